Context: an optimization exercise on an open-source flow, tuned for small area, a short achievable clock period and few clock cycles per item. The choices shown serve that exercise and are no tape-out recipe.
Where RTL was checked, it was by simulation tests only, not by an equivalence proof against the original.
The runs stand in the order in which they began. Some may have run side by side, so a run need not build on the results above it, and the first need not be the original design.
Not every run is shown, and edits may drop behaviour that the tests do not exercise.
No functional check of the RTL was part of run 2.
Power and IR drop assume default switching activity.

===== flow/config.mk =====
export PLATFORM = sky130hd
export DESIGN_NAME = tbpf_top
export DESIGN_NICKNAME = tbpf_top
export VERILOG_FILES = /design/flow/design.v
export SDC_FILE = /design/flow/constraint.sdc
export NUM_CORES = 4
export LEC_CHECK = 0
export CAP_MARGIN = 20
export CORE_MARGIN = 2
export CORE_UTILIZATION = 40
export SLEW_MARGIN = 20

===== flow/constraint.sdc =====
create_clock -name core_clock -period 8.0 [get_ports {clk_i}]
set_input_delay 1.6000 -clock core_clock [delete_from_list [all_inputs] [get_ports {clk_i}]]
set_output_delay 1.6000 -clock core_clock [all_outputs]
set_load 0.01 [all_outputs]

===== flow/design.v =====
`default_nettype none
package tbpf_pkg;
  localparam int unsigned EntryW   = 11;
  localparam int unsigned SampleW  = 8;
  localparam int unsigned IndexW   = 8;
  localparam int unsigned TotalW   = 15;
  localparam int unsigned SumW     = 22;
  localparam int unsigned ProdW    = 2 * EntryW;
  localparam int unsigned WeightW  = 14;
  localparam logic [1:0] FuncFilter = 2'd0;
  localparam logic [1:0] FuncRange  = 2'd1;
  localparam logic [1:0] FuncTap    = 2'd2;
  localparam logic [TotalW-1:0] TotalMax = {TotalW{1'b1}};
  localparam logic [SumW-1:0]   SumMax   = {SumW{1'b1}};
  typedef struct packed {
    logic [1:0]         func;
    logic [IndexW-1:0]  index;
    logic [SampleW-1:0] sample;
    logic [SampleW-1:0] center_sample;
    logic [EntryW-1:0]  weight_value;
    logic               last;
  } in_t;
  typedef struct packed {
    logic [SampleW-1:0] filtered_sample;
    logic               took_center;
  } out_t;
  typedef enum logic [2:0] {
    StIdle,
    StMult,
    StRecip,
    StCorr,
    StAccum,
    StDivide,
    StResult
  } state_e;
  typedef struct packed {
    logic               range_we;
    logic               tap_we;
    logic               rd_en;
    logic [IndexW-1:0]  range_addr;
    logic [IndexW-1:0]  tap_addr;
    logic [EntryW-1:0]  wdata;
  } mem_req_t;
  typedef struct packed {
    logic              start;
    logic [SumW-1:0]   dividend;
    logic [TotalW-1:0] divisor;
  } div_req_t;
  typedef struct packed {
    logic               done;
    logic [SampleW-1:0] quotient;
  } div_rsp_t;
endpackage
`default_nettype wire
`default_nettype none
module tbpf_weight_mem #(
  parameter int unsigned MAX_TAPS = 16
) (
  input  wire logic                          clk_i,
  input  wire tbpf_pkg::mem_req_t            req_i,
  output logic [tbpf_pkg::EntryW-1:0]        range_rdata_o,
  output logic [tbpf_pkg::EntryW-1:0]        tap_rdata_o
);
  localparam int unsigned TapAddrW = (MAX_TAPS > 1) ? $clog2(MAX_TAPS) : 1;
  localparam int unsigned RangeDepth = 1 << tbpf_pkg::IndexW;
  logic [tbpf_pkg::EntryW-1:0] range_mem [RangeDepth];
  logic [tbpf_pkg::EntryW-1:0] tap_mem   [MAX_TAPS];
  always_ff @(posedge clk_i) begin
    if (req_i.range_we) begin
      range_mem[req_i.range_addr] <= req_i.wdata;
    end
    if (req_i.tap_we) begin
      tap_mem[req_i.tap_addr[TapAddrW-1:0]] <= req_i.wdata;
    end
    if (req_i.rd_en) begin
      range_rdata_o <= range_mem[req_i.range_addr];
      tap_rdata_o   <= tap_mem[req_i.tap_addr[TapAddrW-1:0]];
    end
  end
endmodule
`default_nettype wire
`default_nettype none
module tbpf_divider (
  input  wire logic               clk_i,
  input  wire logic               rst_ni,
  input  wire tbpf_pkg::div_req_t req_i,
  output tbpf_pkg::div_rsp_t      rsp_o
);
  localparam int unsigned SumW   = tbpf_pkg::SumW;
  localparam int unsigned TotalW = tbpf_pkg::TotalW;
  localparam int unsigned CntW   = $clog2(SumW);
  localparam logic [CntW-1:0] CntLast = CntW'(SumW - 1);
  logic              busy_q, done_q;
  logic [CntW-1:0]   cnt_q;
  logic [TotalW:0]   rem_q;
  logic [SumW-1:0]   quo_q;
  logic [TotalW-1:0] dvs_q;
  logic [TotalW:0]   rem_shift, rem_d;
  logic [SumW-1:0]   quo_d;
  logic              ge;
  always_comb begin
    rem_shift = {rem_q[TotalW-1:0], quo_q[SumW-1]};
    ge        = rem_shift >= {1'b0, dvs_q};
    rem_d     = ge ? (rem_shift - {1'b0, dvs_q}) : rem_shift;
    quo_d     = {quo_q[SumW-2:0], ge};
  end
  always_ff @(posedge clk_i or negedge rst_ni) begin
    if (!rst_ni) begin
      busy_q <= 1'b0;
      done_q <= 1'b0;
      cnt_q  <= '0;
    end else begin
      done_q <= busy_q && (cnt_q == CntLast);
      if (req_i.start) begin
        busy_q <= 1'b1;
        cnt_q  <= '0;
      end else if (busy_q) begin
        cnt_q <= cnt_q + 1'b1;
        if (cnt_q == CntLast) begin
          busy_q <= 1'b0;
        end
      end
    end
  end
  always_ff @(posedge clk_i) begin
    if (req_i.start) begin
      quo_q <= req_i.dividend;
      rem_q <= '0;
      dvs_q <= req_i.divisor;
    end else if (busy_q) begin
      quo_q <= quo_d;
      rem_q <= rem_d;
    end
  end
  assign rsp_o.done     = done_q;
  assign rsp_o.quotient = (quo_q[SumW-1:tbpf_pkg::SampleW] != '0) ?
                          {tbpf_pkg::SampleW{1'b1}} : quo_q[tbpf_pkg::SampleW-1:0];
endmodule
`default_nettype wire
`default_nettype none
module temporal_bilateral_pixel_filter #(
  parameter int unsigned MAX_TAPS     = 16,
  parameter int unsigned WEIGHT_SCALE = 1024
) (
  input  wire logic           clk_i,
  input  wire logic           rst_ni,
  input  wire logic           in_valid_i,
  output logic                in_stall_o,
  input  wire tbpf_pkg::in_t  in_data_i,
  output logic                out_valid_o,
  input  wire logic           out_stall_i,
  output tbpf_pkg::out_t      out_data_o
);
  localparam int unsigned EntryW   = tbpf_pkg::EntryW;
  localparam int unsigned SampleW  = tbpf_pkg::SampleW;
  localparam int unsigned TotalW   = tbpf_pkg::TotalW;
  localparam int unsigned SumW     = tbpf_pkg::SumW;
  localparam int unsigned ProdW    = tbpf_pkg::ProdW;
  localparam int unsigned WeightW  = tbpf_pkg::WeightW;
  localparam int unsigned RecipSh  = 32;
  localparam int unsigned RecipW   = 25;
  localparam int unsigned PmW      = ProdW + RecipW;
  localparam logic [RecipW-1:0] RecipM =
    RecipW'((64'd1 << RecipSh) / 64'(WEIGHT_SCALE));
  localparam logic [EntryW-1:0] ScaleV = EntryW'(WEIGHT_SCALE);
  localparam logic [tbpf_pkg::IndexW-1:0] TapLimit = tbpf_pkg::IndexW'(MAX_TAPS);
  tbpf_pkg::state_e state_q, state_d;
  logic [SampleW-1:0] sample_q, center_q;
  logic               last_q, tap_ok_q;
  logic [ProdW-1:0]   prod_q;
  logic [PmW-1:0]     pm_q;
  logic [WeightW-1:0] weight_q;
  logic [TotalW-1:0]  total_q;
  logic [SumW-1:0]    sum_q;
  logic               took_q;
  logic               out_valid_q;
  tbpf_pkg::out_t     out_q;
  logic [EntryW-1:0]  range_rdata, tap_rdata, tw;
  logic               accept, is_filter, tap_ok, out_load;
  tbpf_pkg::mem_req_t mem_req;
  tbpf_pkg::div_req_t div_req;
  tbpf_pkg::div_rsp_t div_rsp;
  logic [SampleW-1:0] diff;
  logic [WeightW-1:0] q0;
  logic [ProdW-1:0]   q0_scaled, rem;
  logic [SumW-1:0]    wprod;
  logic [TotalW:0]    total_add;
  logic [SumW:0]      sum_add;
  logic [TotalW-1:0]  total_new;
  logic [SumW-1:0]    sum_new;
  assign is_filter = in_data_i.func == tbpf_pkg::FuncFilter;
  assign tap_ok    = in_data_i.index < TapLimit;
  assign diff      = (in_data_i.sample >= in_data_i.center_sample) ?
                     (in_data_i.sample - in_data_i.center_sample) :
                     (in_data_i.center_sample - in_data_i.sample);
  always_comb begin
    tw        = tap_ok_q ? tap_rdata : '0;
    q0        = pm_q[RecipSh +: WeightW];
    q0_scaled = ProdW'(q0) * ProdW'(ScaleV);
    rem       = prod_q - q0_scaled;
    wprod     = SumW'(weight_q) * SumW'(sample_q);
    total_add = {1'b0, total_q} + (TotalW + 1)'(weight_q);
    sum_add   = {1'b0, sum_q} + {1'b0, wprod};
    total_new = total_add[TotalW] ? tbpf_pkg::TotalMax : total_add[TotalW-1:0];
    sum_new   = sum_add[SumW] ? tbpf_pkg::SumMax : sum_add[SumW-1:0];
  end
  always_comb begin
    state_d = state_q;
    case (state_q)
      tbpf_pkg::StIdle: begin
        if (in_valid_i && is_filter) begin
          state_d = tbpf_pkg::StMult;
        end
      end
      tbpf_pkg::StMult:  state_d = tbpf_pkg::StRecip;
      tbpf_pkg::StRecip: state_d = tbpf_pkg::StCorr;
      tbpf_pkg::StCorr:  state_d = tbpf_pkg::StAccum;
      tbpf_pkg::StAccum: begin
        if (!last_q) begin
          state_d = tbpf_pkg::StIdle;
        end else if (total_new == '0) begin
          state_d = tbpf_pkg::StResult;
        end else begin
          state_d = tbpf_pkg::StDivide;
        end
      end
      tbpf_pkg::StDivide: begin
        if (div_rsp.done) begin
          state_d = tbpf_pkg::StResult;
        end
      end
      tbpf_pkg::StResult: begin
        if (!out_valid_q || !out_stall_i) begin
          state_d = tbpf_pkg::StIdle;
        end
      end
      default: state_d = tbpf_pkg::StIdle;
    endcase
  end
  always_comb begin
    in_stall_o         = 1'b1;
    out_load           = 1'b0;
    div_req.start      = 1'b0;
    div_req.dividend   = sum_new;
    div_req.divisor    = total_new;
    case (state_q)
      tbpf_pkg::StIdle:   in_stall_o = 1'b0;
      tbpf_pkg::StAccum:  div_req.start = last_q && (total_new != '0);
      tbpf_pkg::StResult: out_load = !out_valid_q || !out_stall_i;
      default: begin
        in_stall_o = 1'b1;
      end
    endcase
  end
  assign accept = in_valid_i && !in_stall_o;
  always_comb begin
    mem_req.range_we   = accept && (in_data_i.func == tbpf_pkg::FuncRange);
    mem_req.tap_we     = accept && (in_data_i.func == tbpf_pkg::FuncTap) && tap_ok;
    mem_req.rd_en      = accept && is_filter;
    mem_req.range_addr = (in_data_i.func == tbpf_pkg::FuncRange) ? in_data_i.index : diff;
    mem_req.tap_addr   = tap_ok ? in_data_i.index : '0;
    mem_req.wdata      = in_data_i.weight_value;
  end
  tbpf_weight_mem #(
    .MAX_TAPS (MAX_TAPS)
  ) u_mem (
    .clk_i         (clk_i),
    .req_i         (mem_req),
    .range_rdata_o (range_rdata),
    .tap_rdata_o   (tap_rdata)
  );
  tbpf_divider u_div (
    .clk_i  (clk_i),
    .rst_ni (rst_ni),
    .req_i  (div_req),
    .rsp_o  (div_rsp)
  );
  always_ff @(posedge clk_i or negedge rst_ni) begin
    if (!rst_ni) begin
      state_q     <= tbpf_pkg::StIdle;
      total_q     <= '0;
      sum_q       <= '0;
      out_valid_q <= 1'b0;
    end else begin
      state_q <= state_d;
      if (state_q == tbpf_pkg::StAccum) begin
        total_q <= last_q ? '0 : total_new;
        sum_q   <= last_q ? '0 : sum_new;
      end
      if (out_load) begin
        out_valid_q <= 1'b1;
      end else if (!out_stall_i) begin
        out_valid_q <= 1'b0;
      end
    end
  end
  always_ff @(posedge clk_i) begin
    if (mem_req.rd_en) begin
      sample_q <= in_data_i.sample;
      center_q <= in_data_i.center_sample;
      last_q   <= in_data_i.last;
      tap_ok_q <= tap_ok;
    end
    if (state_q == tbpf_pkg::StMult) begin
      prod_q <= tw * range_rdata;
    end
    if (state_q == tbpf_pkg::StRecip) begin
      pm_q <= prod_q * RecipM;
    end
    if (state_q == tbpf_pkg::StCorr) begin
      weight_q <= q0 + WeightW'(rem >= ProdW'(ScaleV));
    end
    if (state_q == tbpf_pkg::StAccum) begin
      took_q <= total_new == '0;
    end
    if (out_load) begin
      out_q.filtered_sample <= took_q ? center_q : div_rsp.quotient;
      out_q.took_center     <= took_q;
    end
  end
  assign out_valid_o = out_valid_q;
  assign out_data_o  = out_q;
endmodule
`default_nettype wire
`default_nettype none
module tbpf_top (
  input  wire logic        clk_i,
  input  wire logic        rst_ni,
  input  wire logic        in_valid_i,
  output logic             in_stall_o,
  input  wire logic [1:0]  in_func_i,
  input  wire logic [7:0]  in_index_i,
  input  wire logic [7:0]  in_sample_i,
  input  wire logic [7:0]  in_center_i,
  input  wire logic [10:0] in_weight_i,
  input  wire logic        in_last_i,
  output logic             out_valid_o,
  input  wire logic        out_stall_i,
  output logic [7:0]       out_sample_o,
  output logic             out_took_center_o
);
  tbpf_pkg::in_t  in_data;
  tbpf_pkg::out_t out_data;
  assign in_data.func          = in_func_i;
  assign in_data.index         = in_index_i;
  assign in_data.sample        = in_sample_i;
  assign in_data.center_sample = in_center_i;
  assign in_data.weight_value  = in_weight_i;
  assign in_data.last          = in_last_i;
  temporal_bilateral_pixel_filter #(
    .MAX_TAPS     (16),
    .WEIGHT_SCALE (1024)
  ) u_filter (
    .clk_i       (clk_i),
    .rst_ni      (rst_ni),
    .in_valid_i  (in_valid_i),
    .in_stall_o  (in_stall_o),
    .in_data_i   (in_data),
    .out_valid_o (out_valid_o),
    .out_stall_i (out_stall_i),
    .out_data_o  (out_data)
  );
  assign out_sample_o      = out_data.filtered_sample;
  assign out_took_center_o = out_data.took_center;
endmodule
`default_nettype wire

===== flow/run.sh =====
#!/bin/bash
# synth_recipe.tcl (not shown) runs the flow's synth.tcl, then flattens the netlist and writes it again
# the make line also repeats each setting of config.mk as NAME=value (left out here)
make -C /OpenROAD-flow-scripts/flow DESIGN_CONFIG=/design/flow/config.mk WORK_HOME=/design/flow/orfs CLKGATE_MAP_FILE= SYNTH_SCRIPT=/design/flow/synth_recipe.tcl finish

==> flow_metrics.tcl, run 1 <==
set metrics [dict create \
    clk_latency_ns 0.96 \
    finalCriticalPeriod_ns 7.04 \
    grt_usage 0.212 \
    p_leak_nw 57.0 \
    grt_max_degree 177 \
    synth_area_leader_cell "edfxtp_1" \
    syn_area_per_cell_um2 13.8 \
    grt_pass1_wl_um 557000 \
    io_buffers 52 \
    min_to "u_filter.pm_q[39]" \
    fill_cells 30200 \
    first_pass_iters 6 \
    rsz0062_at_grt "false" \
    timing.rr.end "u_filter.prod_q[20]" \
    finalNonFillerCells 15200 \
    fp-row-count 216 \
    overflow 0 \
    fin_util 0.456 \
    switching_share 0.259 \
    syn_inst 10000 \
    clockBufferDepth 4 \
    cp_data_required_time_ns 8.64 \
    startpoint_type "input pin" \
    synth_area_leaders "edfxtp_1 68%, mux2i_1 6.1%, nand2_1 5.1%" \
    r2r_slack_ns 1.04 \
    fin_crit_sh 0.880 \
    drc 0 \
    routed_wl_um 380000 \
    end_kind "flop" \
    globalplace.congestion 0.883 \
    synth_flop_cell "edfxtp_1" \
    die_area_um2 351000 \
    async_flop_share 0.0151 \
    multi_input_comb_area_um2 39800 \
    outcome "finished clean" \
    fp.coreArea_um2 345000 \
    pin_count 53 \
    worst_pin_slew_ns 1.26 \
    min_delay_path_depth 0 \
    post-cts-setup-buffers 0 \
    netlist_area_um2 138000 \
    crit_type "input pin to flop" \
    maxSlewHeadroom 0.149 \
    viasPerCell 5.60 \
    nets 10700 \
    fmax_mhz 142 \
    vias 84900 \
    drtIter0Drc 8765 \
    seq_area_frac_synth 0.687 \
    pwr-share-seq 0.474 \
    die-height_um 592 \
    ir_drop_mv 0.195 \
    hold_class "flop to flop" \
    worstSetupStartpoint "in_sample_i[0]" \
    post-dp-hpwl_um 230000 \
    synth_cell_types 79 \
    die_w_um 592 \
    synthesis.nets 10400 \
    synth-edff-count 3116 \
    cp.arrival_ns 7.68 \
    clk_pin_slew_ns 0.06 \
    synth_common_cells "3116 x edfxtp_1, 1873 x nand2_1, 840 x mux2i_1, 499 x nand3_1, 468 x clkbuf_1" \
    setup_viol 0 \
    yosysMostFrequentCell "edfxtp_1" \
    synth_top_area_share 0.676 \
    antenna_found_initial 10 \
    layout.area.seq_um2 95100 \
    worstRegToRegCells 18 \
    initial_utilization 0.401 \
    post_cts_resized 0 \
    dp.cells 14500 \
    yosysWarnings 3 \
    cts_buffers 336 \
    hold_violations 0 \
    area_growth_pct 13.8 \
    cts-root-buf "clkbuf_16" \
    synth-seq-cells 3179 \
    intPower_mw 28.6 \
    clkPwrFrac 0.395 \
    switching_power_mw 9.98 \
    layout-drive-gt1-share 0.124 \
    htreeDepth 5 \
    cts_tree "done" \
    timing.rr.start "u_filter.tap_ok_q" \
    comb_power_share 0.132 \
    maxCapViolations 0 \
    cts_sinks 3179 \
    wire_per_inst_um 25.1 \
    holdCritStartpoint "u_filter.prod_q[17]" \
    final_antenna_net_count 0 \
    ctsHoldBuffers 0 \
    worstPathMaxFanout 18 \
    fin_skew_ns 0.0964 \
    grt_pass1_vias 83300 \
    power_density_nw_per_um2 245 \
    slew_violations 0 \
]
-- kinds of logic (layout without fill, tap and decap cells) --
kind of cell	after synthesis	in the layout	share of synthesized area
AO/OA/AOI/OAI	989	989	0.0521
XOR/XNOR	61	61	0.00386
adder cells (fa/ha/maj)	333	333	0.0393
buffers and inverters	964	1491	0.0275
flip-flops	3179	3179	0.687
multiplexers	1089	1089	0.0810
other	0	9	0
AND/OR/NAND/NOR	3421	3421	0.110
-- stage by stage --
stage / hold WS, ns / instance area [um2] / TNS [ns] / power, mW / setup WS (ns)
final: 0.471 / 158000 / 0 / 38.6 / 0.962
after global routing: 0.486 / 158000 / 0 / 39.7 / 0.536
after CTS: 0.474 / 158000 / 0 / 38.8 / 1.08
after detailed placement: 0.460 / 147000 / 0 / 23.7 / 0.0823
after global placement: 0.447 / 147000 / -1.73 / 23.7 / -0.316
after floorplan: 0.424 / 138000 / 0 / 21.5 / 2.38
-- critical path: stages --
cell	delay, ns
clkdlybuf4s50_1	0.47
inv_1	0.10
ha_1	0.18
inv_1	0.06
fa_1	0.40
and3_1	0.28
o41ai_4	0.49
o21a_1	0.35
nand4b_1	0.13
nand4_1	0.21
buf_12	0.26
buf_4	0.32
mux2_2	0.41
a211oi_1	0.73
o22ai_1	0.20
nor4_1	1.08
buf_4	0.25
nand3_1	0.07
-- state kept, by name, summed over array words and instances (netlist names), 3 cells and up --
| signal | cells |
|---|---|
| u_filter.u_div.dvs_q | 15 |
| u_filter.out_q | 9 |
| u_filter.weight_q | 13 |
| u_filter.u_mem.range_rdata_o | 11 |
| u_filter.total_q | 15 |
| u_filter.u_div.cnt_q | 5 |
| u_filter.sum_q | 22 |
| u_filter.prod_q | 12 |
| u_filter.u_mem.range_mem | 2816 |
| u_filter.u_mem.tap_rdata_o | 11 |
| u_filter.u_mem.tap_mem | 176 |
| u_filter.u_div.quo_q | 22 |
| u_filter.u_div.rem_q | 15 |
| u_filter.state_q | 3 |
| u_filter.center_q | 8 |
| u_filter.pm_q | 12 |
| u_filter.sample_q | 8 |
-- cells in the final DEF (no fill, tap or decap), types with 21 or more instances in the layout --
cell type and instances:
clkdlybuf4s50_1 38, clkbuf_1 80, nand2_1 1860, xnor2_1 38, a311oi_1 267, buf_12 55
a21o_1 21, edfxtp_1 3116, nand3_1 494, a22o_1 33, and2_1 82, nor4_1 39
inv_1 327, nor2b_1 24, clkbuf_16 341, and3_1 296, ha_1 163, o22ai_1 60
nor2_1 435, dfrtp_1 48, a21oi_1 125, mux2i_1 840, fa_1 170, mux2_2 249
nor3_1 30, and4b_1 44, a31oi_1 101, a2111oi_0 47, clkinv_1 59, o21ai_0 94
a211oi_1 151, bufinv_16 26, xor2_1 23, clkinv_2 55, buf_4 455
-- power by group through the flow --
stage               clock (mW)  combinational [mW]  sequential [mW]
finish                    15.2                5.09             18.3
global route              16.1                5.34             18.3
CTS                       15.5                5.06             18.3
detailed placement           0                5.05             18.6
global placement             0                5.02             18.6
floorplan                    0                2.84             18.6
-- how the worst max path moves through the flow --
stage / end / slack (ns) / cells after the start
2_1_floorplan: u_filter.prod_q[20] / 2.38 / 20
3_3_place_gp: u_filter.u_mem.range_rdata_o[9] / -0.32 / 15
3_5_place_dp: u_filter.u_mem.range_rdata_o[8] / 0.08 / 15
4_1_cts: u_filter.prod_q[20] / 1.08 / 18
5_1_grt: u_filter.prod_q[20] / 0.54 / 18
6_report: u_filter.u_mem.range_rdata_o[7] / 0.96 / 18
-- metal layers --
layer	share of wire	GRT usage
met1	0.41	0.287
met2	0.48	0.348
met3	0.071	0.0299
met4	0.036	0.0761
met5	0.000063	0
-- cell type report --
type,count,share of cell area
Clock inverter,178,0.0112
Antenna cell,9,0.000143
Inverter,327,0.00779
Tap cell,4578,0.0364
Sequential cell,3179,0.603
Timing Repair Buffer,562,0.0324
Multi-Input combinational cell,5893,0.253
Clock buffer,424,0.0563
Testbench counts, summed over its fixed seeds: cycles 161,328, pixels 2,400.
==> inputs of run 2 (changes only) <==
==> flow/design.v (replaced) <==
`default_nettype none
package tbpf_pkg;
  localparam int unsigned EntryW   = 11;
  localparam int unsigned SampleW  = 8;
  localparam int unsigned IndexW   = 8;
  localparam int unsigned TotalW   = 15;
  localparam int unsigned SumW     = 22;
  localparam int unsigned WeightW  = 12;
  localparam int unsigned WsW      = WeightW + SampleW;
  localparam logic [1:0] FuncFilter = 2'd0;
  localparam logic [1:0] FuncRange  = 2'd1;
  localparam logic [1:0] FuncTap    = 2'd2;
endpackage
`default_nettype wire
`default_nettype none
module tbpf_weight_mem (
  input  wire logic                          clk_i,
  input  wire logic                          range_we_i,
  input  wire logic                          tap_we_i,
  input  wire logic [7:0]                    waddr_i,
  input  wire logic [tbpf_pkg::EntryW-1:0]   wdata_i,
  input  wire logic [7:0]                    range_raddr_i,
  input  wire logic [3:0]                    tap_raddr_i,
  output logic      [tbpf_pkg::EntryW-1:0]   range_rdata_o,
  output logic      [tbpf_pkg::EntryW-1:0]   tap_rdata_o
);
  logic [tbpf_pkg::EntryW-1:0] range_mem [256];
  logic [tbpf_pkg::EntryW-1:0] tap_mem   [16];
  always_ff @(posedge clk_i) begin
    if (range_we_i) begin
      range_mem[waddr_i] <= wdata_i;
    end
    if (tap_we_i) begin
      tap_mem[waddr_i[3:0]] <= wdata_i;
    end
  end
  assign range_rdata_o = range_mem[range_raddr_i];
  assign tap_rdata_o   = tap_mem[tap_raddr_i];
endmodule
`default_nettype wire
`default_nettype none
module tbpf_div_step #(
  parameter bit STEP = 1'b1,
  parameter bit REG  = 1'b1
) (
  input  wire logic        clk_i,
  input  wire logic        rst_ni,
  input  wire logic        v_i,
  input  wire logic [56:0] d_i,
  output logic             v_o,
  output logic [56:0]      d_o
);
  logic [15:0] rem;
  logic [14:0] dvs;
  logic [7:0]  lo, q, c;
  logic        sat, zero;
  assign {rem, dvs, lo, q, sat, zero, c} = d_i;
  logic [15:0] sh;
  logic [16:0] diff;
  logic [56:0] n;
  assign sh   = {rem[14:0], lo[7]};
  assign diff = {1'b0, sh} - {2'b00, dvs};
  assign n    = STEP ? {diff[16] ? sh : diff[15:0], dvs, lo[6:0], 1'b0,
                        q[6:0], !diff[16], sat, zero, c}
                     : d_i;
  if (REG) begin : g_reg
    always_ff @(posedge clk_i or negedge rst_ni) begin
      if (!rst_ni) v_o <= 1'b0;
      else         v_o <= v_i;
    end
    always_ff @(posedge clk_i) begin
      d_o <= n;
    end
  end else begin : g_wire
    assign v_o = v_i;
    assign d_o = n;
  end
endmodule
module tbpf_divider #(
  parameter logic [8:0] STAGE_MASK = 9'b1_1010_1010
) (
  input  wire logic                          clk_i,
  input  wire logic                          rst_ni,
  input  wire logic                          valid_i,
  input  wire logic [tbpf_pkg::SumW-1:0]     sum_i,
  input  wire logic                          sum_sat_i,
  input  wire logic [tbpf_pkg::TotalW-1:0]   total_i,
  input  wire logic                          total_sat_i,
  input  wire logic [7:0]                    center_i,
  output logic                               valid_o,
  output logic [7:0]                         sample_o,
  output logic                               took_o
);
  logic [21:0] sum_f;
  logic [14:0] dvs;
  logic        zero, sat;
  assign sum_f = sum_sat_i ? 22'h3fffff : sum_i;
  assign dvs   = total_sat_i ? 15'h7fff : total_i;
  assign zero  = !total_sat_i && (total_i == '0);
  assign sat   = {1'b0, sum_f[21:8]} >= dvs;
  logic [9:0]      v;
  logic [9*57-1:0] d;
  tbpf_div_step #(.STEP(1'b0), .REG(STAGE_MASK[8])) u_fmt (
    .clk_i  (clk_i),
    .rst_ni (rst_ni),
    .v_i    (valid_i),
    .d_i    ({2'b00, sum_f[21:8], dvs, sum_f[7:0], 8'h00, sat, zero, center_i}),
    .v_o    (v[0]),
    .d_o    (d[0 +: 57])
  );
  for (genvar k = 0; k < 8; k++) begin : g_step
    tbpf_div_step #(.STEP(1'b1), .REG(STAGE_MASK[k])) u_step (
      .clk_i  (clk_i),
      .rst_ni (rst_ni),
      .v_i    (v[k]),
      .d_i    (d[k*57 +: 57]),
      .v_o    (v[k+1]),
      .d_o    (d[(k+1)*57 +: 57])
    );
  end
  logic [56:0] last;
  assign last     = d[8*57 +: 57];
  assign valid_o  = v[8];
  assign took_o   = last[8];
  assign sample_o = last[8] ? last[7:0] : (last[9] ? 8'hff : last[17:10]);
endmodule
`default_nettype wire
`default_nettype none
module temporal_bilateral_pixel_filter #(
  parameter int unsigned FIFO_DEPTH = 6
) (
  input  wire logic        clk_i,
  input  wire logic        rst_ni,
  input  wire logic        in_valid_i,
  output logic             in_stall_o,
  input  wire logic [1:0]  in_func_i,
  input  wire logic [7:0]  in_index_i,
  input  wire logic [7:0]  in_sample_i,
  input  wire logic [7:0]  in_center_i,
  input  wire logic [10:0] in_weight_i,
  input  wire logic        in_last_i,
  output logic             out_valid_o,
  input  wire logic        out_stall_i,
  output logic [7:0]       out_sample_o,
  output logic             out_took_center_o
);
  localparam int unsigned EntryW  = tbpf_pkg::EntryW;
  localparam int unsigned TotalW  = tbpf_pkg::TotalW;
  localparam int unsigned SumW    = tbpf_pkg::SumW;
  localparam int unsigned WeightW = tbpf_pkg::WeightW;
  localparam int unsigned WsW     = tbpf_pkg::WsW;
  localparam int unsigned CntW    = $clog2(FIFO_DEPTH + 1);
  logic stall_q;
  logic accept;
  assign accept = in_valid_i && !stall_q;
  logic              a_v;
  logic [1:0]        a_func;
  logic [7:0]        a_idx, a_s, a_c;
  logic [EntryW-1:0] a_wt;
  logic              a_last;
  always_ff @(posedge clk_i or negedge rst_ni) begin
    if (!rst_ni) a_v <= 1'b0;
    else         a_v <= accept;
  end
  always_ff @(posedge clk_i) begin
    a_func <= in_func_i;
    a_idx  <= in_index_i;
    a_s    <= in_sample_i;
    a_c    <= in_center_i;
    a_wt   <= in_weight_i;
    a_last <= in_last_i;
  end
  logic              a_tapok, range_we, tap_we, a_filt;
  logic [7:0]        diff;
  logic [EntryW-1:0] range_rdata, tap_rdata;
  assign a_tapok  = a_idx[7:4] == 4'd0;
  assign range_we = a_v && (a_func == tbpf_pkg::FuncRange);
  assign tap_we   = a_v && (a_func == tbpf_pkg::FuncTap) && a_tapok;
  assign a_filt   = a_v && (a_func == tbpf_pkg::FuncFilter);
  assign diff     = (a_s >= a_c) ? (a_s - a_c) : (a_c - a_s);
  logic              b_v, b_last;
  logic [7:0]        b_s, b_c, b_diff;
  logic [EntryW-1:0] b_tw;
  always_ff @(posedge clk_i or negedge rst_ni) begin
    if (!rst_ni) b_v <= 1'b0;
    else         b_v <= a_filt;
  end
  always_ff @(posedge clk_i) begin
    b_last <= a_last;
    b_s    <= a_s;
    b_c    <= a_c;
    b_diff <= diff;
    b_tw   <= a_tapok ? tap_rdata : '0;
  end
  tbpf_weight_mem u_mem (
    .clk_i         (clk_i),
    .range_we_i    (range_we),
    .tap_we_i      (tap_we),
    .waddr_i       (a_idx),
    .wdata_i       (a_wt),
    .range_raddr_i (b_diff),
    .tap_raddr_i   (a_idx[3:0]),
    .range_rdata_o (range_rdata),
    .tap_rdata_o   (tap_rdata)
  );
  logic              c_v, c_last;
  logic [7:0]        c_s, c_c;
  logic [EntryW-1:0] c_tw, c_r;
  always_ff @(posedge clk_i or negedge rst_ni) begin
    if (!rst_ni) c_v <= 1'b0;
    else         c_v <= b_v;
  end
  always_ff @(posedge clk_i) begin
    c_last <= b_last;
    c_s    <= b_s;
    c_c    <= b_c;
    c_tw   <= b_tw;
    c_r    <= range_rdata;
  end
  logic [2*EntryW-1:0] prod;
  assign prod = c_tw * c_r;
  logic               d_v, d_last;
  logic [7:0]         d_s, d_c;
  logic [WeightW-1:0] d_w;
  always_ff @(posedge clk_i or negedge rst_ni) begin
    if (!rst_ni) d_v <= 1'b0;
    else         d_v <= c_v;
  end
  always_ff @(posedge clk_i) begin
    d_last <= c_last;
    d_s    <= c_s;
    d_c    <= c_c;
    d_w    <= prod[2*EntryW-1:10];
  end
  logic               e_v, e_last;
  logic [7:0]         e_c;
  logic [WeightW-1:0] e_w;
  logic [WsW-1:0]     e_ws;
  always_ff @(posedge clk_i or negedge rst_ni) begin
    if (!rst_ni) e_v <= 1'b0;
    else         e_v <= d_v;
  end
  always_ff @(posedge clk_i) begin
    e_last <= d_last;
    e_c    <= d_c;
    e_w    <= d_w;
    e_ws   <= d_w * d_s;
  end
  logic [TotalW-1:0] acc_t;
  logic [SumW-1:0]   acc_s;
  logic              st_t, st_s;
  logic [TotalW:0]   add_t;
  logic [SumW:0]     add_s;
  logic              nst_t, nst_s;
  assign add_t = {1'b0, acc_t} + (TotalW + 1)'(e_w);
  assign add_s = {1'b0, acc_s} + (SumW + 1)'(e_ws);
  assign nst_t = st_t || add_t[TotalW];
  assign nst_s = st_s || add_s[SumW];
  always_ff @(posedge clk_i or negedge rst_ni) begin
    if (!rst_ni) begin
      acc_t <= '0;
      acc_s <= '0;
      st_t  <= 1'b0;
      st_s  <= 1'b0;
    end else if (e_v) begin
      acc_t <= e_last ? '0 : add_t[TotalW-1:0];
      acc_s <= e_last ? '0 : add_s[SumW-1:0];
      st_t  <= !e_last && nst_t;
      st_s  <= !e_last && nst_s;
    end
  end
  logic              f_v, f_st_t, f_st_s;
  logic [TotalW-1:0] f_t;
  logic [SumW-1:0]   f_s;
  logic [7:0]        f_c;
  always_ff @(posedge clk_i or negedge rst_ni) begin
    if (!rst_ni) f_v <= 1'b0;
    else         f_v <= e_v && e_last;
  end
  always_ff @(posedge clk_i) begin
    f_t    <= add_t[TotalW-1:0];
    f_s    <= add_s[SumW-1:0];
    f_st_t <= nst_t;
    f_st_s <= nst_s;
    f_c    <= e_c;
  end
  logic       r_v, r_took;
  logic [7:0] r_sample;
  tbpf_divider u_div (
    .clk_i       (clk_i),
    .rst_ni      (rst_ni),
    .valid_i     (f_v),
    .sum_i       (f_s),
    .sum_sat_i   (f_st_s),
    .total_i     (f_t),
    .total_sat_i (f_st_t),
    .center_i    (f_c),
    .valid_o     (r_v),
    .sample_o    (r_sample),
    .took_o      (r_took)
  );
  localparam int unsigned FD = FIFO_DEPTH - 1;
  localparam int unsigned PW = (FD > 1) ? $clog2(FD) : 1;
  logic       out_v_q;
  logic [8:0] out_q;
  logic [8:0] fifo_q [FD];
  logic [PW-1:0] wr_q, rd_q;
  logic [CntW-1:0] fcnt_q;
  logic pop, out_free, fifo_nonempty, push, fifo_rd;
  assign pop           = out_v_q && !out_stall_i;
  assign out_free      = !out_v_q || !out_stall_i;
  assign fifo_nonempty = fcnt_q != '0;
  assign fifo_rd       = out_free && fifo_nonempty;
  assign push          = r_v && !(out_free && !fifo_nonempty);
  always_ff @(posedge clk_i or negedge rst_ni) begin
    if (!rst_ni) begin
      out_v_q <= 1'b0;
      wr_q    <= '0;
      rd_q    <= '0;
      fcnt_q  <= '0;
    end else begin
      if (out_free) begin
        out_v_q <= fifo_nonempty || r_v;
      end
      if (push) begin
        wr_q <= (wr_q == PW'(FD - 1)) ? '0 : wr_q + 1'b1;
      end
      if (fifo_rd) begin
        rd_q <= (rd_q == PW'(FD - 1)) ? '0 : rd_q + 1'b1;
      end
      fcnt_q <= fcnt_q + CntW'(push) - CntW'(fifo_rd);
    end
  end
  always_ff @(posedge clk_i) begin
    if (out_free) begin
      out_q <= fifo_nonempty ? fifo_q[rd_q] : {r_took, r_sample};
    end
    if (push) begin
      fifo_q[wr_q] <= {r_took, r_sample};
    end
  end
  assign out_valid_o       = out_v_q;
  assign out_took_center_o = out_q[8];
  assign out_sample_o      = out_q[7:0];
  logic [CntW-1:0] owed_q, owed_d;
  logic            take_last;
  assign take_last = accept && (in_func_i == tbpf_pkg::FuncFilter) && in_last_i;
  assign owed_d    = owed_q + CntW'(take_last) - CntW'(pop);
  always_ff @(posedge clk_i or negedge rst_ni) begin
    if (!rst_ni) begin
      owed_q  <= '0;
      stall_q <= 1'b0;
    end else begin
      owed_q  <= owed_d;
      stall_q <= owed_d >= CntW'(FIFO_DEPTH);
    end
  end
  assign in_stall_o = stall_q;
endmodule
`default_nettype wire
`default_nettype none
module tbpf_top (
  input  wire logic        clk_i,
  input  wire logic        rst_ni,
  input  wire logic        in_valid_i,
  output logic             in_stall_o,
  input  wire logic [1:0]  in_func_i,
  input  wire logic [7:0]  in_index_i,
  input  wire logic [7:0]  in_sample_i,
  input  wire logic [7:0]  in_center_i,
  input  wire logic [10:0] in_weight_i,
  input  wire logic        in_last_i,
  output logic             out_valid_o,
  input  wire logic        out_stall_i,
  output logic [7:0]       out_sample_o,
  output logic             out_took_center_o
);
  temporal_bilateral_pixel_filter u_filter (
    .clk_i             (clk_i),
    .rst_ni            (rst_ni),
    .in_valid_i        (in_valid_i),
    .in_stall_o        (in_stall_o),
    .in_func_i         (in_func_i),
    .in_index_i        (in_index_i),
    .in_sample_i       (in_sample_i),
    .in_center_i       (in_center_i),
    .in_weight_i       (in_weight_i),
    .in_last_i         (in_last_i),
    .out_valid_o       (out_valid_o),
    .out_stall_i       (out_stall_i),
    .out_sample_o      (out_sample_o),
    .out_took_center_o (out_took_center_o)
  );
endmodule
`default_nettype wire
==> run 2 against run 1 <==
- die area is 3.5% higher
- flip-flop and latch count is 370 higher
- clock skew increased by 0.0014 ns
- sequential share of layout area rose by 2.5 points
- fmax increased by 10%
- routed wire length decreased by 12%
- synthesized area is 3.5% higher
- register-to-register slack gained 0.59 ns
- core utilization decreased by 0.11 points
- highest routed layer unchanged
- combinational power grew 150%
- critical endpoint is now u_filter.u_div.g_step[3].u_step.d_o[53]
- still clean
- largest power group unchanged
- sequential power grew 17%
==> flow_metrics.tcl, run 2 <==
set metrics [dict create \
    holdCritStartpoint "u_filter.u_div.g_step[3].u_step.d_o[3]" \
    io_buffers 52 \
    cts_buffers 366 \
    maxCapViolations 0 \
    holdWs_ns 0.305 \
    post_cts_resized 0 \
    cts-root-buf "clkbuf_16" \
    first_pass_iters 5 \
    comb_power_share 0.250 \
    grt_pass1_wl_um 491000 \
    globalplace.congestion 0.813 \
    synth_cell_types 73 \
    synthesis.nets 7756 \
    drtIter0Drc 6710 \
    yosysMostFrequentCell "edfxtp_1" \
    yosysWarnings 4 \
    clk_latency_ns 0.96 \
    syn_inst 7277 \
    rsz0062_at_grt "false" \
    hold_violations 0 \
    worst_pin_slew_ns 1.16 \
    worstRegToRegCells 22 \
    vias 68800 \
    end_kind "flop" \
    timing.rr.end "u_filter.u_div.g_step[3].u_step.d_o[53]" \
    overflow 0 \
    dp.cells 11900 \
    slew_violations 0 \
    wire_per_inst_um 26.6 \
    maxSlewHeadroom 0.227 \
    die_area_um2 363000 \
    viasPerCell 5.46 \
    mostFrequentLayoutCells "3046 x edfxtp_1, 999 x mux4_2, 420 x dfxtp_1" \
    layout-drive-gt1-share 0.255 \
    fin_crit_sh 0.797 \
    cts_tree "done" \
    die-height_um 603 \
    grt_usage 0.183 \
    synth_flop_cell "edfxtp_1" \
    finalCriticalPeriod_ns 6.37 \
    async_flop_share 0.0180 \
    die_w_um 603 \
    fill_cells 29900 \
    crit_type "flop to flop" \
    clk_pin_slew_ns 0.06 \
    post-cts-setup-buffers 0 \
    synth-seq-cells 3549 \
    fp-row-count 219 \
    area_growth_pct 13.2 \
    timing.rr.start "u_filter.u_div.g_step[1].u_step.d_o[25]" \
    setup_viol 0 \
    antenna_found_initial 18 \
    cts_sinks 3549 \
    ir_drop_mv 0.327 \
    clkPwrFrac 0.325 \
    synth_common_cells "3046 x edfxtp_1, 999 x mux4_2, 439 x dfxtp_1, 370 x nor2_1, 315 x inv_1" \
    largest_reg_flops 2816 \
    nets 8017 \
    min_delay_path_depth 0 \
    r2r_slack_ns 1.63 \
    routed_wl_um 335000 \
    synth_area_leaders "edfxtp_1 64%, mux4_2 16%, dfxtp_1 6.1%" \
    seq_area_frac_synth 0.711 \
    regMostFlops "u_filter.u_mem.range_mem" \
    finalNonFillerCells 12600 \
    crit_path_cell_trace "inv_1 > ha_1 > inv_1 > fa_1 > a21o_1 > a21oi_1 > o21ai_1 > a221oi_1 > a21oi_1 > nand2_1 > and2_1 > mux2_2 > ha_1 > a21o_1 > a21oi_1 > o21ai_0 > o21ai_0 > o21ai_0 > o41ai_1 > nand2b_1 > nand2b_1 > mux2_2" \
    layout_commonest_cell "edfxtp_1" \
    switching_power_mw 14.4 \
    critPathSlowestCell "and2_1" \
    cp_data_required_time_ns 8.79 \
    drc 0 \
    cp.arrival_ns 7.16 \
    grt_max_degree 184 \
    power_density_nw_per_um2 313 \
    synth_area_leader_cell "edfxtp_1" \
    pin_count 53 \
    htreeDepth 5 \
    fin_util 0.455 \
    p_total_mw 50.7 \
    fin_skew_ns 0.0978 \
    synth_top_area_share 0.638 \
    fmax_mhz 157 \
    ctsHoldBuffers 0 \
    clockBufferDepth 4 \
    p_leak_nw 53.6 \
    intPower_mw 36.3 \
    switching_share 0.284 \
    hold_class "flop to flop" \
    post-dp-hpwl_um 206000 \
    max_stage_delay_ns 0.61 \
    min_to "u_filter.u_div.g_step[5].u_step.d_o[3]" \
    synth-edff-count 3046 \
    fp.coreArea_um2 356000 \
    netlist_area_um2 143000 \
    outcome "finished clean" \
    initial_utilization 0.402 \
    syn_area_per_cell_um2 19.7 \
    grt_pass1_vias 70500 \
    pwr-share-seq 0.425 \
    final_antenna_net_count 0 \
    final.setup.tns_ns 0 \
    startpoint_type "flop" \
    worstPathMaxFanout 15 \
]
run 2: cell count changes after synthesis, moves of 70 or more:
| cell | change |
|---|---|
| mux2i_1 | -815 |
| a311oi_1 | -265 |
| mux2_2 | -173 |
| mux4_2 | +999 |
| clkbuf_1 | -249 |
| nor2_1 | -81 |
| nand3_1 | -460 |
| a211oi_1 | -138 |
| ha_1 | +122 |
| edfxtp_1 | -70 |
| nand2_1 | -1663 |
| and3_1 | -287 |
| dfxtp_1 | +424 |
| a31oi_1 | -89 |
run 2: worst max-delay path by stage:
stage | from | to | slack, ns
floorplan | u_filter.u_div.g_step[3].u_step.d_o[25] | u_filter.u_div.g_step[5].u_step.d_o[47] | 2.70
detailed placement | u_filter.u_div.g_step[1].u_step.d_o[25] | u_filter.u_div.g_step[3].u_step.d_o[53] | 1.67
global route | u_filter.u_div.g_step[1].u_step.d_o[25] | u_filter.u_div.g_step[3].u_step.d_o[53] | 1.00
finish | u_filter.u_div.g_step[1].u_step.d_o[25] | u_filter.u_div.g_step[3].u_step.d_o[53] | 1.63
global placement | u_filter.u_div.g_step[1].u_step.d_o[25] | u_filter.u_div.g_step[3].u_step.d_o[42] | 1.57
CTS | u_filter.u_div.g_step[1].u_step.d_o[25] | u_filter.u_div.g_step[3].u_step.d_o[53] | 1.62
run 2: worst max-delay path, delay by kind of cell (launching register included):
kind / cells / cell delay (ns)
mux: 2 / 0.89
fa+ha+maj: 3 / 0.91
compound gates: 11 / 2.67
simple gates: 4 / 1.36
buf+inv: 2 / 0.13
flops: 1 / 0.30
run 2: layout make-up:
cell class | instances | area, um2 | share of cell area
Timing Repair Buffer | 213 | 2090 | 0.0129
Clock inverter | 200 | 1660 | 0.0102
Inverter | 315 | 1180 | 0.00729
Clock buffer | 461 | 9860 | 0.0608
Tap cell | 4751 | 5940 | 0.0367
Antenna cell | 2 | 5.00 | 0.0000309
Multi-Input combinational cell | 3093 | 39500 | 0.243
Sequential cell | 3549 | 102000 | 0.629
run 2: stage by stage:
stage | setup slack [ns] | instance area (um2)
4_1_cts | 1.62 | 162000
5_1_grt | 1.00 | 162000
3_5_place_dp | 1.67 | 150000
6_report | 1.63 | 162000
3_3_place_gp | 1.57 | 150000
2_1_floorplan | 2.70 | 143000
run 2: routing by layer:
| layer | up-vias | track usage | routed length, um |
|---|---|---|---|
| li1 | 29500 | - | - |
| met1 | 36800 | 0.261 | 145000 |
| met2 | 2019 | 0.294 | 161000 |
| met3 | 491 | 0.0258 | 19600 |
| met4 | 10 | 0.0513 | 9400 |
| met5 | - | 0 | 69 |
run 2: logic make-up (layout without fill, tap and decap cells):
family,count (synthesis),in the layout,share of synthesized area
buf+inv,635,1189,0.0172
xor+xnor,147,147,0.00899
compound gates,420,420,0.0195
other cells,0,2,0
mux,1100,1100,0.165
flops,3549,3549,0.711
fa+ha+maj,437,437,0.0461
simple gates,989,989,0.0326
run 2: power by group through the flow:
stage / clock network, mW / registers, mW / logic (mW)
3_5_place_dp: 0 / 22.0 / 12.6
5_1_grt: 17.5 / 21.6 / 13.9
2_1_floorplan: 0 / 21.6 / 9.37
3_3_place_gp: 0 / 21.9 / 12.4
4_1_cts: 16.8 / 21.6 / 12.7
6_report: 16.5 / 21.5 / 12.6
==> inputs of run 3 (changes only) <==
--- a/flow/design.v
+++ b/flow/design.v
@@ -21,3 +21,4 @@
   input  wire logic [tbpf_pkg::EntryW-1:0]   wdata_i,
-  input  wire logic [7:0]                    range_raddr_i,
+  input  wire logic [15:0]                   range_rhi_i,
+  input  wire logic [15:0]                   range_rlo_i,
   input  wire logic [3:0]                    tap_raddr_i,
@@ -26,4 +27,5 @@
 );
-  logic [tbpf_pkg::EntryW-1:0] range_mem [256];
-  logic [tbpf_pkg::EntryW-1:0] tap_mem   [16];
+  localparam int unsigned EW = tbpf_pkg::EntryW;
+  logic [EW-1:0] range_mem [256];
+  logic [EW-1:0] tap_mem   [16];
   always_ff @(posedge clk_i) begin
@@ -36,4 +38,16 @@
   end
-  assign range_rdata_o = range_mem[range_raddr_i];
-  assign tap_rdata_o   = tap_mem[tap_raddr_i];
+  logic [EW-1:0] grp [16];
+  always_comb begin
+    for (int g = 0; g < 16; g++) begin
+      grp[g] = '0;
+      for (int j = 0; j < 16; j++) begin
+        grp[g] = grp[g] | ({EW{range_rlo_i[j]}} & range_mem[16*g + j]);
+      end
+    end
+    range_rdata_o = '0;
+    for (int g = 0; g < 16; g++) begin
+      range_rdata_o = range_rdata_o | ({EW{range_rhi_i[g]}} & grp[g]);
+    end
+  end
+  assign tap_rdata_o = tap_mem[tap_raddr_i];
 endmodule
@@ -48,18 +62,16 @@
   input  wire logic        v_i,
-  input  wire logic [56:0] d_i,
+  input  wire logic [38:0] d_i,
   output logic             v_o,
-  output logic [56:0]      d_o
+  output logic [38:0]      d_o
 );
-  logic [15:0] rem;
-  logic [14:0] dvs;
-  logic [7:0]  lo, q, c;
-  logic        sat, zero;
-  assign {rem, dvs, lo, q, sat, zero, c} = d_i;
+  logic        zero;
+  logic [14:0] rem, dvs;
+  logic [7:0]  lq;
+  assign {zero, rem, dvs, lq} = d_i;
   logic [15:0] sh;
   logic [16:0] diff;
-  logic [56:0] n;
-  assign sh   = {rem[14:0], lo[7]};
+  logic [38:0] n;
+  assign sh   = {rem, lq[7]};
   assign diff = {1'b0, sh} - {2'b00, dvs};
-  assign n    = STEP ? {diff[16] ? sh : diff[15:0], dvs, lo[6:0], 1'b0,
-                        q[6:0], !diff[16], sat, zero, c}
+  assign n    = STEP ? {zero, diff[16] ? sh[14:0] : diff[14:0], dvs, lq[6:0], !diff[16]}
                      : d_i;
@@ -79,3 +91,3 @@
 module tbpf_divider #(
-  parameter logic [8:0] STAGE_MASK = 9'b1_1010_1010
+  parameter logic [8:0] STAGE_MASK = 9'b1_1111_1111
 ) (
@@ -94,10 +106,11 @@
   logic [21:0] sum_f;
-  logic [14:0] dvs;
+  logic [14:0] tot_f, dvs;
   logic        zero, sat;
   assign sum_f = sum_sat_i ? 22'h3fffff : sum_i;
-  assign dvs   = total_sat_i ? 15'h7fff : total_i;
+  assign tot_f = total_sat_i ? 15'h7fff : total_i;
   assign zero  = !total_sat_i && (total_i == '0);
-  assign sat   = {1'b0, sum_f[21:8]} >= dvs;
+  assign sat   = {1'b0, sum_f[21:8]} >= tot_f;
+  assign dvs   = sat ? '0 : tot_f;
   logic [9:0]      v;
-  logic [9*57-1:0] d;
+  logic [9*39-1:0] d;
   tbpf_div_step #(.STEP(1'b0), .REG(STAGE_MASK[8])) u_fmt (
@@ -106,5 +119,5 @@
     .v_i    (valid_i),
-    .d_i    ({2'b00, sum_f[21:8], dvs, sum_f[7:0], 8'h00, sat, zero, center_i}),
+    .d_i    ({zero, 1'b0, sum_f[21:8], dvs, zero ? center_i : sum_f[7:0]}),
     .v_o    (v[0]),
-    .d_o    (d[0 +: 57])
+    .d_o    (d[0 +: 39])
   );
@@ -115,12 +128,12 @@
       .v_i    (v[k]),
-      .d_i    (d[k*57 +: 57]),
+      .d_i    (d[k*39 +: 39]),
       .v_o    (v[k+1]),
-      .d_o    (d[(k+1)*57 +: 57])
+      .d_o    (d[(k+1)*39 +: 39])
     );
   end
-  logic [56:0] last;
-  assign last     = d[8*57 +: 57];
+  logic [38:0] last;
+  assign last     = d[8*39 +: 39];
   assign valid_o  = v[8];
-  assign took_o   = last[8];
-  assign sample_o = last[8] ? last[7:0] : (last[9] ? 8'hff : last[17:10]);
+  assign took_o   = last[38];
+  assign sample_o = last[38] ? last[30:23] : last[7:0];
 endmodule
@@ -181,3 +194,4 @@
   logic              b_v, b_last;
-  logic [7:0]        b_s, b_c, b_diff;
+  logic [7:0]        b_s, b_c;
+  logic [15:0]       b_dhi, b_dlo;
   logic [EntryW-1:0] b_tw;
@@ -191,3 +205,4 @@
     b_c    <= a_c;
-    b_diff <= diff;
+    b_dhi  <= 16'd1 << diff[7:4];
+    b_dlo  <= 16'd1 << diff[3:0];
     b_tw   <= a_tapok ? tap_rdata : '0;
@@ -200,3 +215,4 @@
     .wdata_i       (a_wt),
-    .range_raddr_i (b_diff),
+    .range_rhi_i   (b_dhi),
+    .range_rlo_i   (b_dlo),
     .tap_raddr_i   (a_idx[3:0]),
@@ -219,4 +235,19 @@
   end
+  logic               d1_v, d1_last;
+  logic [7:0]         d1_s, d1_c;
+  logic [16:0]        d1_plo;
+  logic [15:0]        d1_phi;
+  always_ff @(posedge clk_i or negedge rst_ni) begin
+    if (!rst_ni) d1_v <= 1'b0;
+    else         d1_v <= c_v;
+  end
+  always_ff @(posedge clk_i) begin
+    d1_last <= c_last;
+    d1_s    <= c_s;
+    d1_c    <= c_c;
+    d1_plo  <= c_tw * c_r[5:0];
+    d1_phi  <= c_tw * c_r[10:6];
+  end
   logic [2*EntryW-1:0] prod;
-  assign prod = c_tw * c_r;
+  assign prod = {5'd0, d1_plo} + {d1_phi, 6'd0};
   logic               d_v, d_last;
@@ -226,10 +257,25 @@
     if (!rst_ni) d_v <= 1'b0;
-    else         d_v <= c_v;
+    else         d_v <= d1_v;
   end
   always_ff @(posedge clk_i) begin
-    d_last <= c_last;
-    d_s    <= c_s;
-    d_c    <= c_c;
+    d_last <= d1_last;
+    d_s    <= d1_s;
+    d_c    <= d1_c;
     d_w    <= prod[2*EntryW-1:10];
   end
+  logic               e1_v, e1_last;
+  logic [7:0]         e1_c;
+  logic [WeightW-1:0] e1_w;
+  logic [15:0]        e1_qlo, e1_qhi;
+  always_ff @(posedge clk_i or negedge rst_ni) begin
+    if (!rst_ni) e1_v <= 1'b0;
+    else         e1_v <= d_v;
+  end
+  always_ff @(posedge clk_i) begin
+    e1_last <= d_last;
+    e1_c    <= d_c;
+    e1_w    <= d_w;
+    e1_qlo  <= d_w * d_s[3:0];
+    e1_qhi  <= d_w * d_s[7:4];
+  end
   logic               e_v, e_last;
@@ -240,9 +286,9 @@
     if (!rst_ni) e_v <= 1'b0;
-    else         e_v <= d_v;
+    else         e_v <= e1_v;
   end
   always_ff @(posedge clk_i) begin
-    e_last <= d_last;
-    e_c    <= d_c;
-    e_w    <= d_w;
-    e_ws   <= d_w * d_s;
+    e_last <= e1_last;
+    e_c    <= e1_c;
+    e_w    <= e1_w;
+    e_ws   <= {4'd0, e1_qlo} + {e1_qhi, 4'd0};
   end
--- a/flow/config.mk
+++ b/flow/config.mk
@@ -7,5 +7,9 @@
 export LEC_CHECK = 0
+export ABC_CLOCK_PERIOD_IN_PS = 3000
 export CAP_MARGIN = 20
 export CORE_MARGIN = 2
-export CORE_UTILIZATION = 40
+export CORE_UTILIZATION = 60
+export CTS_CLUSTER_DIAMETER = 100
+export CTS_CLUSTER_SIZE = 30
+export SETUP_SLACK_MARGIN = 4.5
 export SLEW_MARGIN = 20
==> run 3 against run 2 <==
- highest routed layer unchanged
- die area down 33%
- worst hold slack better by 0.023 ns
- sequential share of layout area up 6.5 points
- register-to-register slack better by 2.4 ns
- clock-buffer cell count down 223
- largest power group unchanged
- core utilization up 19 points
- critical path type unchanged
- synthesized area about the same
==> flow_metrics.tcl, run 3 <==
set metrics [dict create \
    cp_data_required_time_ns 8.74 \
    cts_buffers 147 \
    fmax_mhz 252 \
    synth_common_cells "3046 x edfxtp_1, 679 x dfxtp_1, 631 x a221oi_1, 611 x a22o_1, 483 x nor2_1" \
    clockBufferDepth 3 \
    synth_area_leaders "edfxtp_1 64%, dfxtp_1 9.5%, a221oi_1 3.9%" \
    p_leak_nw 51.3 \
    grt_pass1_vias 78200 \
    syn_area_per_cell_um2 16.1 \
    post-dp-hpwl_um 246000 \
    overflow 0 \
    io_buffers 52 \
    maxSlewHeadroom 0.220 \
    power_density_nw_per_um2 277 \
    finalCriticalPeriod_ns 3.97 \
    pin_count 53 \
    seq_area_frac_synth 0.745 \
    grt_pass1_wl_um 568000 \
    routed_wl_um 401000 \
    synth_comb_area_leader "compound AO/OA/AOI/OAI gates" \
    end_kind "flop" \
    design_area_um2 154000 \
    async_flop_share 0.0184 \
    synth_top_area_share 0.638 \
    final_antenna_net_count 0 \
    fp.coreArea_um2 238000 \
    syn_inst 8880 \
    first_pass_iters 8 \
    cts_sinks 3795 \
    die-height_um 493 \
    htreeDepth 4 \
    final.setup.tns_ns 0 \
    synth_flop_cell "edfxtp_1" \
    hold_violations 0 \
    vias 81900 \
    largest_reg_flops 2816 \
    worstPathMaxFanout 5 \
    startpoint_type "flop" \
    synthAdderAreaFrac 0.0424 \
    grt_usage 0.324 \
    area_growth_pct 7.70 \
    nets 9314 \
    p_total_mw 42.7 \
    synth_area_leader_cell "edfxtp_1" \
    synth-edff-count 3046 \
    clk_latency_ns 0.88 \
    grt_max_degree 167 \
    fp-row-count 179 \
    synth_cell_types 80 \
    globalplace.congestion 0.880 \
    yosysWarnings 5 \
    synth-simple-area-share 0.0485 \
    layout-drive-gt1-share 0.111 \
    r2r_slack_ns 4.03 \
    wire_per_inst_um 33.0 \
    cts-root-buf "clkbuf_16" \
    die_area_um2 243000 \
    regMostFlops "u_filter.u_mem.range_mem" \
    fin_skew_ns 0.0404 \
    maxCapViolations 0 \
    ir_drop_mv 0.366 \
    hold_class "flop to flop" \
    cp.arrival_ns 4.71 \
    cts_tree "done" \
    yosysMostFrequentCell "edfxtp_1" \
    initial_utilization 0.603 \
    synth-seq-cells 3795 \
    fin_crit_sh 0.496 \
    netlist_area_um2 143000 \
    drtIter0Drc 11600 \
    holdWs_ns 0.328 \
    viasPerCell 6.74 \
    outcome "finished clean" \
    synth_compound_area_frac 0.118 \
    die_w_um 493 \
    layout_commonest_cell "edfxtp_1" \
    muxShareOfSynthArea 0.0140 \
    clk_pin_slew_ns 0.11 \
    synthXorXnorAreaFrac 0.0107 \
    setup_viol 0 \
    worst_pin_slew_ns 1.17 \
    drc 0 \
    rsz0062_at_grt "true" \
    antenna_found_initial 15 \
    slew_violations 0 \
    synthesis.nets 9337 \
    mostFrequentLayoutCells "3046 x edfxtp_1, 616 x dfxtp_1, 611 x a22o_1" \
    crit_type "flop to flop" \
    post_dp_cell_area_um2 148000 \
]
[run 3: cell count changes after synthesis, sizes merged, moves of 52 or more]
cell    previous run  this run
a221oi             3       632
a22o              27       611
a22oi              1       238
and2             146        94
clkbuf           219       366
dfxtp            439       679
mux4             999        64
nand2            210       332
nand3             39        96
nand4              9       199
nor2             370       483
o21ai             91       205
[run 3: stage by stage]
step | setup slack (ns) | std cells | utilization
detailed placement | 3.48 | 11800 | 0.623
finish | 4.03 | 12100 | 0.649
floorplan | 4.27 | 8880 | -
global placement | 3.51 | 11800 | 0.622
CTS | 4.08 | 12100 | 0.646
global route | 3.91 | 12100 | 0.649
[run 3: cell families after synthesis]
kind of cell,after synthesis
AO/OA/AOI/OAI,2113
XOR/XNOR,174
adder cells (fa/ha/maj),415
buffers and inverters,807
flip-flops,3795
multiplexers,117
AND/OR/NAND/NOR,1459
[run 3: path summary, 6_finish.rpt]
| path | from | end | cells past startpoint |
|---|---|---|---|
| hold / removal | u_filter.b_c[4] | u_filter.c_c[4] | 0 |
| setup / recovery | u_filter.c_r[8] | u_filter.d1_phi[14] | 15 |
| max in group asynchronous | rst_ni | u_filter.e_v | 2 |
| min in group asynchronous | rst_ni | u_filter.u_div.g_step[6].u_step.v_o | 1 |
| setup reg to reg | u_filter.c_r[8] | u_filter.d1_phi[14] | 15 |
| hold reg to reg | u_filter.b_c[4] | u_filter.c_c[4] | 0 |
[run 3: repair_timing]
item                       in CTS  in global routing
setup endpoints to repair    1100                464
pin swaps                      40                 66
resized for setup             180                 94
hold buffers                    0                  0
cloned                          0                  4
setup buffers                  40                 33
[run 3: power by group]
group	switching, mW	total, mW	internal [mW]	leakage (nW)
combinational	5.96	9.57	3.61	15.2
clock	5.87	9.60	3.72	2.12
sequential	1.09	23.5	22.4	34.0
total	12.9	42.7	29.8	51.3
[run 3: final cells by class]
type                    count  area, um2
multi-input cells        4282      34900
well taps                3167       3960
clock buffers             238       4160
inverters                 336       1260
fillers                 16600      83300
diodes                      6       15.0
repair buffers            295       2730
flip-flops and latches   3795     107000
clock inverters            20        269
[run 3: routing by layer]
metal	share of wire	track usage	vias to the layer above	wire length [um]
met1	0.39	0.458	42100	158000
met2	0.47	0.513	4248	189000
met3	0.097	0.0598	612	38900
li1	-	-	34900	-
met4	0.038	0.110	14	15000
met5	0.00074	0	-	297
[run 3: critical path, stage by stage (launching register included)]
cell	delay [ns]
dfxtp_4	0.50
nand2_2	0.08
fa_1	0.53
fa_1	0.44
fa_1	0.54
inv_2	0.05
ha_4	0.22
a21o_1	0.18
a21oi_2	0.17
o21bai_1	0.10
a21oi_2	0.16
nor2b_1	0.08
o2111ai_1	0.17
nand3_1	0.15
o41a_1	0.34
xor2_1	0.15
Testbench counts for the RTL of run 3, summed over its fixed seeds: cycles 20,904, pixels 2,400.
==> inputs of run 4 (changes only) <==
--- a/flow/design.v
+++ b/flow/design.v
@@ -15,7 +15,23 @@
 `default_nettype none
+module tbpf_csa #(
+  parameter int unsigned W = 8
+) (
+  input  wire logic [W-1:0] a_i,
+  input  wire logic [W-1:0] b_i,
+  input  wire logic [W-1:0] c_i,
+  output logic      [W-1:0] s_o,
+  output logic      [W-1:0] c_o
+);
+  logic [W-1:0] maj;
+  assign s_o = a_i ^ b_i ^ c_i;
+  assign maj = (a_i & b_i) | (a_i & c_i) | (b_i & c_i);
+  assign c_o = {maj[W-2:0], 1'b0};
+endmodule
+`default_nettype wire
+`default_nettype none
 module tbpf_weight_mem (
   input  wire logic                          clk_i,
-  input  wire logic                          range_we_i,
+  input  wire logic [15:0]                   range_whi_i,
+  input  wire logic [15:0]                   range_wlo_i,
   input  wire logic                          tap_we_i,
-  input  wire logic [7:0]                    waddr_i,
   input  wire logic [tbpf_pkg::EntryW-1:0]   wdata_i,
@@ -24,3 +40,3 @@
   input  wire logic [3:0]                    tap_raddr_i,
-  output logic      [tbpf_pkg::EntryW-1:0]   range_rdata_o,
+  output logic      [4*tbpf_pkg::EntryW-1:0] range_rquad_o,
   output logic      [tbpf_pkg::EntryW-1:0]   tap_rdata_o
@@ -28,10 +44,16 @@
   localparam int unsigned EW = tbpf_pkg::EntryW;
-  logic [EW-1:0] range_mem [256];
-  logic [EW-1:0] tap_mem   [16];
-  always_ff @(posedge clk_i) begin
-    if (range_we_i) begin
-      range_mem[waddr_i] <= wdata_i;
+  logic [256*EW-1:0] range_q;
+  logic [16*EW-1:0]  tap_q;
+  for (genvar i = 0; i < 256; i++) begin : g_row
+    always_ff @(posedge clk_i) begin
+      if (range_whi_i[i / 16] && range_wlo_i[i % 16]) begin
+        range_q[i*EW +: EW] <= wdata_i;
+      end
     end
-    if (tap_we_i) begin
-      tap_mem[waddr_i[3:0]] <= wdata_i;
+  end
+  for (genvar i = 0; i < 16; i++) begin : g_tap
+    always_ff @(posedge clk_i) begin
+      if (tap_we_i && range_wlo_i[i]) begin
+        tap_q[i*EW +: EW] <= wdata_i;
+      end
     end
@@ -43,11 +65,13 @@
       for (int j = 0; j < 16; j++) begin
-        grp[g] = grp[g] | ({EW{range_rlo_i[j]}} & range_mem[16*g + j]);
+        grp[g] = grp[g] | ({EW{range_rlo_i[j]}} & range_q[(16*g + j)*EW +: EW]);
       end
     end
-    range_rdata_o = '0;
-    for (int g = 0; g < 16; g++) begin
-      range_rdata_o = range_rdata_o | ({EW{range_rhi_i[g]}} & grp[g]);
+    for (int qd = 0; qd < 4; qd++) begin
+      range_rquad_o[qd*EW +: EW] = '0;
+      for (int g = 4 * qd; g < 4 * qd + 4; g++) begin
+        range_rquad_o[qd*EW +: EW] = range_rquad_o[qd*EW +: EW] | ({EW{range_rhi_i[g]}} & grp[g]);
+      end
     end
   end
-  assign tap_rdata_o = tap_mem[tap_raddr_i];
+  assign tap_rdata_o = tap_q[tap_raddr_i*EW +: EW];
 endmodule
@@ -55,6 +79,3 @@
 `default_nettype none
-module tbpf_div_step #(
-  parameter bit STEP = 1'b1,
-  parameter bit REG  = 1'b1
-) (
+module tbpf_div_step (
   input  wire logic        clk_i,
@@ -72,23 +93,13 @@
   logic [16:0] diff;
-  logic [38:0] n;
   assign sh   = {rem, lq[7]};
   assign diff = {1'b0, sh} - {2'b00, dvs};
-  assign n    = STEP ? {zero, diff[16] ? sh[14:0] : diff[14:0], dvs, lq[6:0], !diff[16]}
-                     : d_i;
-  if (REG) begin : g_reg
-    always_ff @(posedge clk_i or negedge rst_ni) begin
-      if (!rst_ni) v_o <= 1'b0;
-      else         v_o <= v_i;
-    end
-    always_ff @(posedge clk_i) begin
-      d_o <= n;
-    end
-  end else begin : g_wire
-    assign v_o = v_i;
-    assign d_o = n;
+  always_ff @(posedge clk_i or negedge rst_ni) begin
+    if (!rst_ni) v_o <= 1'b0;
+    else         v_o <= v_i;
+  end
+  always_ff @(posedge clk_i) begin
+    d_o <= {zero, diff[16] ? sh[14:0] : diff[14:0], dvs, lq[6:0], !diff[16]};
   end
 endmodule
-module tbpf_divider #(
-  parameter logic [8:0] STAGE_MASK = 9'b1_1111_1111
-) (
+module tbpf_divider (
   input  wire logic                          clk_i,
@@ -97,5 +108,4 @@
   input  wire logic [tbpf_pkg::SumW-1:0]     sum_i,
-  input  wire logic                          sum_sat_i,
   input  wire logic [tbpf_pkg::TotalW-1:0]   total_i,
-  input  wire logic                          total_sat_i,
+  input  wire logic                          zero_i,
   input  wire logic [7:0]                    center_i,
@@ -105,22 +115,9 @@
 );
-  logic [21:0] sum_f;
-  logic [14:0] tot_f, dvs;
-  logic        zero, sat;
-  assign sum_f = sum_sat_i ? 22'h3fffff : sum_i;
-  assign tot_f = total_sat_i ? 15'h7fff : total_i;
-  assign zero  = !total_sat_i && (total_i == '0);
-  assign sat   = {1'b0, sum_f[21:8]} >= tot_f;
-  assign dvs   = sat ? '0 : tot_f;
-  logic [9:0]      v;
+  logic [8:0]      v;
   logic [9*39-1:0] d;
-  tbpf_div_step #(.STEP(1'b0), .REG(STAGE_MASK[8])) u_fmt (
-    .clk_i  (clk_i),
-    .rst_ni (rst_ni),
-    .v_i    (valid_i),
-    .d_i    ({zero, 1'b0, sum_f[21:8], dvs, zero ? center_i : sum_f[7:0]}),
-    .v_o    (v[0]),
-    .d_o    (d[0 +: 39])
-  );
+  assign v[0]      = valid_i;
+  assign d[0 +: 39] = {zero_i, 1'b0, sum_i[21:8], total_i,
+                       zero_i ? center_i : sum_i[7:0]};
   for (genvar k = 0; k < 8; k++) begin : g_step
-    tbpf_div_step #(.STEP(1'b1), .REG(STAGE_MASK[k])) u_step (
+    tbpf_div_step u_step (
       .clk_i  (clk_i),
@@ -173,2 +170,7 @@
   logic              a_last;
+  logic [8:0]        a_dsc;    
+  logic [7:0]        a_dcs;    
+  logic [15:0]       a_whi;    
+  logic [15:0]       a_wlo;    
+  logic              a_twe;    
   always_ff @(posedge clk_i or negedge rst_ni) begin
@@ -184,11 +186,23 @@
     a_last <= in_last_i;
+    a_dsc  <= {1'b0, in_sample_i} - {1'b0, in_center_i};
+    a_dcs  <= in_center_i - in_sample_i;
+    a_wlo  <= 16'd1 << in_index_i[3:0];
   end
-  logic              a_tapok, range_we, tap_we, a_filt;
+  always_ff @(posedge clk_i or negedge rst_ni) begin
+    if (!rst_ni) begin
+      a_whi <= '0;
+      a_twe <= 1'b0;
+    end else begin
+      a_whi <= (accept && (in_func_i == tbpf_pkg::FuncRange)) ?
+               (16'd1 << in_index_i[7:4]) : '0;
+      a_twe <= accept && (in_func_i == tbpf_pkg::FuncTap) && (in_index_i[7:4] == 4'd0);
+    end
+  end
+  logic              a_tapok, a_filt;
   logic [7:0]        diff;
-  logic [EntryW-1:0] range_rdata, tap_rdata;
+  logic [4*EntryW-1:0] range_rquad;
+  logic [EntryW-1:0]   tap_rdata;
   assign a_tapok  = a_idx[7:4] == 4'd0;
-  assign range_we = a_v && (a_func == tbpf_pkg::FuncRange);
-  assign tap_we   = a_v && (a_func == tbpf_pkg::FuncTap) && a_tapok;
   assign a_filt   = a_v && (a_func == tbpf_pkg::FuncFilter);
-  assign diff     = (a_s >= a_c) ? (a_s - a_c) : (a_c - a_s);
+  assign diff     = a_dsc[8] ? a_dcs : a_dsc[7:0];
   logic              b_v, b_last;
@@ -196,3 +210,4 @@
   logic [15:0]       b_dhi, b_dlo;
-  logic [EntryW-1:0] b_tw;
+  logic [3:0]        b_idx;
+  logic              b_tapok;
   always_ff @(posedge clk_i or negedge rst_ni) begin
@@ -207,3 +222,4 @@
     b_dlo  <= 16'd1 << diff[3:0];
-    b_tw   <= a_tapok ? tap_rdata : '0;
+    b_idx   <= a_idx[3:0];
+    b_tapok <= a_tapok;
   end
@@ -211,5 +227,5 @@
     .clk_i         (clk_i),
-    .range_we_i    (range_we),
-    .tap_we_i      (tap_we),
-    .waddr_i       (a_idx),
+    .range_whi_i   (a_whi),
+    .range_wlo_i   (a_wlo),
+    .tap_we_i      (a_twe),
     .wdata_i       (a_wt),
@@ -217,6 +233,21 @@
     .range_rlo_i   (b_dlo),
-    .tap_raddr_i   (a_idx[3:0]),
-    .range_rdata_o (range_rdata),
+    .tap_raddr_i   (b_idx),
+    .range_rquad_o (range_rquad),
     .tap_rdata_o   (tap_rdata)
   );
+  logic                c1_v, c1_last;
+  logic [7:0]          c1_s, c1_c;
+  logic [4*EntryW-1:0] c1_rq;
+  logic [EntryW-1:0]   c1_tw;
+  always_ff @(posedge clk_i or negedge rst_ni) begin
+    if (!rst_ni) c1_v <= 1'b0;
+    else         c1_v <= b_v;
+  end
+  always_ff @(posedge clk_i) begin
+    c1_last <= b_last;
+    c1_s    <= b_s;
+    c1_c    <= b_c;
+    c1_rq   <= range_rquad;
+    c1_tw   <= b_tapok ? tap_rdata : '0;
+  end
   logic              c_v, c_last;
@@ -224,17 +255,40 @@
   logic [EntryW-1:0] c_tw, c_r;
+  logic [EntryW+1:0] c_tw3;
   always_ff @(posedge clk_i or negedge rst_ni) begin
     if (!rst_ni) c_v <= 1'b0;
-    else         c_v <= b_v;
+    else         c_v <= c1_v;
   end
   always_ff @(posedge clk_i) begin
-    c_last <= b_last;
-    c_s    <= b_s;
-    c_c    <= b_c;
-    c_tw   <= b_tw;
-    c_r    <= range_rdata;
+    c_last <= c1_last;
+    c_s    <= c1_s;
+    c_c    <= c1_c;
+    c_tw   <= c1_tw;
+    c_tw3  <= {2'b00, c1_tw} + {1'b0, c1_tw, 1'b0};
+    c_r    <= c1_rq[0 +: EntryW] | c1_rq[EntryW +: EntryW] |
+              c1_rq[2*EntryW +: EntryW] | c1_rq[3*EntryW +: EntryW];
+  end
+  localparam int unsigned ProdW = 2 * EntryW;
+  logic [ProdW-1:0] prow [6];
+  logic [ProdW-1:0] ps0, pc0, ps1, pc1, ps2, pc2, ps3, pc3;
+  always_comb begin
+    for (int k = 0; k < 6; k++) begin
+      logic [1:0]        dig;
+      logic [EntryW+1:0] m;
+      dig = (k == 5) ? {1'b0, c_r[10]} : c_r[2*k +: 2];
+      case (dig)
+        2'd0:    m = '0;
+        2'd1:    m = {2'b00, c_tw};
+        2'd2:    m = {1'b0, c_tw, 1'b0};
+        default: m = c_tw3;
+      endcase
+      prow[k] = ProdW'(m) << (2 * k);
+    end
   end
+  tbpf_csa #(.W(ProdW)) u_pcsa0 (.a_i(prow[0]), .b_i(prow[1]), .c_i(prow[2]), .s_o(ps0), .c_o(pc0));
+  tbpf_csa #(.W(ProdW)) u_pcsa1 (.a_i(prow[3]), .b_i(prow[4]), .c_i(prow[5]), .s_o(ps1), .c_o(pc1));
+  tbpf_csa #(.W(ProdW)) u_pcsa2 (.a_i(ps0),     .b_i(pc0),     .c_i(ps1),     .s_o(ps2), .c_o(pc2));
+  tbpf_csa #(.W(ProdW)) u_pcsa3 (.a_i(ps2),     .b_i(pc2),     .c_i(pc1),     .s_o(ps3), .c_o(pc3));
   logic               d1_v, d1_last;
   logic [7:0]         d1_s, d1_c;
-  logic [16:0]        d1_plo;
-  logic [15:0]        d1_phi;
+  logic [ProdW-1:0]   d1_ps, d1_pc;
   always_ff @(posedge clk_i or negedge rst_ni) begin
@@ -247,7 +301,7 @@
     d1_c    <= c_c;
-    d1_plo  <= c_tw * c_r[5:0];
-    d1_phi  <= c_tw * c_r[10:6];
+    d1_ps   <= ps3;
+    d1_pc   <= pc3;
   end
-  logic [2*EntryW-1:0] prod;
-  assign prod = {5'd0, d1_plo} + {d1_phi, 6'd0};
+  logic [ProdW-1:0] prod;
+  assign prod = d1_ps + d1_pc;
   logic               d_v, d_last;
@@ -263,4 +317,17 @@
     d_c    <= d1_c;
-    d_w    <= prod[2*EntryW-1:10];
+    d_w    <= prod[ProdW-1:10];
+  end
+  logic [WsW-1:0] qrow [8];
+  logic [WsW-1:0] qs0, qc0, qs1, qc1, qs2, qc2, qs3, qc3, qs4, qc4, qs5, qc5;
+  always_comb begin
+    for (int k = 0; k < 8; k++) begin
+      qrow[k] = d_s[k] ? (WsW'(d_w) << k) : '0;
+    end
   end
+  tbpf_csa #(.W(WsW)) u_qcsa0 (.a_i(qrow[0]), .b_i(qrow[1]), .c_i(qrow[2]), .s_o(qs0), .c_o(qc0));
+  tbpf_csa #(.W(WsW)) u_qcsa1 (.a_i(qrow[3]), .b_i(qrow[4]), .c_i(qrow[5]), .s_o(qs1), .c_o(qc1));
+  tbpf_csa #(.W(WsW)) u_qcsa2 (.a_i(qs0),     .b_i(qc0),     .c_i(qs1),     .s_o(qs2), .c_o(qc2));
+  tbpf_csa #(.W(WsW)) u_qcsa3 (.a_i(qc1),     .b_i(qrow[6]), .c_i(qrow[7]), .s_o(qs3), .c_o(qc3));
+  tbpf_csa #(.W(WsW)) u_qcsa4 (.a_i(qs2),     .b_i(qc2),     .c_i(qs3),     .s_o(qs4), .c_o(qc4));
+  tbpf_csa #(.W(WsW)) u_qcsa5 (.a_i(qs4),     .b_i(qc4),     .c_i(qc3),     .s_o(qs5), .c_o(qc5));
   logic               e1_v, e1_last;
@@ -268,3 +335,3 @@
   logic [WeightW-1:0] e1_w;
-  logic [15:0]        e1_qlo, e1_qhi;
+  logic [WsW-1:0]     e1_qs, e1_qc;
   always_ff @(posedge clk_i or negedge rst_ni) begin
@@ -277,6 +344,6 @@
     e1_w    <= d_w;
-    e1_qlo  <= d_w * d_s[3:0];
-    e1_qhi  <= d_w * d_s[7:4];
+    e1_qs   <= qs5;
+    e1_qc   <= qc5;
   end
-  logic               e_v, e_last;
+  logic               e_last;
   logic [7:0]         e_c;
@@ -284,11 +351,12 @@
   logic [WsW-1:0]     e_ws;
+  logic [WsW-1:0]     ws;
+  assign ws = e1_qs + e1_qc;
   always_ff @(posedge clk_i or negedge rst_ni) begin
-    if (!rst_ni) e_v <= 1'b0;
-    else         e_v <= e1_v;
+    if (!rst_ni) e_last <= 1'b0;
+    else         e_last <= e1_v && e1_last;
   end
   always_ff @(posedge clk_i) begin
-    e_last <= e1_last;
     e_c    <= e1_c;
-    e_w    <= e1_w;
-    e_ws   <= {4'd0, e1_qlo} + {e1_qhi, 4'd0};
+    e_w    <= e1_v ? e1_w : '0;
+    e_ws   <= e1_v ? ws : '0;
   end
@@ -310,3 +378,3 @@
       st_s  <= 1'b0;
-    end else if (e_v) begin
+    end else begin
       acc_t <= e_last ? '0 : add_t[TotalW-1:0];
@@ -317,3 +385,3 @@
   end
-  logic              f_v, f_st_t, f_st_s;
+  logic              f_v, f_zero;
   logic [TotalW-1:0] f_t;
@@ -323,9 +391,8 @@
     if (!rst_ni) f_v <= 1'b0;
-    else         f_v <= e_v && e_last;
+    else         f_v <= e_last;
   end
   always_ff @(posedge clk_i) begin
-    f_t    <= add_t[TotalW-1:0];
-    f_s    <= add_s[SumW-1:0];
-    f_st_t <= nst_t;
-    f_st_s <= nst_s;
+    f_t    <= nst_t ? {TotalW{1'b1}} : add_t[TotalW-1:0];
+    f_s    <= nst_s ? {SumW{1'b1}} : add_s[SumW-1:0];
+    f_zero <= (acc_t == '0) && !st_t && (e_w == '0);
     f_c    <= e_c;
@@ -335,13 +402,12 @@
   tbpf_divider u_div (
-    .clk_i       (clk_i),
-    .rst_ni      (rst_ni),
-    .valid_i     (f_v),
-    .sum_i       (f_s),
-    .sum_sat_i   (f_st_s),
-    .total_i     (f_t),
-    .total_sat_i (f_st_t),
-    .center_i    (f_c),
-    .valid_o     (r_v),
-    .sample_o    (r_sample),
-    .took_o      (r_took)
+    .clk_i    (clk_i),
+    .rst_ni   (rst_ni),
+    .valid_i  (f_v),
+    .sum_i    (f_s),
+    .total_i  (f_t),
+    .zero_i   (f_zero),
+    .center_i (f_c),
+    .valid_o  (r_v),
+    .sample_o (r_sample),
+    .took_o   (r_took)
   );
==> flow/flow/run.sh (new file) <==
#!/bin/bash
# Layout flow: the standard flow, with one change: the port buffers that
# global placement inserts are sky130_fd_sc_hd__buf_4 instead of the cell
# buffer_ports picks by default (a clkdlybuf4s50_1 delay cell, which the
# footprint-matched timing repair cannot swap out). Every input and output
# port still gets its own buffer.
set -euo pipefail
cd "$(dirname "$0")/.."
# the standard synthesis, unchanged
bash standard.sh synth > synth.log 2>&1
# the rest of the standard layout
BUFFER_PORTS_ARGS="-buffer_cell sky130_fd_sc_hd__buf_4" bash standard.sh finish > layout.log 2>&1
==> flow/standard.sh (new file) <==
#!/bin/bash
# synth_recipe.tcl (not shown) runs the flow's synth.tcl, then flattens the netlist and writes it again
# the make line also repeats each setting of config.mk as NAME=value (left out here)
make -C /OpenROAD-flow-scripts/flow DESIGN_CONFIG=/design/flow/config.mk WORK_HOME=/design/flow/orfs CLKGATE_MAP_FILE= SYNTH_SCRIPT=/design/flow/synth_recipe.tcl "${@:-finish}"
--- a/flow/config.mk
+++ b/flow/config.mk
@@ -13,3 +13,3 @@
 export CTS_CLUSTER_SIZE = 30
-export SETUP_SLACK_MARGIN = 4.5
+export SETUP_SLACK_MARGIN = 4.9
 export SLEW_MARGIN = 20
removed: flow/run.sh
==> run 4 against run 3 <==
- design area fell by 0.48%
- still clean
- routed wire length fell by 1.3%
- largest power group unchanged
- critical endpoint is now u_filter.c1_rq[16]
- die area rose by 0.92%
- worst hold slack got worse by 0.013 ns
- clock power rose by 2%
- total power fell by 4.1%
- synthesized area rose by 0.92%
- highest routed layer unchanged
- sequential power barely moved
- combinational power fell by 22%
==> flow_metrics.tcl, run 4 <==
set metrics [dict create \
    outcome "finished clean" \
    timing.rr.end "u_filter.c1_rq[16]" \
    io_buffers 52 \
    final_antenna_net_count 0 \
    p_leak_nw 51.5 \
    grt_usage 0.319 \
    routed_wl_um 395000 \
    fin_skew_ns 0.0382 \
    regMostFlops "u_filter.u_mem.range_q" \
    finalCriticalPeriod_ns 3.15 \
    crit_buf_inv 1 \
    end_kind "flop" \
    viasPerCell 6.69 \
    largest_reg_flops 2816 \
    clk_pin_slew_ns 0.12 \
    p_total_mw 40.9 \
    netlist_area_um2 145000 \
    max_stage_delay_ns 0.90 \
    grt_max_degree 198 \
    fill_cells 17200 \
    mostFrequentLayoutCells "3046 x edfxtp_1, 724 x a22oi_1, 707 x dfxtp_1" \
    initial_utilization 0.602 \
    drtIter0Drc 11300 \
    synthesis.nets 9188 \
    startpoint_type "flop" \
    fp.coreArea_um2 240000 \
    synth_common_cells "3046 x edfxtp_1, 758 x dfxtp_1, 727 x a22oi_1, 404 x and2_1, 392 x a22o_1" \
    die-height_um 495 \
    crit_path_cell_trace "buf_4 > a221oi_1 > nand3_1 > o21ai_0 > nand4_1" \
    cp.arrival_ns 3.77 \
    fmax_mhz 318 \
    fin_crit_sh 0.394 \
    maxSlewHeadroom 0.128 \
    hold_violations 0 \
    critPathCapture "u_filter.c1_rq[16]" \
    layout.area.seq_um2 109000 \
    syn_inst 8783 \
    r2r_slack_ns 4.85 \
    clk_latency_ns 0.87 \
    clockBufferDepth 3 \
    yosysWarnings 8 \
    layout_commonest_cell "edfxtp_1" \
    synth_area_leader_cell "edfxtp_1" \
    synth_area_leaders "edfxtp_1 63%, dfxtp_1 10%, a22oi_1 3.8%" \
    ctsHoldBuffers 0 \
    hold_class "flop to flop" \
    wire_per_inst_um 32.7 \
    cts_buffers 151 \
    first_pass_iters 6 \
    cp_top_family "compound AO/OA/AOI/OAI gates" \
    post-dp-hpwl_um 228000 \
    crit_type "flop to flop" \
    synth_flop_cell "edfxtp_1" \
    synth_top_area_share 0.632 \
    multi_input_comb_area_um2 33000 \
    vias 80800 \
    cp_data_required_time_ns 8.62 \
    pin_count 53 \
    async_flop_share 0.0224 \
    die_w_um 495 \
    cts_sinks 3891 \
    rsz0062_at_grt "false" \
    synth-seq-cells 3891 \
    die_area_um2 245000 \
    cts-root-buf "clkbuf_16" \
    htreeDepth 4 \
    yosysMostFrequentCell "edfxtp_1" \
    timing.rr.start "u_filter.b_dlo[1]" \
    antenna_found_initial 28 \
    grt_pass1_wl_um 560000 \
    worstPathMaxFanout 40 \
    critPathSlowestCell "o21ai_0" \
    worstSetupStartpoint "u_filter.b_dlo[1]" \
    overflow 0 \
    worst_pin_slew_ns 1.31 \
    grt_pass1_vias 77700 \
    drc 0 \
    setup_viol 0 \
    seq_area_frac_synth 0.752 \
    syn_area_per_cell_um2 16.5 \
    synth-edff-count 3046 \
    area_growth_pct 6.21 \
    worstRegToRegCells 5 \
    fp-row-count 180 \
    ir_drop_mv 0.212 \
    cts_tree "done" \
    power_density_nw_per_um2 267 \
    cp.depth 5 \
    layout-drive-gt1-share 0.0765 \
    slew_violations 0 \
    fin_util 0.640 \
    final.setup.tns_ns 0 \
    nets 9073 \
    synth_cell_types 84 \
    globalplace.congestion 0.835 \
    maxCapViolations 0 \
]
[run 4: changes by cell type after synthesis, sizes merged, moves of 35 or more]
cell | before | now
a22o | 611 | 392
dfxtp | 679 | 758
and2 | 94 | 404
nand4 | 199 | 164
nand3 | 96 | 226
nand2 | 332 | 165
a221oi | 632 | 368
mux2 | 27 | 146
a22oi | 238 | 727
nor2 | 483 | 209
ha | 297 | 248
[run 4: area by class of cell]
class	count	area share
Multi-Input combinational cell	4140	0.215
Sequential cell	3891	0.709
Inverter	303	0.00740
Tap cell	3185	0.0259
Timing Repair Buffer	181	0.0111
Clock buffer	240	0.0275
Clock inverter	19	0.00171
Antenna cell	113	0.00184
[run 4: metrics by stage]
step	instances	setup WS [ns]	hold WS, ns	instance area [um2]
after global placement	11700	4.47	0.310	148000
after global routing	12000	4.88	0.329	153000
after floorplan	8783	4.66	0.310	145000
after CTS	11900	4.90	0.329	153000
after detailed placement	11700	4.45	0.312	148000
final	12100	4.85	0.316	154000
[run 4: power by group]
part           internal, mW  switching (mW)
Sequential             22.7           0.981
Clock                  3.78            6.00
Combinational          3.21            4.22
[run 4: cells by family (layout without fill, tap and decap cells)]
group	Yosys count	count (layout)	synth area share
buf+inv	752	743	0.0200
mux	245	245	0.0239
flops	3891	3891	0.752
xor+xnor	144	144	0.00872
fa+ha+maj	363	363	0.0374
compound gates	1993	1993	0.105
other cells	0	113	0
simple gates	1395	1395	0.0524
[run 4: worst min path at each step]
stage,end,startpoint,slack [ns],depth (start not counted)
2_1_floorplan,u_filter.b_c[0],u_filter.a_c[0],0.31,0
3_3_place_gp,u_filter.f_c[4],u_filter.e_c[4],0.31,0
3_5_place_dp,u_filter.b_idx[0],u_filter.a_idx[0],0.31,0
4_1_cts,u_filter.u_div.g_step[7].u_step.d_o[4],u_filter.u_div.g_step[6].u_step.d_o[3],0.33,0
5_1_grt,u_filter.u_div.g_step[7].u_step.d_o[4],u_filter.u_div.g_step[6].u_step.d_o[3],0.33,0
6_report,u_filter.u_div.g_step[7].u_step.d_o[4],u_filter.u_div.g_step[6].u_step.d_o[3],0.32,0
[run 4: routing by layer]
metal,up-vias,part of all wire,GRT usage,wire [um]
met4,6,0.029,0.0965,11500
met1,41800,0.39,0.437,154000
met5,-,0.00010,0,41
li1,34200,-,-,-
met2,4184,0.49,0.528,194000
met3,577,0.091,0.0537,35900
[run 4: timing repair]
| item | in CTS | in global routing |
|---|---|---|
| gates cloned | 0 | 1 |
| endpoints found under the setup margin | 105 | 104 |
| gates resized for setup | 15 | 21 |
| pin swaps | 2 | 8 |
| setup buffers | 5 | 14 |
Testbench counts for the RTL of run 4, summed over its fixed seeds: cycles 20,904, pixels 2,400.
==> inputs of run 5 (changes only) <==
--- a/flow/design.v
+++ b/flow/design.v
@@ -83,10 +83,9 @@
   input  wire logic        v_i,
-  input  wire logic [38:0] d_i,
+  input  wire logic [37:0] d_i,
   output logic             v_o,
-  output logic [38:0]      d_o
+  output logic [37:0]      d_o
 );
-  logic        zero;
   logic [14:0] rem, dvs;
   logic [7:0]  lq;
-  assign {zero, rem, dvs, lq} = d_i;
+  assign {rem, dvs, lq} = d_i;
   logic [15:0] sh;
@@ -100,3 +99,3 @@
   always_ff @(posedge clk_i) begin
-    d_o <= {zero, diff[16] ? sh[14:0] : diff[14:0], dvs, lq[6:0], !diff[16]};
+    d_o <= {diff[16] ? sh[14:0] : diff[14:0], dvs, lq[6:0], !diff[16]};
   end
@@ -116,6 +115,5 @@
   logic [8:0]      v;
-  logic [9*39-1:0] d;
+  logic [9*38-1:0] d;
   assign v[0]      = valid_i;
-  assign d[0 +: 39] = {zero_i, 1'b0, sum_i[21:8], total_i,
-                       zero_i ? center_i : sum_i[7:0]};
+  assign d[0 +: 38] = {1'b0, sum_i[21:8], total_i, zero_i ? center_i : sum_i[7:0]};
   for (genvar k = 0; k < 8; k++) begin : g_step
@@ -125,12 +123,12 @@
       .v_i    (v[k]),
-      .d_i    (d[k*39 +: 39]),
+      .d_i    (d[k*38 +: 38]),
       .v_o    (v[k+1]),
-      .d_o    (d[(k+1)*39 +: 39])
+      .d_o    (d[(k+1)*38 +: 38])
     );
   end
-  logic [38:0] last;
-  assign last     = d[8*39 +: 39];
+  logic [37:0] last;
+  assign last     = d[8*38 +: 38];
   assign valid_o  = v[8];
-  assign took_o   = last[38];
-  assign sample_o = last[38] ? last[30:23] : last[7:0];
+  assign took_o   = last[22:8] == '0;
+  assign sample_o = took_o ? last[30:23] : last[7:0];
 endmodule
@@ -413,15 +411,16 @@
   );
-  localparam int unsigned FD = FIFO_DEPTH - 1;
-  localparam int unsigned PW = (FD > 1) ? $clog2(FD) : 1;
-  logic       out_v_q;
-  logic [8:0] out_q;
-  logic [8:0] fifo_q [FD];
-  logic [PW-1:0] wr_q, rd_q;
+  localparam int unsigned FD = FIFO_DEPTH;
+  localparam int unsigned PW = $clog2(FD);
+  logic          out_v_q;
+  logic [8:0]    out_q;
+  logic [8:0]    fifo_q [FD];
+  logic [PW-1:0] wr_q, rd_q, rd_inc;
   logic [CntW-1:0] fcnt_q;
-  logic pop, out_free, fifo_nonempty, push, fifo_rd;
-  assign pop           = out_v_q && !out_stall_i;
-  assign out_free      = !out_v_q || !out_stall_i;
-  assign fifo_nonempty = fcnt_q != '0;
-  assign fifo_rd       = out_free && fifo_nonempty;
-  assign push          = r_v && !(out_free && !fifo_nonempty);
+  logic          pop;
+  logic [8:0]    r_data, val_same, val_next;
+  assign r_data   = {r_took, r_sample};
+  assign pop      = out_v_q && !out_stall_i;
+  assign rd_inc   = (rd_q == PW'(FD - 1)) ? '0 : rd_q + 1'b1;
+  assign val_same = (r_v && (fcnt_q == CntW'(0))) ? r_data : fifo_q[rd_q];
+  assign val_next = (r_v && (fcnt_q == CntW'(1))) ? r_data : fifo_q[rd_inc];
   always_ff @(posedge clk_i or negedge rst_ni) begin
@@ -433,12 +432,10 @@
     end else begin
-      if (out_free) begin
-        out_v_q <= fifo_nonempty || r_v;
-      end
-      if (push) begin
+      out_v_q <= pop ? ((fcnt_q > CntW'(1)) || r_v) : ((fcnt_q != '0) || r_v);
+      if (r_v) begin
         wr_q <= (wr_q == PW'(FD - 1)) ? '0 : wr_q + 1'b1;
       end
-      if (fifo_rd) begin
-        rd_q <= (rd_q == PW'(FD - 1)) ? '0 : rd_q + 1'b1;
+      if (pop) begin
+        rd_q <= rd_inc;
       end
-      fcnt_q <= fcnt_q + CntW'(push) - CntW'(fifo_rd);
+      fcnt_q <= fcnt_q + CntW'(r_v) - CntW'(pop);
     end
@@ -446,7 +443,5 @@
   always_ff @(posedge clk_i) begin
-    if (out_free) begin
-      out_q <= fifo_nonempty ? fifo_q[rd_q] : {r_took, r_sample};
-    end
-    if (push) begin
-      fifo_q[wr_q] <= {r_took, r_sample};
+    out_q <= pop ? val_next : val_same;
+    if (r_v) begin
+      fifo_q[wr_q] <= r_data;
     end
--- a/flow/config.mk
+++ b/flow/config.mk
@@ -13,3 +13,3 @@
 export CTS_CLUSTER_SIZE = 30
-export SETUP_SLACK_MARGIN = 4.9
+export SETUP_SLACK_MARGIN = 5.0
 export SLEW_MARGIN = 20
==> run 5 against run 4 <==
- critical path type unchanged
- critical endpoint is now u_filter.c1_rq[23]
- critical path depth grew 1
- worst hold slack gained 0.018 ns
- cell count grew 0.62%
- die area grew 0.62%
==> flow_metrics.tcl, run 5 <==
set metrics [dict create \
    seq_area_frac_synth 0.750 \
    cts_tree "done" \
    largest_reg_flops 2816 \
    synth_area_leader_cell "edfxtp_1" \
    fp-row-count 180 \
    routed_wl_um 396000 \
    hold_class "flop to flop" \
    fp.coreArea_um2 241000 \
    layout_commonest_cell "edfxtp_1" \
    synth_compound_area_frac 0.112 \
    dp.cells 11800 \
    fin_crit_sh 0.376 \
    synthesis.nets 9279 \
    finalCriticalPeriod_ns 3.01 \
    htreeDepth 4 \
    synth_cell_types 83 \
    synth-seq-cells 3907 \
    synth_flop_cell "edfxtp_1" \
    fill_cells 17000 \
    worst_pin_slew_ns 1.17 \
    drc 0 \
    startpoint_type "flop" \
    syn_inst 8877 \
    slew_violations 0 \
    mostFrequentLayoutCells "3046 x edfxtp_1, 712 x dfxtp_1, 515 x a22o_1" \
    ir_drop_mv 0.220 \
    fin_skew_ns 0.0364 \
    holdWs_ns 0.334 \
    synthAdderAreaFrac 0.0369 \
    die_w_um 496 \
    netlist_area_um2 146000 \
    power_density_nw_per_um2 275 \
    clk_pin_slew_ns 0.11 \
    grt_usage 0.316 \
    overflow 0 \
    post-dp-hpwl_um 227000 \
    nets 9161 \
    yosysMostFrequentCell "edfxtp_1" \
    worstPathMaxFanout 92 \
    fmax_mhz 332 \
    cp_data_required_time_ns 8.67 \
    setup_viol 0 \
    place_ws_ns 4.50 \
    yosysWarnings 8 \
    die-height_um 496 \
    clockBufferDepth 3 \
    final.setup.tns_ns 0 \
    outcome "finished clean" \
    crit_path_cell_trace "buf_12 > a22o_1 > a221oi_1 > nand3_1 > o21ai_0 > nand3_1" \
    async_flop_share 0.0223 \
    maxSlewHeadroom 0.218 \
    regMostFlops "u_filter.u_mem.range_q" \
    p_total_mw 42.6 \
    crit_buf_inv 1 \
    grt_pass1_vias 78200 \
    end_kind "flop" \
    first_pass_iters 6 \
    synth-edff-count 3046 \
    antenna_found_initial 31 \
    rsz0062_at_grt "true" \
    synth_top_area_share 0.629 \
    fin_ws_ns 4.99 \
    layout-drive-gt1-share 0.0760 \
    maxCapViolations 0 \
    grt_max_degree 189 \
    synth_common_cells "3046 x edfxtp_1, 774 x dfxtp_1, 515 x a22o_1, 506 x a22oi_1, 487 x a221oi_1" \
    cts_sinks 3907 \
    finalNonFillerCells 12100 \
    cp_top_family "compound AO/OA/AOI/OAI gates" \
    clk_latency_ns 0.86 \
    crit_type "flop to flop" \
    final_antenna_net_count 0 \
    drtIter0Drc 11300 \
    synth-simple-area-share 0.0509 \
    synthXorXnorAreaFrac 0.00843 \
    vias 81800 \
    fin_util 0.643 \
    pin_count 53 \
    crit_top_cell "nand3_1" \
    ctsHoldBuffers 0 \
    grt_pass1_wl_um 559000 \
    design_area_um2 155000 \
    synth_comb_area_leader "compound AO/OA/AOI/OAI gates" \
    syn_area_per_cell_um2 16.4 \
    critPathSlowestCell "o21ai_0" \
    viasPerCell 6.73 \
    p_leak_nw 52.0 \
    synth_area_leaders "edfxtp_1 63%, dfxtp_1 11%, a22o_1 3.1%" \
    die_area_um2 246000 \
    r2r_slack_ns 4.99 \
    globalplace.congestion 0.849 \
    cts-root-buf "clkbuf_16" \
    initial_utilization 0.604 \
    cp.arrival_ns 3.68 \
    wire_per_inst_um 32.6 \
    muxShareOfSynthArea 0.0218 \
    io_buffers 52 \
    area_growth_pct 6.38 \
    post_dp_cell_area_um2 149000 \
    cts_buffers 151 \
    hold_violations 0 \
    max_stage_delay_ns 0.61 \
]
## run 5: cell count changes after synthesis, sizes merged, moves of 16 or more
cell	previous run	this run
a21o	35	56
a21oi	95	125
a221oi	368	487
a22o	392	515
a22oi	727	506
clkbuf	335	358
dfxtp	758	774
mux2	146	97
nand2	165	195
nand3	226	196
nand4	164	141
## run 5: report_power, final
part           total (mW)  switching [mW]  leakage [nW]  internal (mW)
logic                8.69            5.12          14.8           3.57
clock network        9.83            6.01          2.18           3.82
registers            24.0            1.03          35.0           23.0
total                42.6            12.2          52.0           30.4
## run 5: per-layer routing
| layer | track usage | wire, um | up-vias |
|---|---|---|---|
| met5 | 0 | 97 | - |
| met4 | 0.0985 | 11700 | 14 |
| met3 | 0.0536 | 38100 | 597 |
| met2 | 0.505 | 189000 | 4371 |
| met1 | 0.449 | 157000 | 42200 |
| li1 | - | - | 34600 |
## run 5: timing repair
action,CTS,global route
resized for setup,30,38
endpoints found under the setup margin,134,148
gates cloned,4,4
setup buffers,3,16
pin swaps,3,13
## run 5: final timing paths
kind	start	to	cells past startpoint
setup / recovery	u_filter.b_dlo[12]	u_filter.c1_rq[23]	6
hold / removal	u_filter.d1_s[1]	u_filter.d_s[1]	0
setup reg to reg	u_filter.b_dlo[12]	u_filter.c1_rq[23]	6
hold reg to reg	u_filter.d1_s[1]	u_filter.d_s[1]	0
max in group asynchronous	rst_ni	u_filter.a_v	2
min in group asynchronous	rst_ni	u_filter.out_v_q	1
## run 5: layout make-up
type,instances,area (um2),area share
clock inverters,20,233,0.00150
diodes,81,203,0.00131
inverters,303,1140,0.00735
clock buffers,255,4330,0.0279
repair buffers,191,1810,0.0117
well taps,3185,3990,0.0257
flip-flops and latches,3907,109000,0.706
multi-input cells,4205,33800,0.218
## run 5: cells by family (layout without fill, tap and decap cells)
family,after synthesis,count (layout)
flip-flops,3907,3907
AO/OA/AOI/OAI,2104,2109
AND/OR/NAND/NOR,1384,1384
buffers and inverters,770,769
adder cells (fa/ha/maj),360,360
multiplexers,212,212
XOR/XNOR,140,140
other,0,81
## run 5: worst reg2reg max path: stages (launching register included)
cell and delay, ns:
dfxtp_4 0.54, buf_12 0.34, a22o_1 0.40, a221oi_1 0.46, nand3_1 0.22, o21ai_0 0.61, nand3_1 0.28
Testbench counts for the RTL of run 5, summed over its fixed seeds: cycles 20,904, pixels 2,400.
==> inputs of run 6 (changes only) <==
--- a/flow/design.v
+++ b/flow/design.v
@@ -411,16 +411,15 @@
   );
-  localparam int unsigned FD = FIFO_DEPTH;
-  localparam int unsigned PW = $clog2(FD);
-  logic          out_v_q;
-  logic [8:0]    out_q;
-  logic [8:0]    fifo_q [FD];
-  logic [PW-1:0] wr_q, rd_q, rd_inc;
+  localparam int unsigned FD = FIFO_DEPTH - 1;
+  localparam int unsigned PW = (FD > 1) ? $clog2(FD) : 1;
+  logic       out_v_q;
+  logic [8:0] out_q;
+  logic [8:0] fifo_q [FD];
+  logic [PW-1:0] wr_q, rd_q;
   logic [CntW-1:0] fcnt_q;
-  logic          pop;
-  logic [8:0]    r_data, val_same, val_next;
-  assign r_data   = {r_took, r_sample};
-  assign pop      = out_v_q && !out_stall_i;
-  assign rd_inc   = (rd_q == PW'(FD - 1)) ? '0 : rd_q + 1'b1;
-  assign val_same = (r_v && (fcnt_q == CntW'(0))) ? r_data : fifo_q[rd_q];
-  assign val_next = (r_v && (fcnt_q == CntW'(1))) ? r_data : fifo_q[rd_inc];
+  logic pop, out_free, fifo_nonempty, push, fifo_rd;
+  assign pop           = out_v_q && !out_stall_i;
+  assign out_free      = !out_v_q || !out_stall_i;
+  assign fifo_nonempty = fcnt_q != '0;
+  assign fifo_rd       = out_free && fifo_nonempty;
+  assign push          = r_v && !(out_free && !fifo_nonempty);
   always_ff @(posedge clk_i or negedge rst_ni) begin
@@ -432,10 +431,12 @@
     end else begin
-      out_v_q <= pop ? ((fcnt_q > CntW'(1)) || r_v) : ((fcnt_q != '0) || r_v);
-      if (r_v) begin
+      if (out_free) begin
+        out_v_q <= fifo_nonempty || r_v;
+      end
+      if (push) begin
         wr_q <= (wr_q == PW'(FD - 1)) ? '0 : wr_q + 1'b1;
       end
-      if (pop) begin
-        rd_q <= rd_inc;
+      if (fifo_rd) begin
+        rd_q <= (rd_q == PW'(FD - 1)) ? '0 : rd_q + 1'b1;
       end
-      fcnt_q <= fcnt_q + CntW'(r_v) - CntW'(pop);
+      fcnt_q <= fcnt_q + CntW'(push) - CntW'(fifo_rd);
     end
@@ -443,5 +444,7 @@
   always_ff @(posedge clk_i) begin
-    out_q <= pop ? val_next : val_same;
-    if (r_v) begin
-      fifo_q[wr_q] <= r_data;
+    if (out_free) begin
+      out_q <= fifo_nonempty ? fifo_q[rd_q] : {r_took, r_sample};
+    end
+    if (push) begin
+      fifo_q[wr_q] <= {r_took, r_sample};
     end
==> run 6 against run 5 <==
- cell count grew 0.37%
- worst setup slack lost 0.18 ns
- total power shrank 1.1%
- routed wire length shrank 0.88%
- core utilization shrank 0.28 points
- register-to-register slack lost 0.18 ns
- worst hold slack lost 0.0058 ns
- combinational power shrank 5.1%
- largest power group unchanged
- still clean
- design area shrank 0.53%
- clock skew shrank 0.0033 ns
==> flow_metrics.tcl, run 6 <==
set metrics [dict create \
    outcome "finished clean" \
    cts_sinks 3898 \
    largest_reg_flops 2816 \
    crit_type "flop to flop" \
    htreeDepth 4 \
    yosysWarnings 8 \
    antenna_found_initial 24 \
    cts-root-buf "clkbuf_16" \
    synth_flop_cell "edfxtp_1" \
    worstSetupStartpoint "u_filter.b_dlo[4]" \
    multi_input_comb_area_um2 33400 \
    startpoint_type "flop" \
    grt_use_met2 0.513 \
    drtIter0Drc 11600 \
    grt_pass1_vias 78200 \
    synthesis.nets 9350 \
    netlist_area_um2 145000 \
    die_area_um2 246000 \
    grt_usage 0.317 \
    mostFrequentLayoutCells "3046 x edfxtp_1, 1069 x a22oi_1, 711 x dfxtp_1" \
    worst_pin_slew_ns 1.29 \
    grt_use_met3 0.0486 \
    grt_pass1_wl_um 560000 \
    final_antenna_net_count 0 \
    syn_area_per_cell_um2 16.2 \
    yosysMostFrequentCell "edfxtp_1" \
    viasPerCell 6.65 \
    cp.arrival_ns 3.91 \
    synth_common_cells "3046 x edfxtp_1, 1069 x a22oi_1, 765 x dfxtp_1, 399 x and2_1, 373 x clkbuf_1" \
    overflow 0 \
    timing.rr.start "u_filter.b_dlo[4]" \
    rsz0062_at_grt "true" \
    die_w_um 496 \
    max_stage_delay_ns 0.95 \
    slew_violations 0 \
    crit_path_cell_trace "buf_12 > buf_6 > a22oi_1 > nand4_1 > o21ai_0 > nand4_1" \
    seq_area_frac_synth 0.751 \
    synth-edff-count 3046 \
    fin_crit_sh 0.398 \
    synth_cell_types 89 \
    globalplace.congestion 0.848 \
    r2r_slack_ns 4.81 \
    cp_data_required_time_ns 8.73 \
    crit_top_cell "nand4_1" \
    fill_cells 17200 \
    crit_buf_inv 2 \
    cts_tree "done" \
    fp.coreArea_um2 241000 \
    clk_latency_ns 0.89 \
    worstPathMaxFanout 75 \
    area_growth_pct 6.10 \
    synth_area_leaders "edfxtp_1 63%, dfxtp_1 11%, a22oi_1 5.5%" \
    hold_violations 0 \
    syn_inst 8945 \
    cts_buffers 149 \
    power_density_nw_per_um2 273 \
    initial_utilization 0.603 \
    nets 9219 \
    final.setup.tns_ns 0 \
    grt_use_met1 0.445 \
    setup_viol 0 \
    drc 0 \
    fmax_mhz 314 \
    holdCritStartpoint "u_filter.c_c[1]" \
    vias 81100 \
    async_flop_share 0.0223 \
    busiest_layer "met2" \
    regMostFlops "u_filter.u_mem.range_q" \
    layout-drive-gt1-share 0.0723 \
    clk_pin_slew_ns 0.11 \
    layout_commonest_cell "edfxtp_1" \
    wire_per_inst_um 32.2 \
    fp-row-count 180 \
    post-dp-hpwl_um 230000 \
    synth_area_leader_cell "edfxtp_1" \
    routed_wl_um 392000 \
    critPathSlowestCell "o21ai_0" \
    p_leak_nw 51.3 \
    ir_drop_mv 0.261 \
    pin_count 53 \
    grt_max_degree 177 \
    fin_skew_ns 0.0331 \
    end_kind "flop" \
    synth_top_area_share 0.630 \
    layout.area.seq_um2 109000 \
    fin_util 0.640 \
    cp_top_family "compound AO/OA/AOI/OAI gates" \
    synth-seq-cells 3898 \
    maxCapViolations 0 \
    io_buffers 52 \
    holdWs_ns 0.328 \
    die-height_um 496 \
    hold_class "flop to flop" \
    first_pass_iters 6 \
    clockBufferDepth 3 \
    finalCriticalPeriod_ns 3.19 \
    maxSlewHeadroom 0.137 \
]
## run 6: cell type report
type                            count  area share
Clock buffer                      260      0.0280
Tap cell                         3185      0.0259
Antenna cell                       69     0.00112
Multi-Input combinational cell   4284       0.217
Sequential cell                  3898       0.709
Timing Repair Buffer              168      0.0109
Inverter                          313     0.00763
Clock inverter                     15     0.00118
## run 6: metal layers
metal	vias to the layer above	part of all wire
li1	34600	-
met1	41900	0.40
met3	527	0.088
met2	4038	0.48
met4	6	0.033
met5	-	0.000099
## run 6: final timing paths
path,to,cells past startpoint
setup / recovery,u_filter.c1_rq[0],6
hold / removal,u_filter.d1_c[1],0
setup reg to reg,u_filter.c1_rq[0],6
hold reg to reg,u_filter.d1_c[1],0
max in group asynchronous,u_filter.stall_q,2
min in group asynchronous,u_filter.acc_s[11],1
## run 6: repair_timing
item	4_1_cts	5_1_grt
hold buffers	0	0
setup buffers	1	9
endpoints found under the setup margin	106	207
gates resized for setup	31	25
pin swaps	0	5
## run 6: worst reg2reg max path: stages (launching register included)
cell     delay (ns)
dfxtp_4        0.48
buf_12         0.26
buf_6          0.63
a22oi_1        0.28
nand4_1        0.26
o21ai_0        0.95
nand4_1        0.19
## run 6: through the flow
stage	cells	power [mW]	cell area, um2	setup WS (ns)
2_1_floorplan	8945	29.9	145000	4.74
3_3_place_gp	11800	32.4	149000	4.19
3_5_place_dp	11800	32.6	149000	4.18
4_1_cts	12100	42.1	154000	4.86
5_1_grt	12100	43.8	154000	4.87
6_report	12200	42.1	154000	4.81
## run 6: where the power goes
group          total (mW)  internal [mW]  switching (mW)  leakage, nW
sequential           24.1           23.0            1.09         34.9
combinational        8.25           3.54            4.70         14.3
clock                9.76           3.78            5.97         2.14
total                42.1           30.3            11.8         51.3
## run 6: cells by family after synthesis
kind of cell	share of synthesized area
buffers and inverters	0.0201
xor gates and xnor gates	0.00857
muxes	0.0240
and+or+nand+nor	0.0550
AOI/OAI and AO/OA	0.104
adders and majority gates	0.0372
DFF	0.751
Testbench counts for the RTL of run 6, summed over its fixed seeds: cycles 20,904, pixels 2,400.
==> inputs of run 7 (changes only) <==
--- a/flow/design.v
+++ b/flow/design.v
@@ -411,15 +411,16 @@
   );
-  localparam int unsigned FD = FIFO_DEPTH - 1;
-  localparam int unsigned PW = (FD > 1) ? $clog2(FD) : 1;
-  logic       out_v_q;
-  logic [8:0] out_q;
-  logic [8:0] fifo_q [FD];
-  logic [PW-1:0] wr_q, rd_q;
+  localparam int unsigned FD = FIFO_DEPTH;
+  localparam int unsigned PW = $clog2(FD);
+  logic          out_v_q;
+  logic [8:0]    out_q;
+  logic [8:0]    fifo_q [FD];
+  logic [PW-1:0] wr_q, rd_q, rd_inc;
   logic [CntW-1:0] fcnt_q;
-  logic pop, out_free, fifo_nonempty, push, fifo_rd;
-  assign pop           = out_v_q && !out_stall_i;
-  assign out_free      = !out_v_q || !out_stall_i;
-  assign fifo_nonempty = fcnt_q != '0;
-  assign fifo_rd       = out_free && fifo_nonempty;
-  assign push          = r_v && !(out_free && !fifo_nonempty);
+  logic          pop;
+  logic [8:0]    r_data, val_same, val_next;
+  assign r_data   = {r_took, r_sample};
+  assign pop      = out_v_q && !out_stall_i;
+  assign rd_inc   = (rd_q == PW'(FD - 1)) ? '0 : rd_q + 1'b1;
+  assign val_same = (r_v && (fcnt_q == CntW'(0))) ? r_data : fifo_q[rd_q];
+  assign val_next = (r_v && (fcnt_q == CntW'(1))) ? r_data : fifo_q[rd_inc];
   always_ff @(posedge clk_i or negedge rst_ni) begin
@@ -431,12 +432,10 @@
     end else begin
-      if (out_free) begin
-        out_v_q <= fifo_nonempty || r_v;
-      end
-      if (push) begin
+      out_v_q <= pop ? ((fcnt_q > CntW'(1)) || r_v) : ((fcnt_q != '0) || r_v);
+      if (r_v) begin
         wr_q <= (wr_q == PW'(FD - 1)) ? '0 : wr_q + 1'b1;
       end
-      if (fifo_rd) begin
-        rd_q <= (rd_q == PW'(FD - 1)) ? '0 : rd_q + 1'b1;
+      if (pop) begin
+        rd_q <= rd_inc;
       end
-      fcnt_q <= fcnt_q + CntW'(push) - CntW'(fifo_rd);
+      fcnt_q <= fcnt_q + CntW'(r_v) - CntW'(pop);
     end
@@ -444,7 +443,5 @@
   always_ff @(posedge clk_i) begin
-    if (out_free) begin
-      out_q <= fifo_nonempty ? fifo_q[rd_q] : {r_took, r_sample};
-    end
-    if (push) begin
-      fifo_q[wr_q] <= {r_took, r_sample};
+    out_q <= pop ? val_next : val_same;
+    if (r_v) begin
+      fifo_q[wr_q] <= r_data;
     end
--- a/flow/config.mk
+++ b/flow/config.mk
@@ -10,5 +10,6 @@
 export CORE_MARGIN = 2
-export CORE_UTILIZATION = 60
+export CORE_UTILIZATION = 65
 export CTS_CLUSTER_DIAMETER = 100
 export CTS_CLUSTER_SIZE = 30
+export PLACE_DENSITY = 0.7
 export SETUP_SLACK_MARGIN = 5.0
==> run 7 against run 6 <==
- now fails the layout checks on antenna violations
- clock-buffer cell count is 4 higher
- routed wire length is 2.8% lower
- sequential share of layout area grew 0.090 points
- total power grew 0.78%
- flip-flop and latch count rose by 9
- combinational power grew 3.5%
- design area about the same
- via count increased by 1.7%
- synthesized cell count decreased by 0.76%
- worst setup slack better by 0.16 ns
- largest power group unchanged
==> flow_metrics.tcl, run 7 <==
set metrics [dict create \
    outcome "finished with violations" \
    so_faults "antenna violations" \
    synth-edff-count 3046 \
    vias 82400 \
    post-dp-hpwl_um 217000 \
    synth_cell_types 83 \
    cp.arrival_ns 3.78 \
    yosysWarnings 8 \
    multi_input_comb_area_um2 33700 \
    synthesis.nets 9279 \
    synthAdderAreaFrac 0.0369 \
    async_flop_share 0.0223 \
    fill_cells 14500 \
    final_antenna_net_count 1 \
    end_kind "flop" \
    mostFrequentLayoutCells "3046 x edfxtp_1, 714 x dfxtp_1, 515 x a22o_1" \
    netlist_area_um2 146000 \
    yosysMostFrequentCell "edfxtp_1" \
    dp.cells 11500 \
    p_leak_nw 51.7 \
    cts_sinks 3907 \
    globalplace.congestion 0.855 \
    final.setup.tns_ns 0 \
    finalNonFillerCells 11900 \
    muxShareOfSynthArea 0.0218 \
    synthXorXnorAreaFrac 0.00843 \
    syn_area_per_cell_um2 16.4 \
    drtIter0Drc 12300 \
    die_area_um2 228000 \
    wire_per_inst_um 32.1 \
    cts_tree "done" \
    hold_class "flop to flop" \
    grt_pass1_vias 79100 \
    cp_data_required_time_ns 8.76 \
    die-height_um 477 \
    syn_inst 8877 \
    clk_pin_slew_ns 0.11 \
    clk_latency_ns 0.90 \
    area_growth_pct 5.86 \
    fin_skew_ns 0.0600 \
    ctsHoldBuffers 0 \
    maxCapViolations 0 \
    power_density_nw_per_um2 275 \
    rsz0062_at_grt "true" \
    layout_commonest_cell "edfxtp_1" \
    regMostFlops "u_filter.u_mem.range_q" \
    setup_viol 0 \
    grt_pass1_wl_um 546000 \
    synth_compound_area_frac 0.112 \
    grt_usage 0.330 \
    first_pass_iters 7 \
    maxSlewHeadroom 0.152 \
    initial_utilization 0.655 \
    cts_buffers 150 \
    fmax_mhz 331 \
    fp.coreArea_um2 222000 \
    startpoint_type "flop" \
    synth_common_cells "3046 x edfxtp_1, 774 x dfxtp_1, 515 x a22o_1, 506 x a22oi_1, 487 x a221oi_1" \
    layout-drive-gt1-share 0.0704 \
    layout.area.seq_um2 109000 \
    synth_area_leaders "edfxtp_1 63%, dfxtp_1 11%, a22o_1 3.1%" \
    routed_wl_um 382000 \
    drc 0 \
    slew_violations 0 \
    holdWs_ns 0.330 \
    die_w_um 477 \
    io_buffers 52 \
    fin_crit_sh 0.378 \
    overflow 0 \
    synth_area_leader_cell "edfxtp_1" \
    synth-seq-cells 3907 \
    synth_top_area_share 0.629 \
    worst_pin_slew_ns 1.27 \
    ir_drop_mv 0.220 \
    fp-row-count 173 \
    viasPerCell 6.94 \
    finalCriticalPeriod_ns 3.02 \
    grt_max_degree 249 \
    htreeDepth 4 \
    synth_comb_area_leader "compound AO/OA/AOI/OAI gates" \
    seq_area_frac_synth 0.750 \
    largest_reg_flops 2816 \
    clockBufferDepth 3 \
    pin_count 53 \
    synth_flop_cell "edfxtp_1" \
    nets 9124 \
    synth-simple-area-share 0.0509 \
    antenna_found_initial 33 \
    hold_violations 0 \
    worstPathMaxFanout 89 \
    crit_type "flop to flop" \
    cts-root-buf "clkbuf_16" \
]
[run 7: cell count changes in the layout (fill, tap and decap cells not counted), sizes merged, moves of 15 or more]
cell and change:
a22oi -563, a221oi +305, a22o +305, nand4 -92
mux2 -45, o21ai -44, a21oi +20, diode -20
nor3 -19, nand3 -15, o31ai +15
[run 7: what timing repair did]
action | in CTS | in global routing
pin swaps | 1 | 9
setup buffers | 4 | 9
gates cloned | 0 | 4
setup endpoints to repair | 139 | 132
resized for setup | 25 | 39
[run 7: final timing paths]
kind	startpoint	cells past startpoint	slack, ns	to
hold reg to reg	u_filter.u_div.g_step[5].u_step.d_o[1]	0	0.33	u_filter.u_div.g_step[6].u_step.d_o[2]
hold / removal	u_filter.u_div.g_step[5].u_step.d_o[1]	0	0.33	u_filter.u_div.g_step[6].u_step.d_o[2]
min in group asynchronous	rst_ni	1	0.69	u_filter.rd_q[2]
max in group asynchronous	rst_ni	2	6.13	u_filter.acc_t[10]
setup / recovery	u_filter.b_dlo[6]	7	4.98	u_filter.c1_rq[20]
setup reg to reg	u_filter.b_dlo[6]	7	4.98	u_filter.c1_rq[20]
[run 7: critical path, cell delays in order, from the launching register on]
cell and delay [ns]:
dfxtp_4 0.51, buf_12 0.28, buf_4 0.43, a22o_1 0.25
a221oi_1 0.25, nand4_1 0.40, a22oi_2 0.41, nand3_1 0.12
[run 7: layout make-up]
cell class              instances  share of cell area
flip-flops and latches       3907               0.709
repair buffers                158             0.00967
diodes                         49            0.000796
well taps                    2975              0.0242
clock inverters                13             0.00142
clock buffers                 264              0.0282
inverters                     303             0.00738
multi-input cells            4202               0.219
[run 7: stage by stage]
step	total power [mW]	worst slack [ns]	utilization	instance area [um2]
floorplan	29.8	4.80	-	146000
global placement	32.4	4.47	0.670	149000
detailed placement	32.7	4.47	0.670	149000
CTS	42.2	4.94	0.691	154000
global route	44.0	4.95	0.692	154000
finish	42.4	4.98	0.693	154000
[run 7: cell families after synthesis]
kind of cell	after synthesis
AND/OR/NAND/NOR	1384
buffers and inverters	770
AO/OA/AOI/OAI	2104
XOR/XNOR	140
multiplexers	212
adder cells (fa/ha/maj)	360
flip-flops	3907
[run 7: power breakdown]
part           internal [mW]  switching [mW]
Sequential              23.0            1.08
Clock                   3.84            5.95
Combinational           3.54            5.00
Total                   30.4            12.0
[run 7: per-layer routing]
| layer | vias to the layer above | global-route usage | share of wire |
|---|---|---|---|
| met5 | - | 0 | 0.00024 |
| met4 | 14 | 0.115 | 0.035 |
| met3 | 718 | 0.0608 | 0.11 |
| met2 | 5012 | 0.531 | 0.48 |
| met1 | 42100 | 0.458 | 0.38 |
| li1 | 34500 | - | - |
Testbench counts for the RTL of run 7, summed over its fixed seeds: cycles 20,904, pixels 2,400.

[afterwards: timing with drivers on the ports]
No port has a modelled driver above. Below, the same layouts with a new extraction and two added sets of constraints.
Step 1: set_driving_cell puts a clkbuf_16 on clk_i and a buf_2 on each other input, an assumption about the parent block.
Step 2 times the ports against the registers' clock, not the clock port: input delays grow and output delays shrink by t, the midpoint of the rising clock arrivals with the driver on.
Three values: ideal, step 1, step 2; two values: the first two.
| run | t (ns) | slack for setup (ns) | clock arrival spread, ns |
|---|---|---|---|
| run 1 | 1.024 | 0.962 / 1.044 / 0.027 | 0.097 / 0.097 |
| run 2 | 1.010 | 1.627 / 1.627 / 1.627 | 0.101 / 0.102 |
| run 3 | 0.946 | 4.028 / 4.028 / 3.904 | 0.051 / 0.051 |
| run 4 | 0.938 | 4.851 / 4.851 / 4.507 | 0.047 / 0.047 |
| run 5 | 0.950 | 4.991 / 4.896 / 4.491 | 0.048 / 0.047 |
| run 6 | 0.974 | 4.812 / 4.812 / 4.165 | 0.044 / 0.043 |
| run 7 | 0.982 | 4.977 / 4.891 / 4.460 | 0.064 / 0.064 |
For run 1, which loses most, drivers alone change the setup slack by +0.082 ns; drivers and shift together by -0.935 ns.
